This is an optimization exercise on Yosys and OpenROAD, whose aim is small area, not a production implementation.
The RTL was checked by simulation tests, not by an equivalence proof against the original design.
The runs stand in the order in which they began. Some may have run side by side, so a run need not build on the results above it, and the first need not be the original design.
The series may have gaps, and a smaller design here may also do less where the tests do not look.
Power is estimated from default activity; no workload was simulated.

===== design.v =====
`default_nettype none
module crack_sched #(
    parameter int NENG = 2
) (
    input  logic                clk,
    input  logic                rst_n,
    input  logic                en,
    output logic                rdy,
    output logic [23:0]         key,
    output logic                key_valid,
    output logic [7:0]          ct_addr,
    input  logic [7:0]          ct_rddata,
    output logic [NENG-1:0]     eng_en,
    input  logic [NENG-1:0]     eng_rdy,
    input  logic [24*NENG-1:0]  eng_key,
    input  logic [NENG-1:0]     eng_key_valid,
    input  logic [8*NENG-1:0]   eng_ct_addr,
    output logic [8*NENG-1:0]   eng_ct_rddata
);
    typedef enum logic [1:0] {
        IDLE   = 2'd0,
        COPY   = 2'd1,
        LAUNCH = 2'd2,
        RUN    = 2'd3
    } state_t;
    state_t            state_q, state_d;
    logic [7:0]        ct_addr_q, ct_addr_d;
    logic [7:0]        wr_addr_q, wr_addr_d;
    logic [7:0]        len_q, len_d;
    logic              first_q, first_d;
    logic              skip_q, skip_d;
    logic [NENG-1:0]   done_q, done_d;
    logic [NENG-1:0]   eng_en_q, eng_en_d;
    logic [23:0]       key_q, key_d;
    logic              key_valid_q, key_valid_d;
    logic [8*NENG-1:0] eng_ct_rddata_q, eng_ct_rddata_d;
    logic              buf_we;
    logic [7:0]        buf_waddr;
    logic [7:0]        buf_wdata;
    logic [7:0]        len_eff;
    logic [NENG-1:0]   done_now;
    logic [NENG-1:0]   hit;
    logic [23:0]       key_sel;
    logic [7:0]        ct_buf [256];
    always_comb begin
        state_d     = state_q;
        ct_addr_d   = ct_addr_q;
        wr_addr_d   = wr_addr_q;
        len_d       = len_q;
        first_d     = first_q;
        skip_d      = skip_q;
        done_d      = done_q;
        eng_en_d    = '0;
        key_d       = key_q;
        key_valid_d = key_valid_q;
        buf_we      = 1'b0;
        buf_waddr   = wr_addr_q;
        buf_wdata   = ct_rddata;
        len_eff     = (wr_addr_q == 8'd0) ? ct_rddata : len_q;
        done_now    = done_q | (skip_q ? {NENG{1'b0}} : eng_rdy);
        hit         = done_now & eng_key_valid;
        key_sel     = '0;
        for (int i = NENG - 1; i >= 0; i--) begin
            if (hit[i]) key_sel = eng_key[24*i +: 24];
        end
        case (state_q)
            IDLE: begin
                if (en) begin
                    state_d     = COPY;
                    ct_addr_d   = 8'd0;
                    wr_addr_d   = 8'd0;
                    len_d       = 8'd0;
                    first_d     = 1'b1;
                    key_d       = '0;
                    key_valid_d = 1'b0;
                end
            end
            COPY: begin
                if (first_q) begin
                    first_d   = 1'b0;
                    ct_addr_d = ct_addr_q + 8'd1;
                end else begin
                    buf_we = 1'b1;
                    if (wr_addr_q == 8'd0) len_d = ct_rddata;
                    if (wr_addr_q == len_eff) begin
                        state_d = LAUNCH;
                    end else begin
                        wr_addr_d = wr_addr_q + 8'd1;
                        if (ct_addr_q != len_eff) ct_addr_d = ct_addr_q + 8'd1;
                    end
                end
            end
            LAUNCH: begin
                if (|eng_en_q) begin
                    state_d = RUN;
                    skip_d  = 1'b1;
                    done_d  = '0;
                end else if (&eng_rdy) begin
                    eng_en_d = '1;
                end
            end
            RUN: begin
                skip_d = 1'b0;
                done_d = done_now;
                if (|hit) begin
                    key_d       = key_sel;
                    key_valid_d = 1'b1;
                    state_d     = IDLE;
                end else if (&done_now) begin
                    key_d       = '0;
                    key_valid_d = 1'b0;
                    state_d     = IDLE;
                end
            end
            default: state_d = IDLE;
        endcase
    end
    generate
        for (genvar g = 0; g < NENG; g++) begin : g_rd_port
            assign eng_ct_rddata_d[8*g +: 8] = ct_buf[eng_ct_addr[8*g +: 8]];
        end
    endgenerate
    always_ff @(posedge clk) begin
        if (buf_we) ct_buf[buf_waddr] <= buf_wdata;
    end
    always_ff @(posedge clk or negedge rst_n) begin
        if (!rst_n) begin
            state_q         <= IDLE;
            ct_addr_q       <= '0;
            wr_addr_q       <= '0;
            len_q           <= '0;
            first_q         <= 1'b0;
            skip_q          <= 1'b0;
            done_q          <= '0;
            eng_en_q        <= '0;
            key_q           <= '0;
            key_valid_q     <= 1'b0;
            eng_ct_rddata_q <= '0;
        end else begin
            state_q         <= state_d;
            ct_addr_q       <= ct_addr_d;
            wr_addr_q       <= wr_addr_d;
            len_q           <= len_d;
            first_q         <= first_d;
            skip_q          <= skip_d;
            done_q          <= done_d;
            eng_en_q        <= eng_en_d;
            key_q           <= key_d;
            key_valid_q     <= key_valid_d;
            eng_ct_rddata_q <= eng_ct_rddata_d;
        end
    end
    assign rdy           = (state_q == IDLE);
    assign key           = key_q;
    assign key_valid     = key_valid_q;
    assign ct_addr       = ct_addr_q;
    assign eng_en        = eng_en_q;
    assign eng_ct_rddata = eng_ct_rddata_q;
endmodule
`default_nettype wire

===== run.sh =====
#!/bin/bash
# synth_recipe.tcl (not shown) runs the flow's synth.tcl, then flattens the netlist and writes it again
# the make line also repeats each setting of config.mk as NAME=value (left out here)
make -C /OpenROAD-flow-scripts/flow DESIGN_CONFIG=/design/flow/config.mk WORK_HOME=/design/flow/orfs CLKGATE_MAP_FILE= SYNTH_SCRIPT=/design/flow/synth_recipe.tcl finish

===== config.mk =====
export PLATFORM = sky130hd
export DESIGN_NAME = crack_sched
export DESIGN_NICKNAME = crack_sched
export VERILOG_FILES = /design/flow/design.v
export SDC_FILE = /design/flow/constraint.sdc
export NUM_CORES = 4
export LEC_CHECK = 0
export CAP_MARGIN = 20
export CORE_MARGIN = 2
export CORE_UTILIZATION = 40
export SLEW_MARGIN = 20

===== constraint.sdc =====
create_clock -name core_clock -period 5.0 [get_ports {clk}]
set_input_delay 1.0000 -clock core_clock [delete_from_list [all_inputs] [get_ports {clk}]]
set_output_delay 1.0000 -clock core_clock [all_outputs]
set_load 0.01 [all_outputs]

==> impl_results.md, run 1 <==
* Outcome: no timing/DRC/antenna violations
* Max Slew Vio Count at 0
* Slew margin rel. at 16.1%
* Crit start category: primary input
* DRT Pass-1 Iters at 5
* Syn Area/Cell at around 18 sq um
* Die Height at approximately 500 um
* Ys flop type: edfxtp_1
* WL per Instance at 34.4 um
* DR vias/cell at 6.44
* DRT iter0 DRCs at around 8600
* Setup violators final at 0
* Pwr dens at about 360 nW/um^2
* Hold Vio Cnt, Final at 0
* Share of cells above drive strength 1 at 28.2%
* LEAKAGE at 0.0367 uW
* Mapped Nets at around 5700
* Tcrit/Tclk final at 83.7%
* Register area share after synthesis at 64.1%
* Least-Margin Pin Slew at 1.25 ns
* Largest net degree at the start of global routing at 158
* R2R Path Start: state_q[1]$_DFFE_PN0P_
* Gr usage total at about a quarter
* R2R depth at 7
* Post-Route WL at 323000 um
* Initial core utilization at 40.2%
* Final Critical Period at 4.19 ns
* Root buf cell: clkbuf_16
* Max Clk Rate at around 240 MHz
* First-pass GRT wire length at 454000 um
* Area occupied by multi-input gates at 33600 sq um
* Async S/R FF share, synth at 3.40%
* Vias post-DR at 60300
* Cell row count at between 150 and 200
* Reg-to-Reg End: ct_buf[160][0]$_DFFE_PP_
* Num CTS Buffers at 220
* Layout fillers at 20700
* Number of gates resized after cts at 0
* Hold Slack at 0.159 ns
* Die ar. at 251000 sq um
* Setup CP Type: primary input to flop
* Unique cell type count in the Yosys netlist at 63
* Syn Std Cell Area at between 90000 and 100000 sq um
* H-tree levels at 4
* Post-Synthesis Cells at between 5000 and 6000
* Critical path endpoint category: flop
* Clock sink count at 2120
* VDD IR max at 0.311 mV
* Number of synthesized register bits at ~2100
* Remaining DRCs at 0
* CTS tree: built
* Port Buffers at 130
* Skew final at 0.0340 ns
* Initial antenna violation count at 20
* Placer Congestion at a little under 1
* Clk Latency, worst-skew pair at 0.89 ns
* Die width at 501 um
* Core area at 246000 sq um
* Reg clk slew, reported paths at about 0.06 ns
* RSZ-0062 raised after global routing: no
* Final instance area at 114000 sq um
* CP arrival at slightly below 5 ns
* Routed Antenna Nets at 0
* Synth warnings at 1
* GRT overflow at 0
* Vias in the first global route at 60200
* Seq. cell area at about 63000 sq um
* Crit path max fanout at 66
* Max Cap Viol at 0
* Post-synth EDFFs at 2048
* Clk buf depth at 3
* # Post-CTS Setup Buffers at 0
* Hold buffer count at CTS at 0
* WP data required at 5.67 ns
* Io pins at 131
* Worst hold path type: primary input to async pin
* Area after DPL at 106000 sq um
* FF-to-FF setup slack at slightly below 1 ns
* P&R area growth vs syn at 15.0%
* Post-DP HPWL at ~220000 um
* Total Nets Final at 6048
-- cells in the final DEF (no fill, tap or decap), types with 36 or more instances in the layout --
cell and instances:
a21oi_1 151, nand2_1 119, a22oi_1 137, clkdlybuf4s50_1 111, clkbuf_16 228, nor2b_1 50, o21ai_0 116, o22ai_1 153
edfxtp_1 2048, mux4_2 816, clkbuf_1 58, nand3_1 91, nor2_1 322, a22o_1 46, clkinv_1 41, a221oi_1 36
clkinv_2 36, nor3_1 41, a211oi_1 70, buf_12 42, mux2i_1 430, or4_1 49, buf_4 417, mux2_2 82
dfrtp_1 72
-- metrics by stage --
| step | util, % | std cells | TNS [ns] | total power, uW | setup slack [ns] |
|---|---|---|---|---|---|
| 6_report | 46.2 | 9368 | 0 | 41000 | 0.815 |
| 5_1_grt | 46.2 | 9362 | 0 | 42000 | 0.898 |
| 4_1_cts | 46.2 | 9361 | 0 | 41100 | 1.03 |
| 3_5_place_dp | 43.2 | 8956 | 0 | 24500 | 0.0877 |
| 3_3_place_gp | 43.2 | 8956 | -0.847 | 24500 | -0.329 |
| 2_1_floorplan | - | 5604 | 0 | 22600 | 1.50 |
-- cells in the mapped netlist, types with 70 or more instances --
master,count,area (sq um)
edfxtp_1,2048,61500
mux4_2,816,18400
mux2i_1,430,4300
nor2_1,328,1230
clkbuf_1,245,920
o22ai_1,153,957
a21oi_1,151,756
a22oi_1,137,1030
nand2_1,134,503
buf_2,131,656
o21ai_0,116,581
nand3_1,95,475
mux2_2,82,923
dfrtp_1,72,1800
a211oi_1,70,526
-- worst max path at each step --
stage / start / end / cells past startpoint
floorplan: eng_ct_addr[0] / eng_ct_rddata_q[7]$_DFF_PN0_ / 10
global placement: eng_ct_addr[0] / eng_ct_rddata_q[4]$_DFF_PN0_ / 9
detailed placement: eng_ct_addr[13] / eng_ct_rddata_q[14]$_DFF_PN0_ / 11
CTS: eng_ct_addr[13] / eng_ct_rddata_q[14]$_DFF_PN0_ / 11
global route: eng_ct_addr[0] / eng_ct_rddata_q[4]$_DFF_PN0_ / 9
finish: eng_ct_addr[1] / eng_ct_rddata_q[4]$_DFF_PN0_ / 9
-- state kept, by name, indices dropped and copies added, names as in the netlist --
register,cells
key_q,24
wr_addr_q,8
ct_addr_q,8
len_q,8
eng_en_q,1
eng_ct_rddata_q,16
ct_buf,2048
key_valid_q,1
state_q,2
first_q,1
skip_q,1
done_q,2
-- critical path, cell delays in order --
cell and delay [ns]:
buf_8 0.42, buf_12 0.35, buf_4 0.41, mux4_2 0.35, o22a_1 0.20, o21ai_0 0.17
nor3_1 0.25, nor4_2 1.08, a21oi_1 0.34
-- cell families (layout without fill, tap and decap cells) --
| logic type | Yosys count | count (layout) | synth area share [%] |
|---|---|---|---|
| AND/OR/NAND/NOR | 818 | 818 | 3.97 |
| other | 0 | 7 | 0 |
| flip-flops | 2120 | 2120 | 64.1 |
| multiplexers | 1328 | 1328 | 23.9 |
| XOR/XNOR | 15 | 15 | 0.133 |
| adder cells (fa/ha/maj) | 11 | 11 | 0.139 |
| buffers and inverters | 473 | 1010 | 2.07 |
| AO/OA/AOI/OAI | 839 | 839 | 5.70 |
-- area by class of cell --
type                    instances  area share (%)
diodes                          7          0.0154
clock buffers                 292            5.29
clock inverters               113            1.13
inverters                      19          0.0628
multi-input cells            3011            29.6
flip-flops and latches       2120            55.7
well taps                    3220            3.55
repair buffers                586            4.65
-- where the power goes --
group / total, uW / internal [uW] / switching (uW)
Combinational: 4350 / 1660 / 2690
Clock: 16800 / 9820 / 6950
Sequential: 19800 / 19700 / 190
Total: 41000 / 31100 / 9840
-- metal layers --
layer / wire [um] / share of wire, % / vias to the layer above / global-route usage [%]
met5: 162 / 0.050 / - / 0.251
met4: 13600 / 4.2 / 12 / 9.65
met3: 35100 / 11 / 594 / 6.31
met2: 149000 / 46 / 3566 / 39.4
met1: 125000 / 39 / 31800 / 34.7
li1: - / - / 24300 / -
==> run 2: changes to the inputs <==
--- a/design.v
+++ b/design.v
@@ -25,7 +25,6 @@
     } state_t;
     state_t            state_q, state_d;
     logic [7:0]        ct_addr_q, ct_addr_d;
-    logic [7:0]        wr_addr_q, wr_addr_d;
     logic [7:0]        len_q, len_d;
     logic              first_q, first_d;
     logic              skip_q, skip_d;
@@ -33,19 +32,16 @@
     logic [NENG-1:0]   eng_en_q, eng_en_d;
     logic [23:0]       key_q, key_d;
     logic              key_valid_q, key_valid_d;
-    logic [8*NENG-1:0] eng_ct_rddata_q, eng_ct_rddata_d;
-    logic              buf_we;
-    logic [7:0]        buf_waddr;
-    logic [7:0]        buf_wdata;
+    logic [7:0]        tm_q;
+    logic [255:0][7:0] ring_q;
+    logic [7:0]        pos_q [NENG];
     logic [7:0]        len_eff;
     logic [NENG-1:0]   done_now;
     logic [NENG-1:0]   hit;
     logic [23:0]       key_sel;
-    logic [7:0]        ct_buf [256];
     always_comb begin
         state_d     = state_q;
         ct_addr_d   = ct_addr_q;
-        wr_addr_d   = wr_addr_q;
         len_d       = len_q;
         first_d     = first_q;
         skip_d      = skip_q;
@@ -53,10 +49,7 @@
         eng_en_d    = '0;
         key_d       = key_q;
         key_valid_d = key_valid_q;
-        buf_we      = 1'b0;
-        buf_waddr   = wr_addr_q;
-        buf_wdata   = ct_rddata;
-        len_eff     = (wr_addr_q == 8'd0) ? ct_rddata : len_q;
+        len_eff     = (tm_q == 8'd0) ? ct_rddata : len_q;
         done_now    = done_q | (skip_q ? {NENG{1'b0}} : eng_rdy);
         hit         = done_now & eng_key_valid;
         key_sel     = '0;
@@ -68,8 +61,6 @@
                 if (en) begin
                     state_d     = COPY;
                     ct_addr_d   = 8'd0;
-                    wr_addr_d   = 8'd0;
-                    len_d       = 8'd0;
                     first_d     = 1'b1;
                     key_d       = '0;
                     key_valid_d = 1'b0;
@@ -80,12 +71,10 @@
                     first_d   = 1'b0;
                     ct_addr_d = ct_addr_q + 8'd1;
                 end else begin
-                    buf_we = 1'b1;
-                    if (wr_addr_q == 8'd0) len_d = ct_rddata;
-                    if (wr_addr_q == len_eff) begin
+                    len_d = len_eff;
+                    if (tm_q == len_eff) begin
                         state_d = LAUNCH;
                     end else begin
-                        wr_addr_d = wr_addr_q + 8'd1;
                         if (ct_addr_q != len_eff) ct_addr_d = ct_addr_q + 8'd1;
                     end
                 end
@@ -115,19 +104,30 @@
             default: state_d = IDLE;
         endcase
     end
+    always_ff @(posedge clk) begin
+        if (state_q == IDLE && en) tm_q <= 8'hff;
+        else                      tm_q <= tm_q + 8'd1;
+        ring_q <= {ring_q[254:0], (state_q == COPY) ? ct_rddata : ring_q[255]};
+    end
     generate
         for (genvar g = 0; g < NENG; g++) begin : g_rd_port
-            assign eng_ct_rddata_d[8*g +: 8] = ct_buf[eng_ct_addr[8*g +: 8]];
+            always_ff @(posedge clk) pos_q[g] <= tm_q - eng_ct_addr[8*g +: 8];
+            logic [15:0] lo, hi;
+            assign lo = 16'd1 << pos_q[g][3:0];
+            assign hi = 16'd1 << pos_q[g][7:4];
+            for (genvar b = 0; b < 8; b++) begin : g_bit
+                logic [255:0] col;
+                for (genvar j = 0; j < 256; j++) begin : g_col
+                    assign col[j] = ring_q[j][b];
+                end
+                crack_sched_col u_col (.lo(lo), .hi(hi), .d(col), .y(eng_ct_rddata[8*g + b]));
+            end
         end
     endgenerate
-    always_ff @(posedge clk) begin
-        if (buf_we) ct_buf[buf_waddr] <= buf_wdata;
-    end
     always_ff @(posedge clk or negedge rst_n) begin
         if (!rst_n) begin
             state_q         <= IDLE;
             ct_addr_q       <= '0;
-            wr_addr_q       <= '0;
             len_q           <= '0;
             first_q         <= 1'b0;
             skip_q          <= 1'b0;
@@ -135,11 +135,9 @@
             eng_en_q        <= '0;
             key_q           <= '0;
             key_valid_q     <= 1'b0;
-            eng_ct_rddata_q <= '0;
         end else begin
             state_q         <= state_d;
             ct_addr_q       <= ct_addr_d;
-            wr_addr_q       <= wr_addr_d;
             len_q           <= len_d;
             first_q         <= first_d;
             skip_q          <= skip_d;
@@ -147,14 +145,48 @@
             eng_en_q        <= eng_en_d;
             key_q           <= key_d;
             key_valid_q     <= key_valid_d;
-            eng_ct_rddata_q <= eng_ct_rddata_d;
         end
     end
-    assign rdy           = (state_q == IDLE);
-    assign key           = key_q;
-    assign key_valid     = key_valid_q;
-    assign ct_addr       = ct_addr_q;
-    assign eng_en        = eng_en_q;
-    assign eng_ct_rddata = eng_ct_rddata_q;
+    assign rdy       = (state_q == IDLE);
+    assign key       = key_q;
+    assign key_valid = key_valid_q;
+    assign ct_addr   = ct_addr_q;
+    assign eng_en    = eng_en_q;
+endmodule
+module crack_sched_col (
+    input  logic [15:0]  lo,
+    input  logic [15:0]  hi,
+    input  logic [255:0] d,
+    output logic         y
+);
+    logic [15:0] yn;
+    for (genvar g = 0; g < 16; g++) begin : g_grp
+        crack_sched_grp u_grp (.lo(lo), .hi(hi[g]), .d(d[16*g +: 16]), .yn(yn[g]));
+    end
+    assign y = ~&yn;
+endmodule
+module crack_sched_grp (
+    input  logic [15:0] lo,
+    input  logic        hi,
+    input  logic [15:0] d,
+    output logic        yn
+);
+    logic [5:0] xn;
+    for (genvar k = 0; k < 5; k++) begin : g_aoi
+        crack_sched_aoi222 u_aoi (
+            .a0(d[3*k]),   .b0(lo[3*k]),
+            .a1(d[3*k+1]), .b1(lo[3*k+1]),
+            .a2(d[3*k+2]), .b2(lo[3*k+2]),
+            .y(xn[k])
+        );
+    end
+    assign xn[5] = ~(d[15] & lo[15]);
+    assign yn = ~(hi & ~&xn);
+endmodule
+module crack_sched_aoi222 (
+    input  logic a0, b0, a1, b1, a2, b2,
+    output logic y
+);
+    assign y = ~((a0 & b0) | (a1 & b1) | (a2 & b2));
 endmodule
 `default_nettype wire
--- a/config.mk
+++ b/config.mk
@@ -9,3 +9,5 @@
 export CORE_MARGIN = 2
 export CORE_UTILIZATION = 40
 export SLEW_MARGIN = 20
+export SYNTH_HIERARCHICAL = 1
+export SYNTH_MINIMUM_KEEP_SIZE = 0
==> run 2 against run 1 <==
  * The layout now fails its checks (setup timing)
  * Clock skew grew 0.012 ns
  * Clock-buffer cell count stayed put
  * Fmax decreased by 17%
  * Routed wire length decreased by 18%
  * Register-to-register slack gained 1.0 ns
  * Worst setup slack worse by 0.89 ns
==> impl_results.md, run 2 <==
* Switch share at 34.6% (was 24.0%)
* Reg clk slew, reported paths at 0.06 ns (about the same)
* Post-synth EDFFs at 0 (was 2048)
* Die ar. at 166000 sq um (was 251000 sq um)
* Top post-synthesis cells by area: dfxtp_1 64%, a222oi_1 20%, a21bo_1 3.9% (was edfxtp_1 62%, mux4_2 19%, mux2i_1 4.4%)
* Cell row count at 148 (was 182)
* Layout fillers at 14100 (was 20700)
* Max reg flops at 2048 (unchanged)
* Largest regs: ring_q (2048), key_q (24), pos_q (16) (was ct_buf (2048), key_q (24), eng_ct_rddata_q (16))
* Initial antenna violation count at 6 (was 20)
* Total Nets Final at 5312 (was 6048)
* Gr usage total at 29.8% (was 25.4%)
* Mapped Nets at 4787 (was 5694)
* WP data required at 4.00 ns (was 5.67 ns)
* Initial core utilization at 40.2% (about the same)
* LEAKAGE at 0.0305 uW (was 0.0367 uW)
* Pwr dens at 572 nW/um^2 (was 361 nW/um^2)
* Seq. cell area at 42700 sq um (was 63300 sq um)
* CP arrival at 4.07 ns (was 4.85 ns)
* Fail Reasons: setup timing
* Post-Route WL at 263000 um (was 323000 um)
* Leading cell type in the layout, fill and taps excluded: dfxtp_1 (was edfxtp_1)
* Routed Antenna Nets at 0 (unchanged)
* Remaining DRCs at 0 (unchanged)
* RSZ-0062 raised after global routing: yes (was no)
* DR vias/cell at 7.09 (was 6.44)
* Vias post-DR at 53500 (was 60300)
* Least-Margin Pin Slew at 1.19 ns (was 1.25 ns)
* Clk buf depth at 3 (unchanged)
* Critical path endpoint category: output pin (was flop)
* H-tree levels at 4 (unchanged)
* Combinational Power Share at 23.3% (was 10.6%)
* Setup CP Type: flop to output pin (was primary input to flop)
* Syn Area/Cell at 13.9 sq um (was 17.6 sq um)
* Crit start category: flop (was primary input)
* Final worst slack at -0.0716 ns (was 0.815 ns)
* Post-Synthesis Cells at 4684 (was 5604)
* Final Critical Period at 5.07 ns (was 4.19 ns)
* Core area at 162000 sq um (was 246000 sq um)
* Setup violators final at 2 (was 0)
* Max Cap Viol at 0 (unchanged)
* Ys flop type: dfxtp_1 (was edfxtp_1)
* WL per Instance at 34.9 um (was 34.4 um)
* Synth warnings at 8 (was 1)
* Skew final at 0.0456 ns (was 0.0340 ns)
* Max Slew Vio Count at 0 (unchanged)
* Number of synthesized register bits at 2120 (unchanged)
* Die width at 408 um (was 501 um)
* Root buf cell: clkbuf_16 (unchanged)
* Register area share after synthesis at 65.4% (was 64.1%)
* Syn Std Cell Area at 65300 sq um (was 98800 sq um)
* Area after DPL at 71700 sq um (was 106000 sq um)
* Commonest cells in the netlist: 2072 x dfxtp_1, 1282 x a222oi_1, 324 x nand4_1 (was 2048 x edfxtp_1, 816 x mux4_2, 430 x mux2i_1)
* Pint at 29700 uW (was 31100 uW)
* DRT iter0 DRCs at 12500 (was 8634)
* Post-DP HPWL at 132000 um (was 216000 um)
* Unique cell type count in the Yosys netlist at 54 (was 63)
* Share of cells above drive strength 1 at 17.0% (was 28.2%)
* VDD IR max at 0.566 mV (was 0.311 mV)
* Async S/R FF share, synth at 2.26% (was 3.40%)
* P&R area growth vs syn at 21.9% (was 15.0%)
* First-pass GRT wire length at 370000 um (was 454000 um)
* Io pins at 131 (unchanged)
* Highest-count cells in the layout ignoring fill and taps: 2064 x dfxtp_1, 1282 x a222oi_1, 324 x nand4_1 (was 2048 x edfxtp_1, 816 x mux4_2, 430 x mux2i_1)
* Max Clk Rate at 197 MHz (was 239 MHz)
* Yosys top cell area share at 63.6% (was 62.3%)
* Net Sw Power at 15800 uW (was 9840 uW)
* Area occupied by multi-input gates at 23000 sq um (was 33600 sq um)
* Largest net degree at the start of global routing at 93 (was 158)
* Port Buffers at 130 (unchanged)
* Tcrit/Tclk final at 101% (was 83.7%)
* Clk Latency, worst-skew pair at 0.85 ns (was 0.89 ns)
* Clock Power Share at 35.0% (was 40.9%)
* Outcome: finished with violations (was no timing/DRC/antenna violations)
* Largest Register: ring_q (was ct_buf)
* Slew margin rel. at 20.8% (was 16.1%)
* GRT overflow at 0 (unchanged)
* Placer Congestion at 0.826 (was 0.969)
* Pre-CTS setup slack at 0.337 ns (was 0.0877 ns)
* Vias in the first global route at 52900 (was 60200)
* Hold Slack at 0.196 ns (was 0.159 ns)
* Final instance area at 79600 sq um (was 114000 sq um)
* Clock sink count at 2120 (unchanged)
* Reg power frac at 41.8% (was 48.4%)
* Num CTS Buffers at 204 (was 220)
* Hold buffer count at CTS at 0 (unchanged)
* Hold Vio Cnt, Final at 0 (unchanged)
* Die Height at 408 um (was 501 um)
* Worst hold path type: primary input to async pin (unchanged)
* Crit path max fanout at 33 (was 66)
* DRT Pass-1 Iters at 15 (was 5)
* Area leader, netlist: dfxtp_1 (was edfxtp_1)
* Most frequent cell after synthesis: dfxtp_1 (was edfxtp_1)
* CTS tree: built (unchanged)
-- run 2: power groups by stage --
stage | Combinational, uW | Sequential, uW | Clock, uW
3_3_place_gp | 9210 | 19200 | 0
6_report | 10600 | 19000 | 15900
4_1_cts | 9850 | 19000 | 16000
2_1_floorplan | 3770 | 19000 | 0
3_5_place_dp | 9240 | 19300 | 0
5_1_grt | 10400 | 19100 | 16700
-- run 2: modules after synthesis, one instance, submodules excluded --
module | cells inside | flops+latches
crack_sched_col | 5 | 0
crack_sched_grp | 3 | 0
crack_sched | 2556 | 2120
crack_sched_aoi222 | 1 | 0
-- run 2: path summary, 6_finish.rpt --
check / to / slack, ns / cells past startpoint / startpoint
setup / recovery: eng_ct_rddata[1] / -0.07 / 10 / pos_q[0][1]$_DFF_P_
hold / removal: key_q[19]$_DFFE_PN0P_ / 0.20 / 1 / rst_n
setup reg to reg: key_q[5]$_DFFE_PN0P_ / 2.01 / 7 / state_q[0]$_DFFE_PN0P_
hold reg to reg: ring_q[663]$_DFF_P_ / 0.32 / 0 / ring_q[655]$_DFF_P_
max in group asynchronous: len_q[7]$_DFFE_PN0P_ / 4.36 / 1 / rst_n
min in group core_clock: ring_q[663]$_DFF_P_ / 0.32 / 0 / ring_q[655]$_DFF_P_
-- run 2: metrics by stage --
stage,std cells,setup TNS [ns],util [%],total power [uW]
detailed placement,7127,0,44.2,28500
floorplan,4684,-2.86,-,22800
global route,7545,-0.226,49.0,46200
finish,7546,-0.123,49.0,45500
CTS,7529,-0.441,48.8,44800
global placement,7126,0,44.1,28500
-- run 2: logic make-up after synthesis --
group	after synthesis	share of synthesized area (%)
mux	43	0.692
fa+ha+maj	24	0.483
simple gates	529	4.72
xor+xnor	41	0.550
flops	2120	65.4
buf+inv	57	0.351
compound gates	1870	27.8
-- run 2: layout make-up --
cell class	instances	share of cell area (%)
flip-flops and latches	2120	53.7
multi-input cells	2510	28.9
clock buffers	292	7.41
repair buffers	336	5.12
well taps	2175	3.42
clock inverters	75	1.28
inverters	37	0.175
diodes	1	0.00314
-- run 2: repair_timing --
item | 4_1_cts | 5_1_grt
setup buffers | 25 | 8
cloned | 10 | 8
endpoints found under the setup margin | 16 | 9
pin swaps | 31 | 34
resized for setup | 64 | 21
-- run 2: worst max-delay path, stage by stage, from the launching register on --
cell and delay [ns]:
dfxtp_4 0.38, nand2b_4 0.20, nor3_4 0.11, buf_12 0.24, buf_6 0.24, a222oi_1 0.33, nand4_1 0.21, o21ai_2 0.19
nand4_1 0.19, or4_4 0.63, clkdlybuf4s50_1 0.51
-- run 2: metal layers --
metal  GRT usage, %  up-vias  share of wire, %
met5              0        -             0.019
met4           15.9        8               5.9
met3           7.89      828                14
met2           44.5     4173                43
met1           39.5    26500                38
li1               -    22000                 -
==> run 3: changes to the inputs <==
--- a/design.v
+++ b/design.v
@@ -112,15 +112,14 @@
     generate
         for (genvar g = 0; g < NENG; g++) begin : g_rd_port
             always_ff @(posedge clk) pos_q[g] <= tm_q - eng_ct_addr[8*g +: 8];
-            logic [15:0] lo, hi;
-            assign lo = 16'd1 << pos_q[g][3:0];
-            assign hi = 16'd1 << pos_q[g][7:4];
+            logic [255:0] sel;
+            crack_sched_dec u_dec (.pos(pos_q[g]), .sel(sel));
             for (genvar b = 0; b < 8; b++) begin : g_bit
                 logic [255:0] col;
                 for (genvar j = 0; j < 256; j++) begin : g_col
                     assign col[j] = ring_q[j][b];
                 end
-                crack_sched_col u_col (.lo(lo), .hi(hi), .d(col), .y(eng_ct_rddata[8*g + b]));
+                crack_sched_col u_col (.sel(sel), .d(col), .y(eng_ct_rddata[8*g + b]));
             end
         end
     endgenerate
@@ -153,35 +152,28 @@
     assign ct_addr   = ct_addr_q;
     assign eng_en    = eng_en_q;
 endmodule
+module crack_sched_dec (
+    input  logic [7:0]   pos,
+    output logic [255:0] sel
+);
+    assign sel = 256'd1 << pos;
+endmodule
 module crack_sched_col (
-    input  logic [15:0]  lo,
-    input  logic [15:0]  hi,
+    input  logic [255:0] sel,
     input  logic [255:0] d,
     output logic         y
 );
-    logic [15:0] yn;
-    for (genvar g = 0; g < 16; g++) begin : g_grp
-        crack_sched_grp u_grp (.lo(lo), .hi(hi[g]), .d(d[16*g +: 16]), .yn(yn[g]));
-    end
-    assign y = ~&yn;
-endmodule
-module crack_sched_grp (
-    input  logic [15:0] lo,
-    input  logic        hi,
-    input  logic [15:0] d,
-    output logic        yn
-);
-    logic [5:0] xn;
-    for (genvar k = 0; k < 5; k++) begin : g_aoi
+    logic [85:0] xn;
+    for (genvar k = 0; k < 85; k++) begin : g_aoi
         crack_sched_aoi222 u_aoi (
-            .a0(d[3*k]),   .b0(lo[3*k]),
-            .a1(d[3*k+1]), .b1(lo[3*k+1]),
-            .a2(d[3*k+2]), .b2(lo[3*k+2]),
+            .a0(d[3*k]),   .b0(sel[3*k]),
+            .a1(d[3*k+1]), .b1(sel[3*k+1]),
+            .a2(d[3*k+2]), .b2(sel[3*k+2]),
             .y(xn[k])
         );
     end
-    assign xn[5] = ~(d[15] & lo[15]);
-    assign yn = ~(hi & ~&xn);
+    assign xn[85] = ~(d[255] & sel[255]);
+    assign y = ~&xn;
 endmodule
 module crack_sched_aoi222 (
     input  logic a0, b0, a1, b1, a2, b2,
==> run 3 against run 2 <==
  * Clock-buffer cell count down 5
  * Critical path type unchanged
  * Non-clock buffer count up 472
  * Core utilization up 2.4 points
  * Critical path depth up 3
  * Still fails the layout checks on setup timing
  * Via count up 8.5%
  * Sequential share of layout area down 3.1 points
  * Fmax down 8.2%
  * Cell count up 9.9%
  * Die area up 1.1%
  * Critical endpoint is now eng_ct_rddata[0]
  * Synthesized area up 1.1%
  * Clock power up 7%
  * Register-to-register slack worse by 0.15 ns
==> impl_results.md, run 3 <==
* Outcome: finished with violations (unchanged)
* Fail Reasons: setup timing (unchanged)
* Io pins at 131 (unchanged)
* Worst hold path type: primary input to async pin (unchanged)
* Reg-to-Reg End: ct_addr_q[5]$_DFFE_PN0P_ (was key_q[5]$_DFFE_PN0P_)
* Setup CP Type: flop to output pin (unchanged)
* Layout fillers at 14100 (about the same)
* Total Nets Final at 6020 (was 5312)
* FF-to-FF setup slack at 1.86 ns (was 2.01 ns)
* Die Height at 410 um (was 408 um)
* Post-Route WL at 295000 um (was 263000 um)
* VDD IR max at 0.407 mV (was 0.566 mV)
* Yosys top cell area share at 62.9% (was 63.6%)
* Worst path slowest cell: or4_4 (unchanged)
* CTS tree: built (unchanged)
* Port Buffers at 130 (unchanged)
* H-tree levels at 4 (unchanged)
* Placer Congestion at 1.04 (was 0.826)
* Final Critical Period at 5.53 ns (was 5.07 ns)
* Register area share after synthesis at 64.7% (was 65.4%)
* Num CTS Buffers at 207 (was 204)
* Slowest cell delay on critical path at 0.63 ns (about the same)
* Least-Margin Pin Slew at 1.33 ns (was 1.19 ns)
* Post-Synthesis Cells at 5057 (was 4684)
* Routed Antenna Nets at 0 (unchanged)
* CP top delay family: simple AND/OR/NAND/NOR gates (unchanged)
* Worst Path Buf+Inv at 6 (was 3)
* Slew margin rel. at 10.7% (was 20.8%)
* Max reg flops at 2048 (unchanged)
* Hold Vio Cnt, Final at 0 (unchanged)
* Post-synth EDFFs at 0 (unchanged)
* Synth warnings at 9 (was 8)
* CP cell instances: buf_8 -> buf_4 -> nand4bb_4 -> buf_8 -> nor2_2 -> a222oi_1 -> nand4_1 -> or4_4 -> a2111oi_4 -> buf_4 -> nand4_1 -> buf_4 -> buf_2 (was nand2b_4 -> nor3_4 -> buf_12 -> buf_6 -> a222oi_1 -> nand4_1 -> o21ai_2 -> nand4_1 -> or4_4 -> clkdlybuf4s50_1)
* Gr usage total at 33.5% (was 29.8%)
* Die ar. at 168000 sq um (was 166000 sq um)
* First-pass GRT wire length at 408000 um (was 370000 um)
* Mapped Nets at 5160 (was 4787)
* Die width at 410 um (was 408 um)
* Critical path endpoint category: output pin (unchanged)
* Initial antenna violation count at 11 (was 6)
* Worst setup startpoint: pos_q[0][5]$_DFF_P_ (was pos_q[0][1]$_DFF_P_)
* Vias in the first global route at 54100 (was 52900)
* Share of cells above drive strength 1 at 23.0% (was 17.0%)
* Clock sink count at 2120 (unchanged)
* Max Clk Rate at 181 MHz (was 197 MHz)
* P&R area growth vs syn at 28.2% (was 21.9%)
* Unique cell type count in the Yosys netlist at 59 (was 54)
* Final worst slack at -0.526 ns (was -0.0716 ns)
* Commonest cells in the netlist: 2072 x dfxtp_1, 1360 x a222oi_1, 430 x nor2_1 (was 2072 x dfxtp_1, 1282 x a222oi_1, 324 x nand4_1)
* Highest-count cells in the layout ignoring fill and taps: 2056 x dfxtp_1, 1360 x a222oi_1, 543 x buf_4 (was 2064 x dfxtp_1, 1282 x a222oi_1, 324 x nand4_1)
* Ys flop type: dfxtp_1 (unchanged)
* Reg clk slew, reported paths at 0.06 ns (about the same)
* Crit path max fanout at 8 (was 33)
* Vias post-DR at 58100 (was 53500)
* DR vias/cell at 7.00 (was 7.09)
* Post-DP HPWL at 221000 um (was 132000 um)
* Initial core utilization at 40.1% (was 40.2%)
* Clk buf depth at 3 (unchanged)
* Crit start category: flop (unchanged)
* Skew final at 0.0926 ns (was 0.0456 ns)
* Max Cap Viol at 0 (unchanged)
* Area leader, netlist: dfxtp_1 (unchanged)
* Core area at 164000 sq um (was 162000 sq um)
* Async S/R FF share, synth at 2.26% (unchanged)
* Number of synthesized register bits at 2120 (unchanged)
* WP data required at 4.00 ns (about the same)
* R2R Path Start: tm_q[1]$_SDFF_PP1_ (was state_q[0]$_DFFE_PN0P_)
* Top post-synthesis cells by area: dfxtp_1 63%, a222oi_1 21%, nand4_1 3.2% (was dfxtp_1 64%, a222oi_1 20%, a21bo_1 3.9%)
* Leading cell type in the layout, fill and taps excluded: dfxtp_1 (unchanged)
* Syn Std Cell Area at 66000 sq um (was 65300 sq um)
* Largest net degree at the start of global routing at 49 (was 93)
* Clk Latency, worst-skew pair at 0.91 ns (was 0.85 ns)
* WL per Instance at 35.5 um (was 34.9 um)
* GRT overflow at 0 (unchanged)
* Setup violators final at 16 (was 2)
* Syn Area/Cell at 13.0 sq um (was 13.9 sq um)
* Max Slew Vio Count at 0 (unchanged)
* Pwr dens at 518 nW/um^2 (was 572 nW/um^2)
* CP arrival at 4.53 ns (was 4.07 ns)
* R2R depth at 9 (was 7)
* Cell row count at 149 (was 148)
* Root buf cell: clkbuf_16 (unchanged)
* Largest Register: ring_q (unchanged)
* DRT iter0 DRCs at 13800 (was 12500)
* Tcrit/Tclk final at 111% (was 101%)
* RSZ-0062 raised after global routing: yes (unchanged)
* Remaining DRCs at 0 (unchanged)
* Core Util, Final at 51.4% (was 49.0%)
* Most frequent cell after synthesis: dfxtp_1 (unchanged)
* CP most frequent cell: buf_4 (was nand4_1)
* DRT Pass-1 Iters at 15 (unchanged)
* Largest regs: ring_q (2048), key_q (24), pos_q (16) (unchanged)
* LEAKAGE at 0.0305 uW (about the same)
* Setup_tns at -5.46 ns (was -0.123 ns)
-- run 3: worst register-to-register path: stages, from the launching register on --
cell	delay, ns
dfxtp_1	0.45
inv_1	0.20
ha_1	0.21
or4b_1	0.48
a2111oi_2	0.37
o211ai_1	0.12
and4bb_1	0.39
o31a_1	0.45
nor4bb_1	0.12
a211o_1	0.23
-- run 3: kinds of logic (layout without fill, tap and decap cells) --
logic type | Yosys count | after routing | share of synthesized area (%)
compound gates | 1458 | 1458 | 21.8
xor+xnor | 35 | 35 | 0.465
fa+ha+maj | 24 | 24 | 0.478
buf+inv | 188 | 1227 | 1.51
flops | 2120 | 2120 | 64.7
mux | 42 | 42 | 0.671
other cells | 0 | 5 | 0
simple gates | 1190 | 1190 | 10.4
-- run 3: power breakdown --
| part | leakage (uW) | internal (uW) | total (uW) | switching [uW] |
|---|---|---|---|---|
| clock | 0.00365 | 9910 | 17000 | 7130 |
| sequential | 0.0174 | 18000 | 19300 | 1290 |
| combinational | 0.00947 | 2970 | 7500 | 4530 |
| total | 0.0305 | 30900 | 43800 | 12900 |
-- run 3: worst max-delay path by stage --
stage | end | slack, ns | cells after the start
finish | eng_ct_rddata[0] | -0.53 | 13
global route | eng_ct_rddata[15] | -0.51 | 11
CTS | eng_ct_rddata[15] | -0.45 | 11
detailed placement | eng_ct_rddata[0] | -1.10 | 10
global placement | eng_ct_rddata[10] | -1.26 | 14
floorplan | eng_ct_rddata[0] | 1.39 | 11
-- run 3: layer usage --
layer | global-route usage, % | routed length, um | vias to the layer above | share of wire [%]
met5 | 0 | 64 | - | 0.022
met4 | 19.3 | 19600 | 10 | 6.7
met3 | 7.90 | 33000 | 704 | 11
met2 | 49.2 | 125000 | 4428 | 42
met1 | 45.1 | 117000 | 28900 | 40
li1 | - | - | 24000 | -
-- run 3: stage by stage --
stage          power (uW)  worst slack [ns]  cell area (sq um)  hold WS, ns  std cells
2_1_floorplan       21800              1.39              66000        0.350       5057
3_3_place_gp        25100             -1.26              73700        0.350       7776
3_5_place_dp        25200             -1.10              73700        0.355       7777
4_1_cts             43100            -0.453              83400        0.115       8234
5_1_grt             44900            -0.515              84600        0.176       8286
6_report            43800            -0.526              84600        0.148       8290
-- run 3: final cells by class --
cell class | count | area [sq um] | area share (%)
Sequential cell | 2120 | 42700 | 50.5
Clock inverter | 101 | 1670 | 1.98
Clock buffer | 287 | 5930 | 7.01
Tap cell | 2189 | 2740 | 3.24
Antenna cell | 5 | 12.5 | 0.0148
Multi-Input combinational cell | 2749 | 24000 | 28.4
Timing Repair Buffer | 808 | 7350 | 8.69
Inverter | 31 | 116 | 0.138
-- run 3: repair_timing --
action | 4_1_cts | 5_1_grt
gates cloned | 4 | 0
setup buffers | 73 | 54
hold buffers | 0 | 0
gates resized for setup | 373 | 174
setup endpoints to repair | 16 | 16
pin swaps | 190 | 135
-- run 3: modules after synthesis, one instance, submodules excluded --
module	area, sq um	times used
crack_sched_aoi222	10.0	1360
crack_sched_col	193	16
crack_sched_dec	2100	2
crack_sched	45100	1
==> run 4: changes to the inputs <==
==> design.v (replaced) <==
`default_nettype none
module crack_sched #(
    parameter int NENG = 2
) (
    input  logic                clk,
    input  logic                rst_n,
    input  logic                en,
    output logic                rdy,
    output logic [23:0]         key,
    output logic                key_valid,
    output logic [7:0]          ct_addr,
    input  logic [7:0]          ct_rddata,
    output logic [NENG-1:0]     eng_en,
    input  logic [NENG-1:0]     eng_rdy,
    input  logic [24*NENG-1:0]  eng_key,
    input  logic [NENG-1:0]     eng_key_valid,
    input  logic [8*NENG-1:0]   eng_ct_addr,
    output logic [8*NENG-1:0]   eng_ct_rddata
);
    typedef enum logic [2:0] {
        IDLE   = 3'b000,
        COPY   = 3'b001,
        LAUNCH = 3'b011,
        PULSE  = 3'b010,
        RUN1   = 3'b110,
        RUN    = 3'b111
    } state_t;
    state_t            state_q, state_d;
    logic [7:0]        cnt_q, cnt_d;
    logic [7:0]        len_q;
    logic              last_q, last_d;
    logic [NENG-1:0]   done_q, done_d;
    logic [23:0]       key_q, key_d;
    logic              key_valid_q, key_valid_d;
    logic [255:0][7:0] ring_q;
    logic [7:0]        rd_q [NENG];
    logic              copy, first, second;
    logic [7:0]        len_eff;
    logic [NENG-1:0]   done_now;
    logic [NENG-1:0]   hit;
    logic [23:0]       key_sel;
    always_comb begin
        copy     = (state_q == COPY);
        first    = copy && (cnt_q == 8'd0);
        second   = copy && (cnt_q == 8'd1) && !last_q;
        len_eff  = second ? ct_rddata : len_q;
        done_now = done_q | eng_rdy;
        hit      = done_now & eng_key_valid;
        key_sel  = '0;
        for (int i = NENG - 1; i >= 0; i--) begin
            if (hit[i]) key_sel = eng_key[24*i +: 24];
        end
        state_d     = state_q;
        cnt_d       = cnt_q + 8'd1;
        last_d      = 1'b0;
        done_d      = '0;
        key_d       = key_q;
        key_valid_d = key_valid_q;
        case (state_q)
            IDLE: begin
                if (en) begin
                    state_d = COPY;
                    cnt_d   = 8'd0;
                end
            end
            COPY: begin
                if (last_q || (second && len_eff == 8'd0)) begin
                    state_d = LAUNCH;
                end
                if (!first && !last_q && (cnt_q == len_eff || len_eff == 8'd0)) begin
                    cnt_d = cnt_q;
                end
                last_d = !first && !last_q && (cnt_q == len_eff);
            end
            LAUNCH: begin
                if (&eng_rdy) state_d = PULSE;
            end
            PULSE: begin
                state_d = RUN1;
            end
            RUN1: begin
                state_d = RUN;
            end
            RUN: begin
                done_d      = done_now;
                key_d       = key_sel;
                key_valid_d = |hit;
                if (|hit || &done_now) state_d = IDLE;
            end
            default: state_d = IDLE;
        endcase
    end
    always_ff @(posedge clk) begin
        cnt_q  <= cnt_d;
        len_q  <= len_eff;
        last_q <= last_d;
        done_q <= done_d;
        ring_q <= {ring_q[254:0], copy ? ct_rddata : ring_q[255]};
    end
    generate
        for (genvar g = 0; g < NENG; g++) begin : g_rd_port
            logic [7:0]  pos;
            logic [15:0] lo, hi;
            logic [7:0]  rd;
            assign pos = cnt_q + ~eng_ct_addr[8*g +: 8];
            assign lo  = 16'd1 << pos[3:0];
            assign hi  = 16'd1 << pos[7:4];
            for (genvar b = 0; b < 8; b++) begin : g_bit
                logic [255:0] col;
                for (genvar j = 0; j < 256; j++) begin : g_col
                    assign col[j] = ring_q[j][b];
                end
                crack_sched_col u_col (.lo(lo), .hi(hi), .d(col), .y(rd[b]));
            end
            always_ff @(posedge clk) rd_q[g] <= rd;
            assign eng_ct_rddata[8*g +: 8] = rd_q[g];
        end
    endgenerate
    always_ff @(posedge clk or negedge rst_n) begin
        if (!rst_n) begin
            state_q     <= IDLE;
            key_q       <= '0;
            key_valid_q <= 1'b0;
        end else begin
            state_q     <= state_d;
            key_q       <= key_d;
            key_valid_q <= key_valid_d;
        end
    end
    assign rdy       = (state_q == IDLE);
    assign key       = key_q;
    assign key_valid = key_valid_q;
    assign ct_addr   = cnt_q;
    assign eng_en    = {NENG{state_q == PULSE}};
endmodule
module crack_sched_col (
    input  logic [15:0]  lo,
    input  logic [15:0]  hi,
    input  logic [255:0] d,
    output logic         y
);
    logic [15:0] yn;
    for (genvar g = 0; g < 16; g++) begin : g_grp
        crack_sched_grp u_grp (.lo(lo), .hi(hi[g]), .d(d[16*g +: 16]), .yn(yn[g]));
    end
    assign y = ~&yn;
endmodule
module crack_sched_grp (
    input  logic [15:0] lo,
    input  logic        hi,
    input  logic [15:0] d,
    output logic        yn
);
    logic [5:0] xn;
    for (genvar k = 0; k < 5; k++) begin : g_aoi
        crack_sched_aoi222 u_aoi (
            .a0(d[3*k]),   .b0(lo[3*k]),
            .a1(d[3*k+1]), .b1(lo[3*k+1]),
            .a2(d[3*k+2]), .b2(lo[3*k+2]),
            .y(xn[k])
        );
    end
    assign xn[5] = ~(d[15] & lo[15]);
    assign yn = ~(hi & ~&xn);
endmodule
module crack_sched_aoi222 (
    input  logic a0, b0, a1, b1, a2, b2,
    output logic y
);
    assign y = ~((a0 & b0) | (a1 & b1) | (a2 & b2));
endmodule
`default_nettype wire
==> run 4 against run 3 <==
  * The run now finishes clean
  * First-iteration DRC count is 3.9% lower
  * Critical path depth is 1 lower
  * Non-clock buffer count is 347 lower
  * Fmax is 25% higher
  * Cell count is 7.8% lower
  * Global-route usage is 3.5 points lower
  * Combinational power is 120% higher
  * Highest routed layer is now met4
  * Via count is 7.5% lower
  * Critical endpoint is now rd_q[1][2]$_DFF_P_
  * Largest cell class unchanged
==> impl_results.md, run 4 <==
* GRT overflow at 0 (unchanged)
* # Post-CTS Setup Buffers at 0 (was 73)
* Layout fillers at 13800 (was 14100)
* Io pins at 131 (unchanged)
* Async S/R FF share, synth at 1.33% (was 2.26%)
* Vias post-DR at 53700 (was 58100)
* Placer Congestion at 0.867 (was 1.04)
* DRT iter0 DRCs at 13200 (was 13800)
* Post-Synthesis Cells at 4680 (was 5057)
* Post-DP HPWL at 151000 um (was 221000 um)
* Clock Power Share at 30.9% (was 38.9%)
* Ys flop type: dfxtp_1 (unchanged)
* Critical path endpoint category: flop (was output pin)
* Post-synth EDFFs at 8 (was 0)
* CP top delay family: simple AND/OR/NAND/NOR gates (unchanged)
* Switch share at 38.3% (was 29.6%)
* H-tree levels at 4 (unchanged)
* Routed Antenna Nets at 0 (unchanged)
* Area leader, netlist: dfxtp_1 (unchanged)
* Cell row count at 147 (was 149)
* Highest-count cells in the layout ignoring fill and taps: 2075 x dfxtp_1, 1281 x a222oi_1, 321 x nand4_1 (was 2056 x dfxtp_1, 1360 x a222oi_1, 543 x buf_4)
* Num CTS Buffers at 201 (was 207)
* Largest net degree at the start of global routing at 58 (was 49)
* Most frequent cell after synthesis: dfxtp_1 (unchanged)
* Clk buf depth at 3 (unchanged)
* Crit path max fanout at 37 (was 8)
* Outcome: no timing/DRC/antenna violations (was finished with violations)
* Root buf cell: clkbuf_16 (unchanged)
* Reg power frac at 37.1% (was 44.0%)
* Max Cap Viol at 0 (unchanged)
* Core Util, Final at 49.9% (was 51.4%)
* Pint at 31200 uW (was 30900 uW)
* Commonest cells in the netlist: 2075 x dfxtp_1, 1281 x a222oi_1, 321 x nand4_1 (was 2072 x dfxtp_1, 1360 x a222oi_1, 430 x nor2_1)
* Synth warnings at 8 (was 9)
* WL per Instance at 33.7 um (was 35.5 um)
* Clock sink count at 2111 (was 2120)
* Gr usage total at 30.0% (was 33.5%)
* Final Critical Period at 4.43 ns (was 5.53 ns)
* Syn Area/Cell at 13.9 sq um (was 13.0 sq um)
* Least-Margin Pin Slew at 1.22 ns (was 1.33 ns)
* Setup_tns at 0 ns (was -5.46 ns)
* Yosys top cell area share at 63.9% (was 62.9%)
* Initial core utilization at 40.4% (was 40.1%)
* Number of gates resized after cts at 0 (was 373)
* Slew margin rel. at 18.6% (was 10.7%)
* CP cell instances: ha_1 -> inv_1 -> fa_2 -> nand2b_1 -> nor2_4 -> buf_12 -> buf_4 -> a222oi_1 -> nand4_1 -> o21ai_2 -> nand4_1 -> or4_1 (was buf_8 -> buf_4 -> nand4bb_4 -> buf_8 -> nor2_2 -> a222oi_1 -> nand4_1 -> or4_4 -> a2111oi_4 -> buf_4 -> nand4_1 -> buf_4 -> buf_2)
* Register area share after synthesis at 65.4% (was 64.7%)
* LEAKAGE at 0.0304 uW (was 0.0305 uW)
* RSZ-0062 raised after global routing: no (was yes)
* DRT Pass-1 Iters at 12 (was 15)
* Top post-synthesis cells by area: dfxtp_1 64%, a222oi_1 20%, a21bo_1 3.9% (was dfxtp_1 63%, a222oi_1 21%, nand4_1 3.2%)
* VDD IR max at 0.593 mV (was 0.407 mV)
* Die ar. at 166000 sq um (was 168000 sq um)
* Die width at 407 um (was 410 um)
* R2R Path Start: cnt_q[0]$_DFFE_PP_ (was tm_q[1]$_SDFF_PP1_)
* ANT cells at 0 (was 5)
* WP data required at 5.70 ns (was 4.00 ns)
* Combinational Power Share at 32.0% (was 17.1%)
* Largest regs: ring_q (2048), key_q (24), rd_q (16) (was ring_q (2048), key_q (24), pos_q (16))
* Pwr dens at 629 nW/um^2 (was 518 nW/um^2)
* Number of synthesized register bits at 2111 (was 2120)
* Worst Hold Launch: ring_q[322]$_DFF_P_
* Remaining DRCs at 0 (unchanged)
* CP most frequent cell: nand4_1 (was buf_4)
* First-pass GRT wire length at 366000 um (was 408000 um)
* Crit start category: flop (unchanged)
* Syn Std Cell Area at 65000 sq um (was 66000 sq um)
* Port Buffers at 130 (unchanged)
* Worst path slowest cell: edfxtp_1 (was or4_4)
* Post-Route WL at 258000 um (was 295000 um)
* CP arrival at 5.13 ns (was 4.53 ns)
* Mapped Nets at 4778 (was 5160)
* Max reg flops at 2048 (unchanged)
* Worst setup startpoint: cnt_q[0]$_DFFE_PP_ (was pos_q[0][5]$_DFF_P_)
* Max Slew Vio Count at 0 (unchanged)
* Hold buffer count at CTS at 0 (unchanged)
* Reg clk slew, reported paths at 0.06 ns (about the same)
* Net Sw Power at 19400 uW (was 12900 uW)
* Die Height at 407 um (was 410 um)
* Share of cells above drive strength 1 at 18.3% (was 23.0%)
* Worst Path Buf+Inv at 3 (was 6)
* Total Nets Final at 5417 (was 6020)
* CTS tree: built (unchanged)
* Setup CP Type: flop to flop (was flop to output pin)
* Initial antenna violation count at 1 (was 11)
* Unique cell type count in the Yosys netlist at 60 (was 59)
* Worst hold path type: flop to flop (was primary input to async pin)
* Tcrit/Tclk final at 88.6% (was 111%)
* Max Clk Rate at 226 MHz (was 181 MHz)
* DR vias/cell at 7.03 (was 7.00)
* P&R area growth vs syn at 23.7% (was 28.2%)
* Clk Latency, worst-skew pair at 0.84 ns (was 0.91 ns)
* Hold Vio Cnt, Final at 0 (unchanged)
* Largest Register: ring_q (unchanged)
* Skew final at 0.0332 ns (was 0.0926 ns)
* Hold Slack at 0.343 ns (was 0.148 ns)
* Setup violators final at 0 (was 16)
* Core area at 161000 sq um (was 164000 sq um)
* Slowest cell delay on critical path at 0.70 ns (was 0.63 ns)
* Vias in the first global route at 52300 (was 54100)
* Leading cell type in the layout, fill and taps excluded: dfxtp_1 (unchanged)
run 4: modules after synthesis, one instance, submodules excluded:
module / area (sq um) / cells inside / flops+latches / copies in the design
crack_sched: 45200 / 2552 / 2111 / 1
crack_sched_aoi222: 10.0 / 1 / 0 / 1280
crack_sched_col: 32.5 / 5 / 0 / 16
crack_sched_grp: 25.0 / 3 / 0 / 256
run 4: area by class of cell:
class	count	area, sq um	share of cell area, %
flip-flops and latches	2111	42500	52.9
multi-input cells	2514	22900	28.5
clock buffers	298	5910	7.35
repair buffers	461	5400	6.72
well taps	2160	2700	3.36
clock inverters	70	857	1.07
inverters	30	113	0.140
run 4: power by group through the flow:
stage	logic, uW	clock network, uW	registers [uW]
after CTS	15400	15700	18700
after floorplan	5580	0	18800
after detailed placement	15400	0	19100
after global routing	16000	16400	18900
after global placement	15200	0	19100
final	16200	15600	18800
run 4: logic make-up (layout without fill, tap and decap cells):
logic type | Yosys count | after routing | share of synthesized area, %
xor gates and xnor gates | 26 | 26 | 0.350
DFF | 2111 | 2111 | 65.4
AOI/OAI and AO/OA | 1957 | 1957 | 28.8
adders and majority gates | 19 | 19 | 0.389
muxes | 16 | 16 | 0.273
buffers and inverters | 55 | 859 | 0.333
and+or+nand+nor | 496 | 496 | 4.49
run 4: through the flow:
step                area (sq um)  worst slack (ns)  instances  power, uW
global placement           73300            -0.195       7266      34200
detailed placement         73500           -0.0612       7274      34500
global route               80400             0.500       7644      51400
floorplan                  65300           -0.0901       4680      24400
finish                     80400             0.571       7644      50600
CTS                        80300             0.637       7642      49900
run 4: worst paths after layout:
path / endpoint / slack, ns / cells after the start
hold reg to reg: ring_q[330]$_DFF_P_ / 0.34 / 0
hold / removal: ring_q[330]$_DFF_P_ / 0.34 / 0
max in group asynchronous: key_q[21]$_DFFE_PN0P_ / 4.17 / 2
setup reg to reg: rd_q[1][2]$_DFF_P_ / 0.57 / 12
setup / recovery: rd_q[1][2]$_DFF_P_ / 0.57 / 12
min in group asynchronous: key_q[1]$_DFFE_PN0P_ / 0.55 / 2
run 4: routing by layer:
metal  vias to the layer above  track usage, %  part of all wire (%)
li1                      22300               -                     -
met5                         -               0                     0
met3                       686            7.99                    14
met2                      4196            44.9                    43
met4                         0            14.8                   5.0
met1                     26500            39.9                    38
==> run 5: changes to the inputs <==
--- a/config.mk
+++ b/config.mk
@@ -5,9 +5,13 @@
 export SDC_FILE = /design/flow/constraint.sdc
 export NUM_CORES = 4
 export LEC_CHECK = 0
-export CAP_MARGIN = 20
+export CAP_MARGIN = 0
 export CORE_MARGIN = 2
-export CORE_UTILIZATION = 40
-export SLEW_MARGIN = 20
+export CORE_UTILIZATION = 60
+export CTS_BUF_LIST = sky130_fd_sc_hd__clkbuf_4 sky130_fd_sc_hd__clkbuf_8
+export CTS_CLUSTER_DIAMETER = 50
+export CTS_CLUSTER_SIZE = 16
+export PLACE_DENSITY = 0.7
+export SLEW_MARGIN = 0
 export SYNTH_HIERARCHICAL = 1
 export SYNTH_MINIMUM_KEEP_SIZE = 0
==> run 5 against run 4 <==
  * Clock skew rose by 0.034 ns
  * First-iteration DRC count rose by 3.4%
  * Core utilization rose by 20 points
  * Synthesized area did not move
  * Largest cell class unchanged
  * Critical endpoint is now rd_q[1][5]$_DFF_P_
  * Via count rose by 0.21%
==> impl_results.md, run 5 <==
* Outcome: no timing/DRC/antenna violations (unchanged)
* Root buf cell: clkbuf_8 (was clkbuf_16)
* Top post-synthesis cells by area: dfxtp_1 64%, a222oi_1 20%, a21bo_1 3.9% (unchanged)
* Syn Area/Cell at 13.9 sq um (unchanged)
* Share of cells above drive strength 1 at 17.3% (was 18.3%)
* Placer Congestion at 0.903 (was 0.867)
* Max reg flops at 2048 (unchanged)
* DR vias/cell at 7.96 (was 7.03)
* Core area at 107000 sq um (was 161000 sq um)
* Post-DP HPWL at 147000 um (was 151000 um)
* Post-synth EDFFs at 8 (unchanged)
* Largest regs: ring_q (2048), key_q (24), rd_q (16) (unchanged)
* WP data required at 5.78 ns (was 5.70 ns)
* DRT iter0 DRCs at 13700 (was 13200)
* Skew final at 0.0672 ns (was 0.0332 ns)
* Initial antenna violation count at 9 (was 1)
* Worst setup startpoint: eng_ct_addr[9] (was cnt_q[0]$_DFFE_PP_)
* Post-Synthesis Cells at 4680 (unchanged)
* Hold Vio Cnt, Final at 0 (unchanged)
* Tcrit/Tclk final at 85.9% (was 88.6%)
* RSZ-0062 raised after global routing: no (unchanged)
* Vias post-DR at 53800 (was 53700)
* Final Critical Period at 4.29 ns (was 4.43 ns)
* Net Sw Power at 17900 uW (was 19400 uW)
* Yosys top cell area share at 63.9% (unchanged)
* Total Nets Final at 5386 (was 5417)
* DRT Pass-1 Iters at 13 (was 12)
* Commonest cells in the netlist: 2075 x dfxtp_1, 1281 x a222oi_1, 321 x nand4_1 (unchanged)
* Number of gates resized after cts at 0 (unchanged)
* Setup CP Type: primary input to flop (was flop to flop)
* VDD IR max at 0.728 mV (was 0.593 mV)
* Routed Antenna Nets at 0 (unchanged)
* Post-Route WL at 242000 um (was 258000 um)
* Clk Latency, worst-skew pair at 0.93 ns (was 0.84 ns)
* CTS tree: built (unchanged)
* Reg clk slew, reported paths at 0.10 ns (was 0.06 ns)
* GRT overflow at 0 (unchanged)
* Register area share after synthesis at 65.4% (unchanged)
* Port Buffers at 130 (unchanged)
* Worst Hold Launch: ring_q[1746]$_DFF_P_ (was ring_q[322]$_DFF_P_)
* Area leader, netlist: dfxtp_1 (unchanged)
* Crit start category: primary input (was flop)
* Xor-xnor portion of the synthesized cell area at 0.350% (unchanged)
* Switch share at 40.9% (was 38.3%)
* Die Height at 333 um (was 407 um)
* Max Cap Viol at 0 (unchanged)
* Adder-Cell Fraction of Synth Area at 0.389% (unchanged)
* Most frequent cell after synthesis: dfxtp_1 (unchanged)
* Overall power at 43700 uW (was 50600 uW)
* Max Clk Rate at 233 MHz (was 226 MHz)
* Remaining DRCs at 0 (unchanged)
* Crit path max fanout at 30 (was 37)
* Async S/R FF share, synth at 1.33% (unchanged)
* WL per Instance at 35.7 um (was 33.7 um)
* Ys flop type: dfxtp_1 (unchanged)
* P&R area growth vs syn at 16.1% (was 23.7%)
* Combinational Power Share at 35.4% (was 32.0%)
* Num CTS Buffers at 164 (was 201)
* # Post-CTS Setup Buffers at 0 (unchanged)
* Clk buf depth at 3 (unchanged)
* Setup violators final at 0 (unchanged)
* Die ar. at 111000 sq um (was 166000 sq um)
* Leading cell type in the layout, fill and taps excluded: dfxtp_1 (unchanged)
* Largest Register: ring_q (unchanged)
* Synth warnings at 8 (unchanged)
* Vias in the first global route at 52300 (about the same)
* Cell row count at 120 (was 147)
* Pwr dens at 579 nW/um^2 (was 629 nW/um^2)
* Simple-gate portion of the synthesized area at 4.49% (unchanged)
* Pint at 25800 uW (was 31200 uW)
* CP arrival at 5.07 ns (was 5.13 ns)
* Number of synthesized register bits at 2111 (unchanged)
* Clock sink count at 2111 (unchanged)
* Critical path endpoint category: flop (unchanged)
* Proportion of synthesized area in mux cells at 0.273% (unchanged)
* LEAKAGE at 0.0286 uW (was 0.0304 uW)
* Mapped Nets at 4778 (unchanged)
* Core Util, Final at 70.3% (was 49.9%)
* H-tree levels at 4 (unchanged)
* Io pins at 131 (unchanged)
* Worst hold path type: flop to flop (unchanged)
* Main combinational cell family by area after synthesis: compound AO/OA/AOI/OAI gates (unchanged)
* Least-Margin Pin Slew at 1.34 ns (was 1.22 ns)
* Slew margin rel. at 10.2% (was 18.6%)
* First-pass GRT wire length at 350000 um (was 366000 um)
* Die width at 333 um (was 407 um)
* Post-synthesis compound-gate area fraction at 28.8% (unchanged)
* R2R Path Start: cnt_q[2]$_DFFE_PP_ (was cnt_q[0]$_DFFE_PP_)
* Reg power frac at 42.9% (was 37.1%)
* Highest-count cells in the layout ignoring fill and taps: 2075 x dfxtp_1, 1281 x a222oi_1, 321 x nand4_1 (unchanged)
* Clock Power Share at 21.6% (was 30.9%)
* Syn Std Cell Area at 65000 sq um (unchanged)
* Hold buffer count at CTS at 0 (unchanged)
* Gr usage total at 42.0% (was 30.0%)
* Initial core utilization at 60.6% (was 40.4%)
* Unique cell type count in the Yosys netlist at 60 (unchanged)
* Largest net degree at the start of global routing at 63 (was 58)
* Max Slew Vio Count at 0 (unchanged)
## run 5: metal layers
metal | up-vias | share of wire [%] | GRT usage, %
li1 | 22100 | - | -
met1 | 26100 | 36 | 54.8
met2 | 4545 | 43 | 62.6
met3 | 971 | 15 | 12.1
met4 | 12 | 6.5 | 24.0
met5 | - | 0.067 | 0.391
## run 5: cell type report
class                           count  area [sq um]
Timing Repair Buffer              467          5030
Multi-Input combinational cell   2514         22900
Sequential cell                  2111         42500
Clock inverter                     44           553
Antenna cell                        4          10.0
Clock buffer                      192          2590
Tap cell                         1403          1760
Fill cell                        7675         31800
Inverter                           30           113
## run 5: critical path, cell delays in order
cell	delay (ns)
clkdlybuf4s50_1	0.50
inv_1	0.06
ha_1	0.29
a211oi_2	0.31
nor2_1	0.12
a21o_1	0.21
nand2_2	0.15
buf_4	0.18
nor2_4	0.23
buf_12	0.28
buf_4	0.17
a222oi_1	0.38
nand4_1	0.16
o21ai_2	0.19
nand4_1	0.30
or4_1	0.49
## run 5: cell families (layout without fill, tap and decap cells)
| logic type | after synthesis | after routing |
|---|---|---|
| DFF | 2111 | 2111 |
| AOI/OAI and AO/OA | 1957 | 1957 |
| and+or+nand+nor | 496 | 496 |
| buffers and inverters | 55 | 733 |
| xor gates and xnor gates | 26 | 26 |
| adders and majority gates | 19 | 19 |
| muxes | 16 | 16 |
| other | 0 | 4 |
## run 5: power by group through the flow
stage / clock (uW) / combinational [uW] / sequential [uW]
floorplan: 0 / 5580 / 18800
global placement: 0 / 14500 / 19000
detailed placement: 0 / 14500 / 19100
CTS: 9460 / 14600 / 18700
global route: 10100 / 15200 / 18900
finish: 9450 / 15500 / 18700
## run 5: modules after synthesis, one instance, submodules excluded
module	times used	cells
crack_sched_col	16	5
crack_sched	1	2552
crack_sched_grp	256	3
crack_sched_aoi222	1280	1
## run 5: per-stage QoR
stage	instance area (sq um)	TNS [ns]	hold WS [ns]	cells	worst slack, ns
after floorplan	65300	-1.21	0.350	4680	-0.0901
after global placement	72200	-0.276	0.351	6525	-0.114
after detailed placement	72200	-0.387	0.356	6525	-0.102
after CTS	75400	0	0.331	6761	0.846
after global routing	75400	0	0.338	6762	0.611
final	75400	0	0.315	6765	0.706
## run 5: worst paths after layout
| path | end | slack [ns] | cells after the start |
|---|---|---|---|
| max | rd_q[1][5]$_DFF_P_ | 0.71 | 16 |
| min | ring_q[1754]$_DFF_P_ | 0.32 | 0 |
| max reg2reg | rd_q[1][0]$_DFF_P_ | 0.72 | 14 |
| min reg2reg | ring_q[1754]$_DFF_P_ | 0.32 | 0 |
| max in group asynchronous | key_q[10]$_DFFE_PN0P_ | 4.21 | 2 |
| min in group asynchronous | key_q[17]$_DFFE_PN0P_ | 0.51 | 2 |
==> run 6: changes to the inputs <==
--- a/config.mk
+++ b/config.mk
@@ -7,11 +7,10 @@
 export LEC_CHECK = 0
 export CAP_MARGIN = 0
 export CORE_MARGIN = 2
-export CORE_UTILIZATION = 60
+export CORE_UTILIZATION = 40
 export CTS_BUF_LIST = sky130_fd_sc_hd__clkbuf_4 sky130_fd_sc_hd__clkbuf_8
 export CTS_CLUSTER_DIAMETER = 50
 export CTS_CLUSTER_SIZE = 16
-export PLACE_DENSITY = 0.7
 export SLEW_MARGIN = 0
 export SYNTH_HIERARCHICAL = 1
 export SYNTH_MINIMUM_KEEP_SIZE = 0
==> run 6 against run 5 <==
  * Power rose by 2.3%
  * Hold slack improved by 0.018 ns
  * Via count is 1.6% lower
  * Clock skew fell by 0.017 ns
  * Critical endpoint is now rd_q[1][2]$_DFF_P_
==> impl_results.md, run 6 <==
* H-tree levels at 4 (unchanged)
* Largest regs: ring_q (2048), key_q (24), rd_q (16) (unchanged)
* Post-DP HPWL at 150000 um (was 147000 um)
* Clk buf depth at 3 (unchanged)
* Hold Slack at 0.333 ns (was 0.315 ns)
* Setup CP Type: flop to flop (was primary input to flop)
* Hold buffer count at CTS at 0 (unchanged)
* DRT Pass-1 Iters at 14 (was 13)
* Clk Latency, worst-skew pair at 0.98 ns (was 0.93 ns)
* Register area share after synthesis at 65.4% (unchanged)
* Yosys top cell area share at 63.9% (unchanged)
* First-pass GRT wire length at 362000 um (was 350000 um)
* Core area at 161000 sq um (was 107000 sq um)
* Max Slew Vio Count at 0 (unchanged)
* Final worst slack at 0.566 ns (was 0.706 ns)
* Reg clk slew, reported paths at 0.10 ns (about the same)
* Tcrit/Tclk final at 88.7% (was 85.9%)
* Ys flop type: dfxtp_1 (unchanged)
* Initial antenna violation count at 6 (was 9)
* Synth warnings at 8 (unchanged)
* Post-Route WL at 255000 um (was 242000 um)
* Port Buffers at 130 (unchanged)
* VDD IR max at 0.645 mV (was 0.728 mV)
* Crit start category: flop (was primary input)
* Least-Margin Pin Slew at 1.46 ns (was 1.34 ns)
* Most frequent cell after synthesis: dfxtp_1 (unchanged)
* Crit path max fanout at 37 (was 30)
* Outcome: no timing/DRC/antenna violations (unchanged)
* Post-synthesis compound-gate area fraction at 28.8% (unchanged)
* Pwr dens at 582 nW/um^2 (was 579 nW/um^2)
* Vias in the first global route at 51900 (was 52300)
* DR vias/cell at 7.04 (was 7.96)
* Layout fillers at 14200 (was 7675)
* Placer Congestion at 0.867 (was 0.903)
* WP data required at 5.83 ns (was 5.78 ns)
* Syn Area/Cell at 13.9 sq um (unchanged)
* Num CTS Buffers at 168 (was 164)
* CP arrival at 5.26 ns (was 5.07 ns)
* Root buf cell: clkbuf_8 (unchanged)
* Syn Std Cell Area at 65000 sq um (unchanged)
* Share of cells above drive strength 1 at 17.4% (was 17.3%)
* # Post-CTS Setup Buffers at 0 (unchanged)
* Highest-count cells in the layout ignoring fill and taps: 2075 x dfxtp_1, 1281 x a222oi_1, 321 x nand4_1 (unchanged)
* Xor-xnor portion of the synthesized cell area at 0.350% (unchanged)
* WL per Instance at 33.9 um (was 35.7 um)
* Reg power frac at 42.0% (was 42.9%)
* Max reg flops at 2048 (unchanged)
* Combinational Power Share at 35.9% (was 35.4%)
* Clock Power Share at 22.1% (was 21.6%)
* RSZ-0062 raised after global routing: no (unchanged)
* Largest net degree at the start of global routing at 58 (was 63)
* GRT overflow at 0 (unchanged)
* Max Clk Rate at 226 MHz (was 233 MHz)
* Async S/R FF share, synth at 1.33% (unchanged)
* Critical path endpoint category: flop (unchanged)
* Top post-synthesis cells by area: dfxtp_1 64%, a222oi_1 20%, a21bo_1 3.9% (unchanged)
* Io pins at 131 (unchanged)
* Remaining DRCs at 0 (unchanged)
* Simple-gate portion of the synthesized area at 4.49% (unchanged)
* Cell row count at 147 (was 120)
* Number of gates resized after cts at 0 (unchanged)
* Unique cell type count in the Yosys netlist at 60 (unchanged)
* Total Nets Final at 5377 (was 5386)
* Leading cell type in the layout, fill and taps excluded: dfxtp_1 (unchanged)
* Die Height at 407 um (was 333 um)
* Mapped Nets at 4778 (unchanged)
* Slew margin rel. at 2.96% (was 10.2%)
* Pre-CTS setup slack at -0.0412 ns (was -0.102 ns)
* Post-Synthesis Cells at 4680 (unchanged)
* Die width at 407 um (was 333 um)
* Largest Register: ring_q (unchanged)
* Clock sink count at 2111 (unchanged)
* Pint at 26200 uW (was 25800 uW)
* Post-synth EDFFs at 8 (unchanged)
* Hold Vio Cnt, Final at 0 (unchanged)
* Vias post-DR at 53000 (was 53800)
* Max Cap Viol at 0 (unchanged)
* Worst hold path type: flop to flop (unchanged)
* Main combinational cell family by area after synthesis: compound AO/OA/AOI/OAI gates (unchanged)
* Proportion of synthesized area in mux cells at 0.273% (unchanged)
* Die ar. at 166000 sq um (was 111000 sq um)
* LEAKAGE at 0.0288 uW (was 0.0286 uW)
* Net Sw Power at 18500 uW (was 17900 uW)
* Area leader, netlist: dfxtp_1 (unchanged)
* Skew final at 0.0498 ns (was 0.0672 ns)
* Gr usage total at 29.7% (was 42.0%)
* Setup violators final at 0 (unchanged)
* Routed Antenna Nets at 0 (unchanged)
* CTS tree: built (unchanged)
* Final Critical Period at 4.43 ns (was 4.29 ns)
* Number of synthesized register bits at 2111 (unchanged)
* Switch share at 41.4% (was 40.9%)
* Adder-Cell Fraction of Synth Area at 0.389% (unchanged)
* P&R area growth vs syn at 18.1% (was 16.1%)
* Commonest cells in the netlist: 2075 x dfxtp_1, 1281 x a222oi_1, 321 x nand4_1 (unchanged)
* DRT iter0 DRCs at 12700 (was 13700)
* Initial core utilization at 40.4% (was 60.6%)
## run 6: cell counts after synthesis
Identical to the previous run, type by type.
## run 6: Yosys stat by module, one instance, submodules excluded
module,copies in the design,cells,flops+latches
crack_sched,1,2552,2111
crack_sched_aoi222,1280,1,0
crack_sched_col,16,5,0
crack_sched_grp,256,3,0
## run 6: kinds of logic (layout without fill, tap and decap cells)
kind of cell	Yosys count	count (layout)
DFF	2111	2111
AOI/OAI and AO/OA	1957	1957
and+or+nand+nor	496	496
buffers and inverters	55	738
xor gates and xnor gates	26	26
adders and majority gates	19	19
muxes	16	16
other	0	1
## run 6: cell type report
| type | instances | area [sq um] | share of cell area, % |
|---|---|---|---|
| multi-input cells | 2514 | 22900 | 29.8 |
| well taps | 2160 | 2700 | 3.52 |
| diodes | 1 | 2.50 | 0.00326 |
| clock inverters | 50 | 604 | 0.787 |
| flip-flops and latches | 2111 | 42500 | 55.3 |
| repair buffers | 454 | 5260 | 6.85 |
| inverters | 30 | 113 | 0.147 |
| clock buffers | 204 | 2730 | 3.56 |
## run 6: critical path, cell delays in order, from the launching register on
cell,delay [ns]
edfxtp_1,0.70
ha_1,0.34
inv_1,0.08
fa_2,0.56
nand2b_1,0.37
nor2_4,0.20
buf_12,0.26
buf_4,0.18
a222oi_1,0.43
nand4_1,0.19
o21ai_2,0.25
nand4_1,0.18
or4_1,0.54
## run 6: worst paths after layout
check | start | to | slack, ns | depth (start not counted)
hold / removal | ring_q[545]$_DFF_P_ | ring_q[553]$_DFF_P_ | 0.33 | 0
min in group asynchronous | rst_n | key_q[3]$_DFFE_PN0P_ | 0.43 | 2
setup reg to reg | cnt_q[0]$_DFFE_PP_ | rd_q[1][2]$_DFF_P_ | 0.57 | 12
setup / recovery | cnt_q[0]$_DFFE_PP_ | rd_q[1][2]$_DFF_P_ | 0.57 | 12
hold reg to reg | ring_q[545]$_DFF_P_ | ring_q[553]$_DFF_P_ | 0.33 | 0
max in group asynchronous | rst_n | key_q[18]$_DFFE_PN0P_ | 4.29 | 2
## run 6: layer usage
| layer | part of all wire, % | vias to the layer above | global-route usage [%] |
|---|---|---|---|
| met5 | 0.024 | - | 0 |
| met3 | 13 | 682 | 8.35 |
| met2 | 43 | 3986 | 44.2 |
| met1 | 39 | 26100 | 39.3 |
| li1 | - | 22100 | - |
| met4 | 5.0 | 10 | 15.1 |
## run 6: per-stage QoR
step / cell area (sq um) / cells / total power, uW / utilization, % / TNS (ns)
after floorplan: 65300 / 4680 / 24400 / - / -1.21
after global placement: 73300 / 7266 / 34200 / 45.6 / -0.707
after detailed placement: 73400 / 7269 / 34400 / 45.6 / -0.0412
after CTS: 76800 / 7523 / 44000 / 47.7 / 0
after global routing: 76800 / 7524 / 45400 / 47.7 / 0
final: 76800 / 7524 / 44700 / 47.7 / 0
## run 6: power groups by stage
stage	Combinational, uW	Sequential (uW)	Clock (uW)
final	16100	18700	9880
after global routing	15900	18900	10600
after CTS	15300	18700	9970
after detailed placement	15300	19100	0
after global placement	15200	19100	0
after floorplan	5580	18800	0
==> run 7: changes to the inputs <==
--- a/design.v
+++ b/design.v
@@ -152,6 +152,7 @@
     output logic        yn
 );
     logic [5:0] xn;
+    logic [1:0] p;
     for (genvar k = 0; k < 5; k++) begin : g_aoi
         crack_sched_aoi222 u_aoi (
             .a0(d[3*k]),   .b0(lo[3*k]),
@@ -160,8 +161,10 @@
             .y(xn[k])
         );
     end
-    assign xn[5] = ~(d[15] & lo[15]);
-    assign yn = ~(hi & ~&xn);
+    crack_sched_nand2 u_last (.a(d[15]), .b(lo[15]), .y(xn[5]));
+    crack_sched_nand3 u_p0 (.a(xn[0]), .b(xn[1]), .c(xn[2]), .y(p[0]));
+    crack_sched_nand3 u_p1 (.a(xn[3]), .b(xn[4]), .c(xn[5]), .y(p[1]));
+    crack_sched_oai21 u_yn (.a0(p[0]), .a1(p[1]), .b(hi), .y(yn));
 endmodule
 module crack_sched_aoi222 (
     input  logic a0, b0, a1, b1, a2, b2,
@@ -169,4 +172,22 @@
 );
     assign y = ~((a0 & b0) | (a1 & b1) | (a2 & b2));
 endmodule
+module crack_sched_nand2 (
+    input  logic a, b,
+    output logic y
+);
+    assign y = ~(a & b);
+endmodule
+module crack_sched_nand3 (
+    input  logic a, b, c,
+    output logic y
+);
+    assign y = ~(a & b & c);
+endmodule
+module crack_sched_oai21 (
+    input  logic a0, a1, b,
+    output logic y
+);
+    assign y = ~((a0 | a1) & b);
+endmodule
 `default_nettype wire
==> flow/run.sh (new file) <==
#!/bin/bash
# The standard layout (standard.sh, unchanged synthesis and steps), with one
# change to clock tree synthesis: the same arguments as config.mk's CTS_*
# settings give, plus -dont_use_dummy_load, so CTS adds no dummy load cells.
# All tool logs stay under orfs/logs; standard.sh's own output goes to
# standard.log in this folder.
set -euo pipefail
export CTS_ARGS="-sink_clustering_enable -repair_clock_nets -dont_use_dummy_load -sink_clustering_size 16 -sink_clustering_max_diameter 50 -buf_list {sky130_fd_sc_hd__clkbuf_4 sky130_fd_sc_hd__clkbuf_8}"
bash standard.sh > standard.log 2>&1
==> standard.sh (new file) <==
#!/bin/bash
# synth_recipe.tcl (not shown) runs the flow's synth.tcl, then flattens the netlist and writes it again
# the make line also repeats each setting of config.mk as NAME=value (left out here)
make -C /OpenROAD-flow-scripts/flow DESIGN_CONFIG=/design/flow/config.mk WORK_HOME=/design/flow/orfs CLKGATE_MAP_FILE= SYNTH_SCRIPT=/design/flow/synth_recipe.tcl "${@:-finish}"
removed: run.sh
==> run 7 against run 6 <==
  * Still clean
  * Clock skew grew 0.041 ns
  * Flip-flop and latch count unchanged
  * Synthesized area is 2.5% lower
  * Global-route usage down 0.85 points
  * Cell count increased by 0.29%
  * Synthesized cell count up 5.5%
  * Core utilization decreased by 1.4 points
  * Sequential share of layout area rose by 2.8 points
  * Sequential power barely moved
  * First-iteration DRC count rose by 6.9%
  * Largest cell class unchanged
==> impl_results.md, run 7 <==
* Outcome: no timing/DRC/antenna violations (unchanged)
* Placer Congestion at 0.860 (was 0.867)
* Pwr dens at 568 nW/um^2 (was 582 nW/um^2)
* DRT iter0 DRCs at 13600 (was 12700)
* Post-synthesis compound-gate area fraction at 24.0% (was 28.8%)
* Layout fillers at 14200 (about the same)
* CP top delay family: compound AO/OA/AOI/OAI gates (was simple AND/OR/NAND/NOR gates)
* Register area share after synthesis at 67.0% (was 65.4%)
* Largest Register: ring_q (unchanged)
* Seq. cell area at 42500 sq um (unchanged)
* Syn Std Cell Area at 63400 sq um (was 65000 sq um)
* Post-synth EDFFs at 8 (unchanged)
* Post-DP HPWL at 140000 um (was 150000 um)
* Area leader, netlist: dfxtp_1 (unchanged)
* WP data required at 5.86 ns (was 5.83 ns)
* First-pass GRT wire length at 353000 um (was 362000 um)
* Cell row count at 146 (was 147)
* Adder-Cell Fraction of Synth Area at 0.399% (was 0.389%)
* CP arrival at 5.16 ns (was 5.26 ns)
* Crit path max fanout at 10 (was 37)
* Max Clk Rate at 233 MHz (was 226 MHz)
* Proportion of synthesized area in mux cells at 0.280% (was 0.273%)
* Skew final at 0.0910 ns (was 0.0498 ns)
* CP cell instances: inv_1 -> fa_2 -> nor2b_1 -> o21a_1 -> o2111ai_1 -> or2_2 -> a31oi_2 -> buf_4 -> o21ai_1 -> nand4_1 -> or4_1 (was ha_1 -> inv_1 -> fa_2 -> nand2b_1 -> nor2_4 -> buf_12 -> buf_4 -> a222oi_1 -> nand4_1 -> o21ai_2 -> nand4_1 -> or4_1)
* Root buf cell: clkbuf_8 (unchanged)
* Async S/R FF share, synth at 1.33% (unchanged)
* Initial antenna violation count at 13 (was 6)
* Yosys top cell area share at 65.5% (was 63.9%)
* Synth warnings at 8 (unchanged)
* Commonest cells in the netlist: 2075 x dfxtp_1, 1281 x a222oi_1, 522 x nand3_1 (was 2075 x dfxtp_1, 1281 x a222oi_1, 321 x nand4_1)
* Core Util, Final at 46.3% (was 47.7%)
* Worst path slowest cell: a31oi_2 (was edfxtp_1)
* Unique cell type count in the Yosys netlist at 58 (was 60)
* Vias post-DR at 53300 (was 53000)
* Setup violators final at 0 (unchanged)
* H-tree levels at 4 (unchanged)
* Critical path endpoint category: flop (unchanged)
* Area occupied by multi-input gates at 21200 sq um (was 22900 sq um)
* Reg clk slew, reported paths at 0.10 ns (about the same)
* CTS tree: built (unchanged)
* Worst hold path type: flop to flop (unchanged)
* Total Nets Final at 5564 (was 5377)
* Highest-count cells in the layout ignoring fill and taps: 2075 x dfxtp_1, 1281 x a222oi_1, 522 x nand3_1 (was 2075 x dfxtp_1, 1281 x a222oi_1, 321 x nand4_1)
* Main combinational cell family by area after synthesis: compound AO/OA/AOI/OAI gates (unchanged)
* Largest net degree at the start of global routing at 69 (was 58)
* Area after DPL at 70800 sq um (was 73400 sq um)
* Setup CP Type: flop to flop (unchanged)
* Clock sink count at 2111 (unchanged)
* Leading cell type in the layout, fill and taps excluded: dfxtp_1 (unchanged)
* Gr usage total at 28.9% (was 29.7%)
* Mapped Nets at 5034 (was 4778)
* Die Height at 402 um (was 407 um)
* Number of gates resized after cts at 0 (unchanged)
* Max Cap Viol at 0 (unchanged)
* DRT Pass-1 Iters at 14 (unchanged)
* Clk buf depth at 3 (unchanged)
* VDD IR max at 0.548 mV (was 0.645 mV)
* Max Slew Vio Count at 0 (unchanged)
* Clk Latency, worst-skew pair at 0.96 ns (was 0.98 ns)
* Hold Vio Cnt, Final at 0 (unchanged)
* Worst Path Buf+Inv at 2 (was 3)
* Slew margin rel. at 7.14% (was 2.96%)
* # Post-CTS Setup Buffers at 0 (unchanged)
* Routed Antenna Nets at 0 (unchanged)
* Tcrit/Tclk final at 85.9% (was 88.7%)
* Post-Route WL at 244000 um (was 255000 um)
* Port Buffers at 130 (unchanged)
* Die width at 402 um (was 407 um)
* Core area at 158000 sq um (was 161000 sq um)
* Xor-xnor portion of the synthesized cell area at 0.359% (was 0.350%)
* Setup_tns at 0 ns (unchanged)
* Slowest cell delay on critical path at 1.08 ns (was 0.70 ns)
* Num CTS Buffers at 163 (was 168)
* Ys flop type: dfxtp_1 (unchanged)
* DR vias/cell at 7.06 (was 7.04)
* Crit start category: flop (unchanged)
* Remaining DRCs at 0 (unchanged)
* Vias in the first global route at 52400 (was 51900)
* Io pins at 131 (unchanged)
* P&R area growth vs syn at 15.4% (was 18.1%)
* RSZ-0062 raised after global routing: no (unchanged)
* GRT overflow at 0 (unchanged)
* Hold buffer count at CTS at 0 (unchanged)
* Number of synthesized register bits at 2111 (unchanged)
* Post-Synthesis Cells at 4936 (was 4680)
* Die ar. at 162000 sq um (was 166000 sq um)
* Initial core utilization at 40.2% (was 40.4%)
* Most frequent cell after synthesis: dfxtp_1 (unchanged)
* Least-Margin Pin Slew at 1.39 ns (was 1.46 ns)
* WL per Instance at 32.3 um (was 33.9 um)
* Syn Area/Cell at 12.8 sq um (was 13.9 sq um)
* Top post-synthesis cells by area: dfxtp_1 66%, a222oi_1 20%, nand3_1 4.1% (was dfxtp_1 64%, a222oi_1 20%, a21bo_1 3.9%)
* Share of cells above drive strength 1 at 9.59% (was 17.4%)
* Simple-gate portion of the synthesized area at 7.63% (was 4.49%)
* Largest regs: ring_q (2048), key_q (24), rd_q (16) (unchanged)
* Final Critical Period at 4.30 ns (was 4.43 ns)
* LEAKAGE at 0.0263 uW (was 0.0288 uW)
* Max reg flops at 2048 (unchanged)
* Final instance area at 73100 sq um (was 76800 sq um)
## run 7: cell count changes in the layout (fill, tap and decap cells not counted), sizes merged
| cell | previous run | this run |
|---|---|---|
| a21bo | 256 | 0 |
| buf | 324 | 260 |
| bufinv | 9 | 0 |
| clkbuf | 204 | 163 |
| clkinv | 18 | 0 |
| clkinvlp | 11 | 0 |
| diode | 1 | 10 |
| inv | 42 | 30 |
| nand2 | 42 | 298 |
| nand3 | 11 | 523 |
| nand4 | 321 | 65 |
## run 7: area by class of cell
type / instances / share of cell area [%]
flip-flops and latches: 2111 / 58.1
clock buffers: 163 / 3.07
inverters: 30 / 0.154
well taps: 2072 / 3.55
multi-input cells: 2770 / 29.0
repair buffers: 390 / 6.09
diodes: 10 / 0.0342
## run 7: cell families (layout without fill, tap and decap cells)
logic type                 after synthesis  count (layout)
xor gates and xnor gates                26              26
adders and majority gates               19              19
and+or+nand+nor                       1008            1008
muxes                                   16              16
AOI/OAI and AO/OA                     1701            1701
DFF                                   2111            2111
buffers and inverters                   55             583
other                                    0              10
## run 7: metrics by stage
stage / worst slack [ns] / hold WS, ns / total power, uW / instances
final: 0.704 / 0.302 / 41600 / 7546
after detailed placement: -0.115 / 0.355 / 33000 / 7373
after CTS: 0.728 / 0.301 / 40900 / 7536
after floorplan: -0.00834 / 0.349 / 24100 / 4936
after global routing: 0.530 / 0.300 / 42200 / 7543
after global placement: -0.0896 / 0.351 / 32900 / 7372
## run 7: per-layer routing
layer | wire length, um | GRT usage (%) | vias up
met5 | 18 | 0 | -
met4 | 12100 | 14.2 | 4
met3 | 31600 | 7.30 | 690
met2 | 108000 | 44.4 | 3986
met1 | 92600 | 37.7 | 26200
li1 | - | - | 22400
## run 7: final timing paths
check | start | to | slack, ns | cells past startpoint
max | cnt_q[1]$_DFFE_PP_ | rd_q[0][4]$_DFF_P_ | 0.70 | 11
min | ring_q[824]$_DFF_P_ | ring_q[832]$_DFF_P_ | 0.30 | 0
max reg2reg | cnt_q[1]$_DFFE_PP_ | rd_q[0][4]$_DFF_P_ | 0.70 | 11
min reg2reg | ring_q[824]$_DFF_P_ | ring_q[832]$_DFF_P_ | 0.30 | 0
max in group asynchronous | rst_n | key_q[10]$_DFFE_PN0P_ | 4.20 | 2
min in group asynchronous | rst_n | state_q[1]$_DFFE_PN0P_ | 0.46 | 2
## run 7: where the power goes
group / internal, uW / switching [uW] / leakage, uW
Clock: 2920 / 5260 / 0.00117
Combinational: 3630 / 11000 / 0.00794
Sequential: 17800 / 906 / 0.0172
Total: 24400 / 17200 / 0.0263
## run 7: Yosys stat by module (local to each module, per instance), a selection
module / flip-flops and latches / copies in the design / cell area, sq um
crack_sched_col: 0 / 16 / 32.5
crack_sched_aoi222: 0 / 1280 / 10.0
crack_sched_oai21: 0 / 256 / 5.00
crack_sched_nand3: 0 / 512 / 5.00
crack_sched: 2111 / 1 / 45200
crack_sched_nand2: 0 / 256 / 3.75
## run 7: worst register-to-register path: stages, from the launching register on
cell and delay, ns:
edfxtp_1 0.64, inv_1 0.26, fa_2 0.49, nor2b_1 0.13, o21a_1 0.27, o2111ai_1 0.21
or2_2 0.38, a31oi_2 1.08, buf_4 0.39, o21ai_1 0.10, nand4_1 0.19, or4_1 0.14
==> run 8: changes to the inputs <==
--- a/config.mk
+++ b/config.mk
@@ -7,10 +7,11 @@
 export LEC_CHECK = 0
 export CAP_MARGIN = 0
 export CORE_MARGIN = 2
-export CORE_UTILIZATION = 40
+export CORE_UTILIZATION = 60
 export CTS_BUF_LIST = sky130_fd_sc_hd__clkbuf_4 sky130_fd_sc_hd__clkbuf_8
 export CTS_CLUSTER_DIAMETER = 50
 export CTS_CLUSTER_SIZE = 16
+export PLACE_DENSITY = 0.7
 export SLEW_MARGIN = 0
 export SYNTH_HIERARCHICAL = 1
 export SYNTH_MINIMUM_KEEP_SIZE = 0
==> run 8 against run 7 <==
  * Still clean on timing, DRC and antenna
  * Critical path depth up 3
  * Fmax up 3.6%
  * Register-to-register slack better by 0.36 ns
  * Clock-buffer cell count unchanged
  * Die area down 33%
  * Largest cell class unchanged
  * Largest power group unchanged
==> impl_results.md, run 8 <==
* Die width at 329 um (was 402 um)
* # Post-CTS Setup Buffers at 0 (unchanged)
* Async S/R FF share, synth at 1.33% (unchanged)
* Vias in the first global route at 52300 (was 52400)
* RSZ-0062 raised after global routing: no (unchanged)
* Overall power at 41000 uW (was 41600 uW)
* Clk buf depth at 3 (unchanged)
* Io pins at 131 (unchanged)
* First-pass GRT wire length at 332000 um (was 353000 um)
* Pwr dens at 568 nW/um^2 (about the same)
* Most frequent cell after synthesis: dfxtp_1 (unchanged)
* Setup_tns at 0 ns (unchanged)
* VDD IR max at 0.517 mV (was 0.548 mV)
* Gr usage total at 40.8% (was 28.9%)
* Synth warnings at 8 (unchanged)
* Layout fillers at 7760 (was 14200)
* Post-synthesis compound-gate area fraction at 24.0% (unchanged)
* Routed Antenna Nets at 0 (unchanged)
* Crit start category: primary input (was flop)
* Reg clk slew, reported paths at 0.10 ns (about the same)
* Core Util, Final at 68.8% (was 46.3%)
* Max reg flops at 2048 (unchanged)
* Highest-count cells in the layout ignoring fill and taps: 2075 x dfxtp_1, 1281 x a222oi_1, 522 x nand3_1 (unchanged)
* Reg-to-Reg End: rd_q[0][7]$_DFF_P_ (was rd_q[0][4]$_DFF_P_)
* Worst hold path type: flop to flop (unchanged)
* Ys flop type: dfxtp_1 (unchanged)
* Number of synthesized register bits at 2111 (unchanged)
* Remaining DRCs at 0 (unchanged)
* Max Slew Vio Count at 0 (unchanged)
* FF-to-FF setup slack at 1.06 ns (was 0.70 ns)
* Setup violators final at 0 (unchanged)
* Hold Vio Cnt, Final at 0 (unchanged)
* Area leader, netlist: dfxtp_1 (unchanged)
* Commonest cells in the netlist: 2075 x dfxtp_1, 1281 x a222oi_1, 522 x nand3_1 (unchanged)
* Simple-gate portion of the synthesized area at 7.63% (unchanged)
* R2R depth at 12 (was 11)
* R2R Path Start: cnt_q[0]$_DFFE_PP_ (was cnt_q[1]$_DFFE_PP_)
* Largest Register: ring_q (unchanged)
* Port Buffers at 130 (unchanged)
* CP cell instances: clkdlybuf4s50_1 -> inv_2 -> ha_4 -> a21o_1 -> a21oi_2 -> xor2_1 -> nand2_2 -> nor3_4 -> buf_4 -> a222oi_1 -> nand3_1 -> o21ai_1 -> nand4_1 -> or4_1 (was inv_1 -> fa_2 -> nor2b_1 -> o21a_1 -> o2111ai_1 -> or2_2 -> a31oi_2 -> buf_4 -> o21ai_1 -> nand4_1 -> or4_1)
* Cell row count at 119 (was 146)
* Met3 Track Usage GR at 11.2% (was 7.30%)
* Max Clk Rate at 241 MHz (was 233 MHz)
* Share of cells above drive strength 1 at 9.37% (was 9.59%)
* Worst path slowest cell: nor3_4 (was a31oi_2)
* Main combinational cell family by area after synthesis: compound AO/OA/AOI/OAI gates (unchanged)
* CP arrival at 4.98 ns (was 5.16 ns)
* Seq. cell area at 42500 sq um (unchanged)
* WP data required at 5.83 ns (was 5.86 ns)
* DR vias/cell at 7.76 (was 7.06)
* Die Height at 329 um (was 402 um)
* P&R area growth vs syn at 13.9% (was 15.4%)
* Area occupied by multi-input gates at 21200 sq um (about the same)
* Slowest cell delay on critical path at 1.08 ns (about the same)
* Syn Area/Cell at 12.8 sq um (unchanged)
* CTS tree: built (unchanged)
* Crit path max fanout at 27 (was 10)
* Post-Route WL at 228000 um (was 244000 um)
* Hold Slack at 0.311 ns (was 0.302 ns)
* Post-Synthesis Cells at 4936 (unchanged)
* Total Nets Final at 5551 (was 5564)
* Xor-xnor portion of the synthesized cell area at 0.359% (unchanged)
* Die ar. at 108000 sq um (was 162000 sq um)
* Placer Congestion at 0.891 (was 0.860)
* Number of gates resized after cts at 0 (unchanged)
* Initial antenna violation count at 11 (was 13)
* Root buf cell: clkbuf_8 (unchanged)
* Leading cell type in the layout, fill and taps excluded: dfxtp_1 (unchanged)
* Core area at 105000 sq um (was 158000 sq um)
* Largest net degree at the start of global routing at 76 (was 69)
* Global Route met1 Usage at 51.5% (was 37.7%)
* Clk Latency, worst-skew pair at 0.90 ns (was 0.96 ns)
* Vias post-DR at 53100 (was 53300)
* Final Critical Period at 4.15 ns (was 4.30 ns)
* LEAKAGE at 0.0263 uW (about the same)
* DP Cell Count at 6679 (was 7373)
* Skew final at 0.0951 ns (was 0.0910 ns)
* Post-DP HPWL at 134000 um (was 140000 um)
* Hold path endpoint: ring_q[765]$_DFF_P_ (was ring_q[832]$_DFF_P_)
* Critical path endpoint category: flop (unchanged)
* Clock sink count at 2111 (unchanged)
* Post-synth EDFFs at 8 (unchanged)
* Num CTS Buffers at 163 (unchanged)
* Proportion of synthesized area in mux cells at 0.280% (unchanged)
* CP top delay family: simple AND/OR/NAND/NOR gates (was compound AO/OA/AOI/OAI gates)
* H-tree levels at 4 (unchanged)
* Adder-Cell Fraction of Synth Area at 0.399% (unchanged)
* Syn Std Cell Area at 63400 sq um (unchanged)
* Mapped Nets at 5034 (unchanged)
* Outcome: no timing/DRC/antenna violations (unchanged)
* Initial core utilization at 60.4% (was 40.2%)
* Unique cell type count in the Yosys netlist at 58 (unchanged)
* Least-Margin Pin Slew at 1.47 ns (was 1.39 ns)
* Register area share after synthesis at 67.0% (unchanged)
* GRT overflow at 0 (unchanged)
* Tcrit/Tclk final at 82.9% (was 85.9%)
* Yosys top cell area share at 65.5% (unchanged)
* DRT Pass-1 Iters at 15 (was 14)
* Setup CP Type: primary input to flop (was flop to flop)
* Busiest layer in global routing: met2 (unchanged)
* Top post-synthesis cells by area: dfxtp_1 66%, a222oi_1 20%, nand3_1 4.1% (unchanged)
* Largest regs: ring_q (2048), key_q (24), rd_q (16) (unchanged)
* DRT iter0 DRCs at 13300 (was 13600)
* Hold buffer count at CTS at 0 (unchanged)
* Met2 usage at 61.1% (was 44.4%)
* Worst Hold Launch: ring_q[757]$_DFF_P_ (was ring_q[824]$_DFF_P_)
* WL per Instance at 33.2 um (was 32.3 um)
* Max Cap Viol at 0 (unchanged)
* Finished Layout Cells at 6849 (was 7546)
* Worst Hold Path Cells at 0 (unchanged)
* Worst Path Buf+Inv at 3 (was 2)
* Slew margin rel. at 1.72% (was 7.14%)
[run 8: cell families after synthesis]
logic type	count (synthesis)
flip-flops	2111
AO/OA/AOI/OAI	1701
AND/OR/NAND/NOR	1008
buffers and inverters	55
XOR/XNOR	26
adder cells (fa/ha/maj)	19
multiplexers	16
[run 8: area by class of cell]
| type | instances | area share (%) |
|---|---|---|
| sequential | 2111 | 58.9 |
| multi-input combinational | 2770 | 29.4 |
| timing repair buffer | 377 | 6.02 |
| clock buffer | 163 | 3.11 |
| tap | 1391 | 2.41 |
| inverter | 30 | 0.156 |
| antenna | 7 | 0.0243 |
[run 8: per-stage QoR]
| stage | instance area (sq um) | setup slack [ns] |
|---|---|---|
| 3_5_place_dp | 69900 | 0.120 |
| 5_1_grt | 72200 | 0.819 |
| 3_3_place_gp | 69900 | 0.124 |
| 6_report | 72200 | 0.854 |
| 2_1_floorplan | 63700 | -0.00834 |
| 4_1_cts | 72200 | 1.03 |
[run 8: layer usage]
layer  vias to the layer above  wire length, um
met5                         -              111
met4                        14            16700
met3                       928            31300
met2                      4230            98000
met1                     25600            81400
li1                      22400                -
[run 8: how the worst max path moves through the flow]
| stage | startpoint | end | slack, ns | cells after the start |
|---|---|---|---|---|
| 2_1_floorplan | eng_ct_addr[8] | rd_q[1][0]$_DFF_P_ | -0.008 | 12 |
| 3_3_place_gp | eng_ct_addr[9] | rd_q[1][3]$_DFF_P_ | 0.12 | 15 |
| 3_5_place_dp | eng_ct_addr[9] | rd_q[1][4]$_DFF_P_ | 0.12 | 15 |
| 6_report | eng_ct_addr[1] | rd_q[0][7]$_DFF_P_ | 0.85 | 14 |
| 5_1_grt | eng_ct_addr[9] | rd_q[1][3]$_DFF_P_ | 0.82 | 15 |
| 4_1_cts | eng_ct_addr[9] | rd_q[1][7]$_DFF_P_ | 1.03 | 15 |
[run 8: power by group]
| part | internal, uW | switching, uW | total [uW] |
|---|---|---|---|
| registers | 17800 | 815 | 18700 |
| clock network | 2920 | 5110 | 8030 |
| logic | 3600 | 10700 | 14300 |
| total | 24400 | 16700 | 41000 |
[run 8: Yosys stat by module, one instance, submodules excluded, a selection]
module | cells inside | cell area (sq um) | times used | flip-flops and latches
crack_sched_nand2 | 1 | 3.75 | 256 | 0
crack_sched_aoi222 | 1 | 10.0 | 1280 | 0
crack_sched_nand3 | 1 | 5.00 | 512 | 0
crack_sched_col | 5 | 32.5 | 16 | 0
crack_sched | 2552 | 45200 | 1 | 2111
crack_sched_oai21 | 1 | 5.00 | 256 | 0
==> run 9: changes to the inputs <==
--- a/design.v
+++ b/design.v
@@ -27,7 +27,6 @@
     } state_t;
     state_t            state_q, state_d;
     logic [7:0]        cnt_q, cnt_d;
-    logic [7:0]        len_q;
     logic              last_q, last_d;
     logic [NENG-1:0]   done_q, done_d;
     logic [23:0]       key_q, key_d;
@@ -43,7 +42,7 @@
         copy     = (state_q == COPY);
         first    = copy && (cnt_q == 8'd0);
         second   = copy && (cnt_q == 8'd1) && !last_q;
-        len_eff  = second ? ct_rddata : len_q;
+        len_eff  = second ? ct_rddata : key_q[7:0];
         done_now = done_q | eng_rdy;
         hit      = done_now & eng_key_valid;
         key_sel  = '0;
@@ -64,6 +63,7 @@
                 end
             end
             COPY: begin
+                key_d[7:0] = len_eff;
                 if (last_q || (second && len_eff == 8'd0)) begin
                     state_d = LAUNCH;
                 end
@@ -92,7 +92,6 @@
     end
     always_ff @(posedge clk) begin
         cnt_q  <= cnt_d;
-        len_q  <= len_eff;
         last_q <= last_d;
         done_q <= done_d;
         ring_q <= {ring_q[254:0], copy ? ct_rddata : ring_q[255]};
--- a/config.mk
+++ b/config.mk
@@ -7,11 +7,11 @@
 export LEC_CHECK = 0
 export CAP_MARGIN = 0
 export CORE_MARGIN = 2
-export CORE_UTILIZATION = 60
+export CORE_UTILIZATION = 50
 export CTS_BUF_LIST = sky130_fd_sc_hd__clkbuf_4 sky130_fd_sc_hd__clkbuf_8
 export CTS_CLUSTER_DIAMETER = 50
 export CTS_CLUSTER_SIZE = 16
-export PLACE_DENSITY = 0.7
+export PLACE_DENSITY = 0.85
 export SLEW_MARGIN = 0
 export SYNTH_HIERARCHICAL = 1
 export SYNTH_MINIMUM_KEEP_SIZE = 0
==> run 9 against run 8 <==
  * The layout now fails its checks (capacitance limit, slew limit)
  * Clock-buffer cell count fell by 6
  * Critical path type is now flop to flop
  * Synthesized cell count is 0.34% lower
  * Cell area decreased by 1.1%
  * Routed wire length decreased by 0.80%
  * Sequential share of layout area grew 0.42 points
  * Flip-flop and latch count is 8 lower
  * Clock skew is 0.035 ns higher
  * Largest power group unchanged
  * First-iteration DRC count is 19% higher
  * Critical endpoint is now rd_q[1][4]$_DFF_P_
  * Synthesized area is 0.49% lower
==> impl_results.md, run 9 <==
* Outcome: finished with violations (was no timing/DRC/antenna violations)
* Fail Reasons: capacitance limit, slew limit
* Worst hold path type: flop to flop (unchanged)
* RSZ-0062 raised after global routing: no (unchanged)
* Leading cell type in the layout, fill and taps excluded: dfxtp_1 (unchanged)
* Max Clk Rate at 230 MHz (was 241 MHz)
* Post-Synthesis Cells at 4919 (was 4936)
* WL per Instance at 32.0 um (was 33.2 um)
* H-tree levels at 4 (unchanged)
* Register area share after synthesis at 67.1% (was 67.0%)
* Reg clk slew, reported paths at 0.09 ns (was 0.10 ns)
* First-pass GRT wire length at 333000 um (was 332000 um)
* CTS tree: built (unchanged)
* DR vias/cell at 7.79 (was 7.76)
* Largest regs: ring_q (2048), key_q (24), rd_q (16) (unchanged)
* Die Height at 359 um (was 329 um)
* DRT Pass-1 Iters at 17 (was 15)
* CP cell instances: ha_1 -> inv_1 -> fa_2 -> nand2b_1 -> buf_4 -> nor2_4 -> buf_12 -> a222oi_1 -> nand3_1 -> o21ai_1 -> nand4_1 -> or4_1 (was clkdlybuf4s50_1 -> inv_2 -> ha_4 -> a21o_1 -> a21oi_2 -> xor2_1 -> nand2_2 -> nor3_4 -> buf_4 -> a222oi_1 -> nand3_1 -> o21ai_1 -> nand4_1 -> or4_1)
* VDD IR max at 0.846 mV (was 0.517 mV)
* Crit path max fanout at 62 (was 27)
* Slowest cell delay on critical path at 0.65 ns (was 1.08 ns)
* Number of synthesized register bits at 2103 (was 2111)
* Placer Congestion at 0.922 (was 0.891)
* GRT overflow at 0 (unchanged)
* Area leader, netlist: dfxtp_1 (unchanged)
* Share of cells above drive strength 1 at 7.73% (was 9.37%)
* Hold buffer count at CTS at 0 (unchanged)
* Ys flop type: dfxtp_1 (unchanged)
* Crit start category: flop (was primary input)
* Yosys top cell area share at 65.6% (was 65.5%)
* Most frequent cell after synthesis: dfxtp_1 (unchanged)
* Final worst slack at 0.657 ns (was 0.854 ns)
* Worst path slowest cell: edfxtp_1 (was nor3_4)
* Commonest cells in the netlist: 2067 x dfxtp_1, 1283 x a222oi_1, 523 x nand3_1 (was 2075 x dfxtp_1, 1281 x a222oi_1, 522 x nand3_1)
* Synth warnings at 8 (unchanged)
* Critical path endpoint category: flop (unchanged)
* Tcrit/Tclk final at 86.9% (was 82.9%)
* Setup violators final at 0 (unchanged)
* Worst setup startpoint: cnt_q[0]$_DFFE_PP_ (was eng_ct_addr[1])
* Setup CP Type: flop to flop (was primary input to flop)
* Post-Route WL at 226000 um (was 228000 um)
* Post-DP HPWL at 129000 um (was 134000 um)
* Async S/R FF share, synth at 1.33% (about the same)
* Largest net degree at the start of global routing at 83 (was 76)
* P&R area growth vs syn at 13.2% (was 13.9%)
* # Post-CTS Setup Buffers at 0 (unchanged)
* CP arrival at 5.08 ns (was 4.98 ns)
* Final Critical Period at 4.34 ns (was 4.15 ns)
* Cell row count at 130 (was 119)
* Pre-CTS setup slack at -0.0462 ns (was 0.120 ns)
* Worst Hold Launch: ring_q[1712]$_DFF_P_ (was ring_q[757]$_DFF_P_)
* WP data required at 5.74 ns (was 5.83 ns)
* Initial core utilization at 50.3% (was 60.4%)
* Unique cell type count in the Yosys netlist at 58 (unchanged)
* Clk buf depth at 3 (unchanged)
* Initial antenna violation count at 24 (was 11)
* LEAKAGE at 0.0259 uW (was 0.0263 uW)
* Mapped Nets at 5017 (was 5034)
* Least-Margin Pin Slew at 1.55 ns (was 1.47 ns)
* Total Nets Final at 5481 (was 5551)
* Number of gates resized after cts at 0 (unchanged)
* Max reg flops at 2048 (unchanged)
* Max Cap Viol at 1 (was 0)
* Io pins at 131 (unchanged)
* Pwr dens at 577 nW/um^2 (was 568 nW/um^2)
* FF-to-FF setup slack at 0.66 ns (was 1.06 ns)
* Die width at 359 um (was 329 um)
* Max Slew Vio Count at 6 (was 0)
* Overall power at 41200 uW (was 41000 uW)
* Core area at 125000 sq um (was 105000 sq um)
* Syn Std Cell Area at 63100 sq um (was 63400 sq um)
* Highest-count cells in the layout ignoring fill and taps: 2067 x dfxtp_1, 1283 x a222oi_1, 523 x nand3_1 (was 2075 x dfxtp_1, 1281 x a222oi_1, 522 x nand3_1)
* Top post-synthesis cells by area: dfxtp_1 66%, a222oi_1 20%, nand3_1 4.2% (was dfxtp_1 66%, a222oi_1 20%, nand3_1 4.1%)
* Routed Antenna Nets at 0 (unchanged)
* Slew margin rel. at -3.69% (was 1.72%)
* Vias post-DR at 54900 (was 53100)
* Root buf cell: clkbuf_8 (unchanged)
* Largest Register: ring_q (unchanged)
* Clock sink count at 2103 (was 2111)
* Clk Latency, worst-skew pair at 0.93 ns (was 0.90 ns)
* DRT iter0 DRCs at 15900 (was 13300)
* Gr usage total at 33.2% (was 40.8%)
* Vias in the first global route at 54700 (was 52300)
* Num CTS Buffers at 157 (was 163)
* Hold Vio Cnt, Final at 0 (unchanged)
* Post-synth EDFFs at 8 (unchanged)
* Port Buffers at 130 (unchanged)
* R2R Path Start: cnt_q[0]$_DFFE_PP_ (unchanged)
* Setup_tns at 0 ns (unchanged)
* Die ar. at 129000 sq um (was 108000 sq um)
* Syn Area/Cell at 12.8 sq um (about the same)
* Skew final at 0.130 ns (was 0.0951 ns)
* Remaining DRCs at 0 (unchanged)
## run 9: cell count changes after synthesis, sizes merged, moves of 9 or more
cell / before / now
a31oi: 14 / 5
a22oi: 25 / 3
a221oi: 1 / 24
a21oi: 31 / 13
nor2: 48 / 113
o21ai: 296 / 270
## run 9: kinds of logic (layout without fill, tap and decap cells)
family          count (synthesis)  after routing  share of synthesized area (%)
compound gates               1632           1632                           23.5
xor+xnor                       32             32                          0.456
fa+ha+maj                      19             19                          0.401
buf+inv                        50            512                          0.311
flops                        2103           2103                           67.1
mux                            12             12                          0.208
other cells                     0             24                              0
simple gates                 1071           1071                           8.06
## run 9: Yosys stat by module (local to each module, per instance), excerpt
module              cell area, sq um  flip-flops and latches
crack_sched                    44900                    2103
crack_sched_aoi222              10.0                       0
crack_sched_col                 32.5                       0
crack_sched_nand2               3.75                       0
crack_sched_nand3               5.00                       0
crack_sched_oai21               5.00                       0
## run 9: power by group
group	internal [uW]	total [uW]	switching [uW]
clock network	2810	7900	5080
registers	18000	19200	1160
logic	3400	14100	10700
## run 9: routing by layer
metal / part of all wire (%) / vias up / GRT usage (%)
met1: 33 / 25700 / 40.8
met4: 7.8 / 20 / 24.0
li1: - / 22200 / -
met2: 41 / 5685 / 47.7
met5: 0.065 / - / 0
met3: 18 / 1395 / 12.4
## run 9: worst paths after layout
path                                     endpoint  depth (start not counted)
min reg2reg                  ring_q[1720]$_DFF_P_                          0
min                          ring_q[1720]$_DFF_P_                          0
max in group asynchronous  state_q[0]$_DFFE_PN0P_                          2
max reg2reg                    rd_q[1][4]$_DFF_P_                         12
max                            rd_q[1][4]$_DFF_P_                         12
min in group asynchronous   key_q[21]$_DFFE_PN0P_                          2
## run 9: final cells by class
| cell class | instances | area [sq um] |
|---|---|---|
| Fill cell | 9669 | 54000 |
| Tap cell | 1650 | 2060 |
| Sequential cell | 2103 | 42300 |
| Multi-Input combinational cell | 2766 | 20900 |
| Timing Repair Buffer | 328 | 3780 |
| Inverter | 27 | 101 |
| Clock buffer | 157 | 2160 |
| Antenna cell | 24 | 60.1 |
## run 9: stage by stage
step / instances / hold slack [ns] / instance area (sq um) / util [%]
final: 7055 / 0.272 / 71400 / 56.9
after global placement: 6873 / 0.350 / 69200 / 55.1
after floorplan: 4919 / 0.349 / 63400 / -
after detailed placement: 6873 / 0.355 / 69200 / 55.1
after global routing: 7039 / 0.289 / 71400 / 56.9
after CTS: 7030 / 0.265 / 71300 / 56.9
## run 9: critical path, delay by kind of cell, from the launching register on
family | cells | cell delay, ns
AOI/OAI and AO/OA | 2 | 0.80
adders and majority gates | 2 | 0.87
buffers and inverters | 3 | 0.47
DFF | 1 | 0.65
and+or+nand+nor | 5 | 1.34
==> run 10: changes to the inputs <==
--- a/config.mk
+++ b/config.mk
@@ -5,13 +5,13 @@
 export SDC_FILE = /design/flow/constraint.sdc
 export NUM_CORES = 4
 export LEC_CHECK = 0
-export CAP_MARGIN = 0
+export CAP_MARGIN = 10
 export CORE_MARGIN = 2
 export CORE_UTILIZATION = 50
 export CTS_BUF_LIST = sky130_fd_sc_hd__clkbuf_4 sky130_fd_sc_hd__clkbuf_8
 export CTS_CLUSTER_DIAMETER = 50
 export CTS_CLUSTER_SIZE = 16
-export PLACE_DENSITY = 0.85
-export SLEW_MARGIN = 0
+export PLACE_DENSITY = 0.75
+export SLEW_MARGIN = 10
 export SYNTH_HIERARCHICAL = 1
 export SYNTH_MINIMUM_KEEP_SIZE = 0
==> run 10 against run 9 <==
  * Now clean on timing, DRC and antenna
  * Clock-buffer cell count is 3 higher
  * Hold slack better by 0.054 ns
  * Clock power is 0.8% higher
  * Via count is 1.1% lower
  * Flip-flop and latch count stayed put
  * Largest power group unchanged
  * Largest cell class unchanged
  * Combinational power is 5% higher
  * Highest routed layer unchanged
  * Global-route usage is 0.76 points higher
==> impl_results.md, run 10 <==
* Outcome: no timing/DRC/antenna violations (was finished with violations)
* Reg clk slew, reported paths at 0.10 ns (was 0.09 ns)
* Highest-count cells in the layout ignoring fill and taps: 2067 x dfxtp_1, 1283 x a222oi_1, 523 x nand3_1 (unchanged)
* Post-Route WL at 229000 um (was 226000 um)
* Number of synthesized register bits at 2103 (unchanged)
* Routed Antenna Nets at 0 (unchanged)
* Unique cell type count in the Yosys netlist at 58 (unchanged)
* Setup CP Type: flop to flop (unchanged)
* Num CTS Buffers at 160 (was 157)
* Die Height at 359 um (unchanged)
* Clk buf depth at 3 (unchanged)
* Setup violators final at 0 (unchanged)
* Max Slew Vio Count at 0 (was 6)
* Post-DP HPWL at 134000 um (was 129000 um)
* Max Clk Rate at 230 MHz (about the same)
* Port Buffers at 130 (unchanged)
* Crit start category: flop (unchanged)
* R2R Path Start: cnt_q[0]$_DFFE_PP_ (unchanged)
* Initial antenna violation count at 18 (was 24)
* FF-to-FF setup slack at 0.66 ns (about the same)
* Worst path slowest cell: edfxtp_1 (unchanged)
* Layout fillers at 9881 (was 9669)
* Largest net degree at the start of global routing at 86 (was 83)
* Worst hold path type: flop to flop (unchanged)
* Vias post-DR at 54300 (was 54900)
* Crit path max fanout at 57 (was 62)
* CTS tree: built (unchanged)
* Die width at 359 um (unchanged)
* Die ar. at 129000 sq um (unchanged)
* Top post-synthesis cells by area: dfxtp_1 66%, a222oi_1 20%, nand3_1 4.2% (unchanged)
* DP Cell Count at 6932 (was 6873)
* R2R depth at 13 (was 12)
* Yosys top cell area share at 65.6% (unchanged)
* Seq. cell area at 42300 sq um (unchanged)
* Max Cap Viol at 0 (was 1)
* Area occupied by multi-input gates at 20900 sq um (about the same)
* DR vias/cell at 7.65 (was 7.79)
* Mapped Nets at 5017 (unchanged)
* RSZ-0062 raised after global routing: no (unchanged)
* GRT overflow at 0 (unchanged)
* Pwr dens at 581 nW/um^2 (was 577 nW/um^2)
* # Post-CTS Setup Buffers at 0 (unchanged)
* Critical path depth at 13 (was 12)
* Reg-to-Reg End: rd_q[1][1]$_DFF_P_ (was rd_q[1][4]$_DFF_P_)
* WP data required at 5.77 ns (was 5.74 ns)
* Syn Area/Cell at 12.8 sq um (unchanged)
* CP arrival at 5.11 ns (was 5.08 ns)
* P&R area growth vs syn at 14.4% (was 13.2%)
* Hold Slack at 0.326 ns (was 0.272 ns)
* Io pins at 131 (unchanged)
* Max reg flops at 2048 (unchanged)
* Root buf cell: clkbuf_8 (unchanged)
* Area leader, netlist: dfxtp_1 (unchanged)
* Share of cells above drive strength 1 at 8.78% (was 7.73%)
* H-tree levels at 4 (unchanged)
* Core area at 125000 sq um (unchanged)
* WL per Instance at 32.3 um (was 32.0 um)
* Commonest cells in the netlist: 2067 x dfxtp_1, 1283 x a222oi_1, 523 x nand3_1 (unchanged)
* Final instance area at 72100 sq um (was 71400 sq um)
* Register area share after synthesis at 67.1% (unchanged)
* CP top delay family: simple AND/OR/NAND/NOR gates (unchanged)
* Area after DPL at 69900 sq um (was 69200 sq um)
* DRT Pass-1 Iters at 15 (was 17)
* Total Nets Final at 5542 (was 5481)
* Initial core utilization at 50.3% (unchanged)
* Remaining DRCs at 0 (unchanged)
* Critical path endpoint category: flop (unchanged)
* LEAKAGE at 0.0263 uW (was 0.0259 uW)
* Syn Std Cell Area at 63100 sq um (unchanged)
* Hold Vio Cnt, Final at 0 (unchanged)
* Most frequent cell after synthesis: dfxtp_1 (unchanged)
* Final Critical Period at 4.34 ns (about the same)
* Placer Congestion at 0.912 (was 0.922)
* Worst Hold Launch: ring_q[1600]$_DFF_P_ (was ring_q[1712]$_DFF_P_)
* Async S/R FF share, synth at 1.33% (unchanged)
* Cell row count at 130 (unchanged)
* Number of gates resized after cts at 0 (unchanged)
* Tcrit/Tclk final at 86.8% (was 86.9%)
* Post-Synthesis Cells at 4919 (unchanged)
* Gr usage total at 33.9% (was 33.2%)
* Worst Path Buf+Inv at 3 (unchanged)
* Largest regs: ring_q (2048), key_q (24), rd_q (16) (unchanged)
* VDD IR max at 0.605 mV (was 0.846 mV)
* Least-Margin Pin Slew at 1.39 ns (was 1.55 ns)
* Leading cell type in the layout, fill and taps excluded: dfxtp_1 (unchanged)
* Clock sink count at 2103 (unchanged)
* Clk Latency, worst-skew pair at 0.91 ns (was 0.93 ns)
* DRT iter0 DRCs at 14900 (was 15900)
* CP cell instances: ha_1 -> inv_1 -> fa_2 -> xnor2_2 -> nand2_1 -> nor2_4 -> buf_12 -> buf_4 -> a222oi_1 -> nand3_1 -> o21ai_1 -> nand4_1 -> or4_1 (was ha_1 -> inv_1 -> fa_2 -> nand2b_1 -> buf_4 -> nor2_4 -> buf_12 -> a222oi_1 -> nand3_1 -> o21ai_1 -> nand4_1 -> or4_1)
* Worst Hold Path Cells at 0 (unchanged)
* Hold buffer count at CTS at 0 (unchanged)
* Vias in the first global route at 53000 (was 54700)
* Hold path endpoint: ring_q[1608]$_DFF_P_ (was ring_q[1720]$_DFF_P_)
* Post-synth EDFFs at 8 (unchanged)
* Slowest cell delay on critical path at 0.65 ns (about the same)
* Ys flop type: dfxtp_1 (unchanged)
* Slew margin rel. at 6.95% (was -3.69%)
* Synth warnings at 8 (unchanged)
* Overall power at 41900 uW (was 41200 uW)
* Largest Register: ring_q (unchanged)
* First-pass GRT wire length at 336000 um (was 333000 um)
* Finished Layout Cells at 7107 (was 7055)
* Worst setup startpoint: cnt_q[0]$_DFFE_PP_ (unchanged)
* Skew final at 0.0556 ns (was 0.130 ns)
[run 10: cell counts after synthesis]
No cell type changed its count.
[run 10: metrics by stage]
step	setup TNS, ns	setup WS (ns)	utilization, %
after floorplan	0	0.0153	-
after global placement	-3.72	-0.549	55.7
after detailed placement	-0.0607	-0.0607	55.7
after CTS	0	0.809	57.5
after global routing	0	0.599	57.5
final	0	0.662	57.5
[run 10: final cells by class]
class / count / area share (%)
flip-flops and latches: 2103 / 58.7
multi-input cells: 2766 / 29.0
repair buffers: 386 / 6.23
clock buffers: 160 / 3.05
well taps: 1650 / 2.86
inverters: 27 / 0.141
diodes: 15 / 0.0520
[run 10: metal layers]
layer / global-route usage [%] / routed length (um) / vias to the layer above
met1: 44.5 / 82000 / 25800
met4: 20.7 / 14700 / 20
met5: 0 / 131 / -
met3: 11.4 / 38600 / 987
li1: - / - / 22300
met2: 48.2 / 93800 / 5193
[run 10: worst register-to-register path, stage by stage (launching register included)]
cell and delay [ns]:
edfxtp_1 0.65, ha_1 0.27, inv_1 0.07, fa_2 0.41, xnor2_2 0.18, nand2_1 0.30
nor2_4 0.11, buf_12 0.23, buf_4 0.32, a222oi_1 0.37, nand3_1 0.12, o21ai_1 0.26
nand4_1 0.32, or4_1 0.63
[run 10: per-module statistics from Yosys, one instance, submodules excluded, a selection]
| module | cell area (sq um) | flip-flops and latches |
|---|---|---|
| crack_sched_col | 32.5 | 0 |
| crack_sched_oai21 | 5.00 | 0 |
| crack_sched | 44900 | 2103 |
| crack_sched_nand2 | 3.75 | 0 |
| crack_sched_aoi222 | 10.0 | 0 |
| crack_sched_nand3 | 5.00 | 0 |
[run 10: cells by family (layout without fill, tap and decap cells)]
| group | count (synthesis) | count (layout) | synth area share (%) |
|---|---|---|---|
| compound gates | 1632 | 1632 | 23.5 |
| xor+xnor | 32 | 32 | 0.456 |
| fa+ha+maj | 19 | 19 | 0.401 |
| buf+inv | 50 | 573 | 0.311 |
| flops | 2103 | 2103 | 67.1 |
| mux | 12 | 12 | 0.208 |
| other cells | 0 | 15 | 0 |
| simple gates | 1071 | 1071 | 8.06 |
[run 10: report_power, final]
| group | switching, uW | internal (uW) | total [uW] | leakage (uW) |
|---|---|---|---|---|
| sequential | 1130 | 18000 | 19200 | 0.0171 |
| combinational | 10900 | 3830 | 14800 | 0.00799 |
| clock | 5100 | 2870 | 7960 | 0.00115 |
[run 10: worst max path at each step]
stage / slack (ns) / endpoint
after floorplan: 0.02 / rd_q[1][0]$_DFF_P_
after global placement: -0.55 / rd_q[1][5]$_DFF_P_
after detailed placement: -0.06 / rd_q[1][1]$_DFF_P_
after CTS: 0.81 / rd_q[1][1]$_DFF_P_
after global routing: 0.60 / rd_q[1][1]$_DFF_P_
final: 0.66 / rd_q[1][1]$_DFF_P_

-- separate check: timing with driven ports --
No port has a modelled driver above. Below, the same layouts with a new extraction and two added sets of constraints.
Step 1, drivers: a clkbuf_16 drives clk and a buf_2 each remaining input, both assumed.
Step 2 moves the port delays by t, midway between the first and last clock arrival at a register: inputs arrive t later, outputs are due t later. That takes back most of the time a late clock gives input paths.
Three values: no drivers, after step 1, after step 2; two values: the first two.
run	t (ns)	setup WS [ns]	slew at the worst register clock pin (ns)
run 1	0.960	0.815 / 0.825 / -0.135	0.07 / 0.07
run 2	0.909	-0.072 / -0.152 / 0.757	0.07 / 0.07
run 3	0.956	-0.526 / -0.613 / 0.343	0.07 / 0.07
run 4	0.911	0.571 / 0.571 / -0.166	0.07 / 0.07
run 5	0.967	0.706 / 0.723 / -0.233	0.10 / 0.10
run 6	1.026	0.566 / 0.566 / -0.173	0.11 / 0.11
run 7	0.982	0.704 / 0.704 / -0.164	0.11 / 0.11
run 8	0.925	0.854 / 0.899 / -0.026	0.11 / 0.11
run 9	0.935	0.657 / 0.657 / -0.183	0.11 / 0.11
run 10	0.960	0.662 / 0.662 / -0.127	0.11 / 0.11
For run 1, which loses most, drivers alone change the setup slack by +0.010 ns; drivers and shift together by -0.950 ns.
